This is an optimization exercise on Yosys and OpenROAD, whose aim is small area, not a production implementation. Function was checked by simulation only, so behaviour that the tests miss may differ from the original. Order is by start time. A run may have started before the one above it ended, and the first run may already hold edits. The series may have gaps, and a smaller design here may also do less where the tests do not look. No activity file was given, so power comes from the tool's default toggle rates.

`flow/design.v`:
```
module regfile_mp #(
    parameter int XLEN     = 32,
    parameter int NREGS    = 32,
    parameter int NRD      = 2,
    parameter int BYPASS   = 1,
    parameter int ZERO_REG = 1,
    localparam int AW      = (NREGS > 1) ? $clog2(NREGS) : 1
) (
    input  logic                clk,
    input  logic                rst,
    input  logic                we,
    input  logic [AW-1:0]       wa,
    input  logic [XLEN-1:0]     wd,
    input  logic [NRD*AW-1:0]   ra,
    output logic [NRD*XLEN-1:0] rd,
    input  logic                busy_set,
    input  logic [AW-1:0]       busy_addr,
    output logic [NRD-1:0]      busy
);
    logic [XLEN-1:0]  regs [NREGS];
    logic [NREGS-1:0] pending;
    logic [AW-1:0]    ra_w [NRD];
    function automatic logic addr_valid(input logic [AW-1:0] a);
        addr_valid = ($unsigned(a) < NREGS) && !((ZERO_REG != 0) && (a == '0));
    endfunction
    for (genvar g = 0; g < NRD; g++) begin : g_ra
        assign ra_w[g] = ra[g*AW +: AW];
    end
    always_ff @(posedge clk) begin
        if (!rst) begin
            for (int i = 0; i < NREGS; i++) begin
                regs[i] <= '0;
            end
            pending <= '0;
        end else begin
            if (we && addr_valid(wa)) begin
                regs[wa]    <= wd;
                pending[wa] <= 1'b0;
            end
            if (busy_set && addr_valid(busy_addr)) begin
                pending[busy_addr] <= 1'b1;
            end
        end
    end
    always_comb begin
        rd   = '0;
        busy = '0;
        if (rst) begin
            for (int i = 0; i < NRD; i++) begin
                if (addr_valid(ra_w[i])) begin
                    if ((BYPASS != 0) && we && (wa == ra_w[i])) begin
                        rd[i*XLEN +: XLEN] = wd;
                        busy[i]            = 1'b0;
                    end else begin
                        rd[i*XLEN +: XLEN] = regs[ra_w[i]];
                        busy[i]            = pending[ra_w[i]];
                    end
                end
            end
        end
    end
endmodule
```
`flow/run.sh`:
```
#!/bin/bash
# synth_recipe.tcl (not shown) runs the flow's synth.tcl, then flattens the netlist and writes it again
# the make line also repeats each setting of config.mk as NAME=value (left out here)
make -C /OpenROAD-flow-scripts/flow DESIGN_CONFIG=/design/flow/config.mk WORK_HOME=/design/flow/orfs CLKGATE_MAP_FILE= SYNTH_SCRIPT=/design/flow/synth_recipe.tcl finish
```
`flow/config.mk`:
```
export PLATFORM = sky130hd
export DESIGN_NAME = regfile_mp
export DESIGN_NICKNAME = regfile_mp
export VERILOG_FILES = /design/flow/design.v
export SDC_FILE = /design/flow/constraint.sdc
export NUM_CORES = 4
export LEC_CHECK = 0
export CAP_MARGIN = 20
export CORE_MARGIN = 2
export CORE_UTILIZATION = 40
export SETUP_SLACK_MARGIN = 0.2
export SLEW_MARGIN = 20
```
`flow/constraint.sdc`:
```
create_clock -name core_clock -period 5.0 [get_ports {clk}]
set_input_delay 1.0000 -clock core_clock [delete_from_list [all_inputs] [get_ports {clk}]]
set_output_delay 1.0000 -clock core_clock [all_outputs]
set_load 0.01 [all_outputs]
```
==> results of run 1 <==
[tightest hold or removal path, stage by stage, from the launching register on]
cell and delay [ns]:
dfxtp_1 0.32, o41ai_1 0.05, a21boi_0 0.07
[how the worst max path moves through the flow]
stage                     cells after the start     endpoint  start  slack [ns]
after CTS                                     9       rd[32]  wa[4]        0.20
after floorplan                              10  regs[12][0]  wa[0]       -0.37
after detailed placement                     10       rd[48]  wa[4]       -0.16
after global placement                        9       rd[47]  wa[4]       -0.42
after global routing                          8       rd[36]  ra[5]        0.19
final                                         8       rd[46]  ra[5]        0.17
[synthesized netlist by cell type, types with 33 or more instances]
cell type	n
nor2b_1	40
nand2_1	215
o211ai_1	41
mux2i_1	174
o21ai_0	71
a22oi_1	48
mux4_2	472
buf_2	76
edfxtp_1	1024
mux2_2	74
nor2_1	83
o22ai_1	33
a211oi_1	34
clkbuf_1	290
and2_1	1030
[final cells by class]
cell class | count | area (um2)
multi-input cells | 2552 | 25300
clock buffers | 144 | 3040
diodes | 4 | 10.0
inverters | 7 | 26.3
well taps | 1903 | 2380
flip-flops and latches | 1056 | 31400
repair buffers | 476 | 4810
fillers | 12311 | 75600
clock inverters | 63 | 688
[flip-flops by register name, summed over array words and instances (netlist names)]
| name | flops |
|---|---|
| regs | 1024 |
| pending | 32 |
[per-stage QoR]
step / hold slack [ns] / setup slack (ns) / power (mW) / area, um2 / TNS (ns)
after global routing: 0.520 / 0.190 / 22.6 / 67700 / 0
after global placement: 0.476 / -0.420 / 13.5 / 63400 / -1.75
after floorplan: 0.454 / -0.368 / 12.1 / 57600 / -359.80
after CTS: 0.488 / 0.198 / 22.1 / 67400 / 0
final: 0.493 / 0.165 / 22.1 / 67700 / 0
after detailed placement: 0.479 / -0.161 / 13.5 / 63400 / -1.30
[power breakdown]
part	total, mW	switching, mW	internal, mW
Sequential	10.4	0.233	10.2
Combinational	3.03	1.71	1.32
Clock	8.63	3.60	5.04
[cells by family (layout without fill, tap and decap cells)]
logic type / Yosys count / count (layout) / share of synthesized area [%]
simple gates: 1421 / 1421 / 14.1
flops: 1056 / 1056 / 54.5
mux: 720 / 720 / 22.9
buf+inv: 430 / 690 / 3.27
compound gates: 383 / 383 / 4.74
xor+xnor: 19 / 19 / 0.289
fa+ha+maj: 9 / 9 / 0.195
other cells: 0 / 4 / 0
[layer usage]
layer  global-route usage [%]  up-vias  wire length, um
li1                         -    15734                -
met1                     37.6    19979            80300
met2                     42.5     2122            93100
met3                     5.30      379            19500
met4                     9.08        8             6520
met5                        0        -               51
[what timing repair did]
action	CTS	global route
gates resized for setup	37	33
setup buffers	2	1
cloned	1	0
endpoints found under the setup margin	40	39
pin swaps	1	2
==> impl_metrics.toml, run 1 <==
[setup_path]
r2r-end = "pending[16]"
path_cells = "buf_12, buf_4, mux4_2, a22oi_1, nand2_1, a311oi_1, o41ai_2, clkdlybuf4s50_1"
endpoint_kind = "output pin"
cp-start-kind = "input pin"
reg2regPathDepth = 2
crit_slowest_cell = "a311oi_1"
path_class = "in2out"
cpPeakStageDelay_ns = 0.63
path_buf_inv = 3
cp_max_fo = 15
rr_startpoint = "pending[16]"
cp.arrival_ns = 3.83
cp.required_ns = 4.00
reg2reg_slack_ns = 4.26
cp_top_family = "compound AO/OA/AOI/OAI gates"

[pwr]
cellPowerDensity_nw_per_um2 = 326
peakVddDrop_v = 0.000298
leakage_nw = 23.4

[die]
start_util_pct = 40.2
num_rows = 139
dieArea_um2 = 147000
die_y_um = 384
io_pins = 122
core-area_um2 = 143000
die_w_um = 384

[finish]
instances_no_fill = 6205
nets = 4271
mostFrequentLayoutCell = "and2_1"
final_core_util_pct = 47.2
area_growth_pct = 17.5
most-common-layout-cells = "1030 x and2_1, 1024 x edfxtp_1, 472 x mux4_2, 284 x buf_4, 213 x nand2_1"
layout-drive-gt1-share_pct = 28.0

[synthesis]
synth_top_flop_cell = "edfxtp_1"
synth.distinct_cells = 48
syn_avg_cell_area_um2 = 14.3
synth_area_leaders = "edfxtp_1 53%, mux4_2 18%, and2_1 11%, mux2i_1 3.0%, clkbuf_1 1.9%"
ys_seq_elements = 1056
yosysSeqAreaShare_pct = 54.5
synth-edff-count = 1024
postSynthCellCount = 4038
async_flop_share_pct = 0
yosysTopAreaCell = "edfxtp_1"
synth_area_um2 = 57600
syn_nets = 4103
yosys_warnings = 2
synth_top_area_share_pct = 53.4

[timing]
min_period_over_period_pct = 96.7
grt_setup_unrepaired = "yes"
fmax_ghz = 0.207
slew_viol_final = 0
tightest_slew_ns = 1.19
slew_headroom_pct = 20.5
clock_skew_ns = 0
fin_crit_ns = 4.83
hold_viol = 0
setup_viol = 0

[drt]
drt_iter0_drc = 5038
drtPass1Iterations = 5
drc = 0
ant_nets = 0
vias_per_cell = 6.16
num_vias = 38222
routed_wl_um = 200000
wl_per_cell_um = 32.2

[grt]
grt_pass1_wl_um = 284000
grt_overflow_total = 0
grt_use_total_pct = 27.0
grt_max_degree = 77
first_global_vias = 38003
antenna_found_initial = 14

[hold_path]
worstHoldPathType = "reg2reg"
worstHoldPathCells = 2
min_to = "pending[0]"
min-delay-start = "pending[0]"

[cts]
htree_levels = 3
clock-root-buffer = "clkbuf_16"
clkTransAtPathRegs_ns = 0.07
cts_made_buffers = 113
clk_latency_ns = 0.71
cts_tree = "built"
clk_path_buf_depth = 3
cts_hold_buf = 0
cts_sinks = 1056

[run_status]
status = "timing/DRC/antenna clean"

[placement]
port_buffers = 121
place_congestion = 0.892
dp.cells = 5989
dp_hpwl_um = 130000

[flow_run]
maxCapViolCount = 0
==> inputs of run 2 (changes only) <==
==> flow/design.v (replaced) <==
module rf_hold (
    input  logic en,
    input  logic en_n,
    input  logic d,
    input  logic q,
    output logic y
);
    assign y = (en & d) | (en_n & q);
endmodule
module rf_aoi222 (
    input  logic a1, a2, b1, b2, c1, c2,
    output logic y
);
    assign y = ~((a1 & a2) | (b1 & b2) | (c1 & c2));
endmodule
module rf_aoi22 (
    input  logic a1, a2, b1, b2,
    output logic y
);
    assign y = ~((a1 & a2) | (b1 & b2));
endmodule
module rf_rdbit #(
    parameter int N = 32
) (
    input  logic [N-1:0] sel,
    input  logic [N-1:0] d,
    output logic         y
);
    localparam int N3 = N / 3;
    localparam int NR = N - 3 * N3;
    localparam int NG = N3 + ((NR != 0) ? 1 : 0);
    logic [NG-1:0] n;
    for (genvar k = 0; k < N3; k++) begin : g_aoi
        rf_aoi222 u_aoi (
            .a1(sel[3*k]),   .a2(d[3*k]),
            .b1(sel[3*k+1]), .b2(d[3*k+1]),
            .c1(sel[3*k+2]), .c2(d[3*k+2]),
            .y(n[k])
        );
    end
    if (NR == 2) begin : g_r2
        rf_aoi22 u_aoi (
            .a1(sel[3*N3]),   .a2(d[3*N3]),
            .b1(sel[3*N3+1]), .b2(d[3*N3+1]),
            .y(n[N3])
        );
    end else if (NR == 1) begin : g_r1
        assign n[N3] = ~(sel[3*N3] & d[3*N3]);
    end
    assign y = ~&n;
endmodule
module regfile_mp #(
    parameter int XLEN     = 32,
    parameter int NREGS    = 32,
    parameter int NRD      = 2,
    parameter int BYPASS   = 1,
    parameter int ZERO_REG = 1,
    localparam int AW      = (NREGS > 1) ? $clog2(NREGS) : 1
) (
    input  logic                clk,
    input  logic                rst,
    input  logic                we,
    input  logic [AW-1:0]       wa,
    input  logic [XLEN-1:0]     wd,
    input  logic [NRD*AW-1:0]   ra,
    output logic [NRD*XLEN-1:0] rd,
    input  logic                busy_set,
    input  logic [AW-1:0]       busy_addr,
    output logic [NRD-1:0]      busy
);
    localparam int FIRST = (ZERO_REG != 0) ? 1 : 0;
    localparam int NT    = NREGS - FIRST + 1;
    logic [XLEN-1:0]  regs [NREGS];
    logic [NREGS-1:0] pending;
    function automatic logic addr_valid(input logic [AW-1:0] a);
        addr_valid = ($unsigned(a) < NREGS) && !((ZERO_REG != 0) && (a == '0));
    endfunction
    logic [XLEN-1:0] wdg;
    assign wdg = wd & {XLEN{rst}};
    logic wr_ok, bs_ok;
    assign wr_ok = we && addr_valid(wa);
    assign bs_ok = busy_set && addr_valid(busy_addr);
    if (ZERO_REG != 0) begin : g_zero
        assign regs[0]    = '0;
        assign pending[0] = 1'b0;
    end
    for (genvar r = FIRST; r < NREGS; r++) begin : g_reg
        logic            wsel, bsel, en, en_n;
        logic [XLEN-1:0] q, dn;
        logic            p;
        assign wsel = wr_ok && (wa == AW'(r));
        assign bsel = bs_ok && (busy_addr == AW'(r));
        assign en   = !rst || wsel;
        assign en_n = !en;
        for (genvar b = 0; b < XLEN; b++) begin : g_bit
            rf_hold u_hold (.en(en), .en_n(en_n), .d(wdg[b]), .q(q[b]), .y(dn[b]));
        end
        always_ff @(posedge clk) begin
            q <= dn;
        end
        always_ff @(posedge clk) begin
            p <= rst && (bsel || (p && !wsel));
        end
        assign regs[r]    = q;
        assign pending[r] = p;
    end
    for (genvar g = 0; g < NRD; g++) begin : g_rd
        logic [AW-1:0]   a;
        logic            hit;
        logic [NT-1:0]   sel;
        logic [NT-1:0]   pt;
        assign a   = ra[g*AW +: AW] & {AW{rst}};
        assign hit = (BYPASS != 0) && we && addr_valid(a) && (wa == a);
        assign sel[0] = hit;
        for (genvar t = 1; t < NT; t++) begin : g_sel
            assign sel[t] = !hit && (a == AW'(t - 1 + FIRST));
            assign pt[t]  = pending[t - 1 + FIRST];
        end
        for (genvar b = 0; b < XLEN; b++) begin : g_bit
            logic [NT-1:0] dt;
            assign dt[0] = wd[b];
            for (genvar t = 1; t < NT; t++) begin : g_t
                assign dt[t] = regs[t - 1 + FIRST][b];
            end
            rf_rdbit #(.N(NT)) u_rd (.sel(sel), .d(dt), .y(rd[g*XLEN + b]));
        end
        rf_rdbit #(.N(NT-1)) u_busy (.sel(sel[NT-1:1]), .d(pt[NT-1:1]), .y(busy[g]));
    end
endmodule
--- a/flow/config.mk
+++ b/flow/config.mk
@@ -8,5 +8,6 @@
 export CAP_MARGIN = 20
 export CORE_MARGIN = 2
-export CORE_UTILIZATION = 40
-export SETUP_SLACK_MARGIN = 0.2
+export CORE_UTILIZATION = 65
+export SETUP_SLACK_MARGIN = 0.05
 export SLEW_MARGIN = 20
+export SYNTH_HIERARCHICAL = 1
==> impl_metrics.toml, run 2 <==
[cts]
cts_sinks = 1023
clock-root-buffer = "clkbuf_16"
cts_hold_buf = 0
cts_made_buffers = 98
clk_path_buf_depth = 3
htree_levels = 3

[timing]
crit_endpoint = "rd[55]"
worstEpCategory = "primary output"

[die]
io_pins = 122
die_w_um = 252
num_rows = 90
start_util_pct = 66.0
die_y_um = 252

[run_status]
failing_step = "global routing"
error = "[ERROR GRT-0232] Routing congestion too high. Check the congestion heatmap in the GUI."
status = "did not finish"

[synthesis]
async_flop_share_pct = 0
synth_top_flop_cell = "dfxtp_1"
postSynthCellCount = 3329
yosysSeqAreaShare_pct = 51.2
synth_area_leaders = "dfxtp_1 51%, a22o_1 22%, a222oi_1 17%, nand4_1 2.1%, a22oi_2 2.0%"
synth.distinct_cells = 42
synth-edff-count = 0
synth_most_common_cell = "dfxtp_1"
ys_seq_elements = 1023
yosysTopAreaCell = "dfxtp_1"
syn_nets = 3385
syn_avg_cell_area_um2 = 12.0
yosys-top-cells-count = "1023 x dfxtp_1, 1015 x a22o_1, 660 x a222oi_1, 136 x nand4_1, 78 x nand3_1"
yosys_warnings = 8
synth_area_um2 = 40000
synth_top_area_share_pct = 51.2

[placement]
port_buffers = 121
dp_hpwl_um = 123000
place_congestion = 1.10
pre_cts_slack_ns = -1.17

[grt]
grt_use_total_pct = 83.8
grt_max_degree = 44
grt_overflow_total = 13
antenna_found_initial = 28
-- run 2: metal layers --
metal  track usage [%]  overflow
met1              84.4         1
met2              94.4         3
met3              75.3         1
met4              79.9         8
met5              55.3         0
-- run 2: timing repair --
action | 4_1_cts
pin swaps | 341
setup endpoints to repair | 66
gates cloned | 18
resized for setup | 538
setup buffers | 149
-- run 2: power by group through the flow --
stage | clock, mW | sequential, mW | combinational, mW
floorplan | 0 | 9.39 | 1.12
global placement | 0 | 9.50 | 2.01
detailed placement | 0 | 9.56 | 2.09
CTS | 7.78 | 9.41 | 2.20
-- run 2: worst max-delay path by stage --
stage	to	slack, ns
floorplan	g_reg[13].q[0]	-0.14
global placement	rd[49]	-1.17
detailed placement	rd[49]	-1.17
CTS	rd[55]	-0.33
-- run 2: modules after synthesis (local to each module, per instance), excerpt --
module      area [um2]  cells
regfile_mp       22300   1349
rf_aoi22          12.5      1
rf_aoi222         10.0      1
rf_hold           8.76      1
-- run 2: logic make-up after synthesis --
kind of cell	Yosys count	share of synthesized area [%]
DFF	1023	51.2
and+or+nand+nor	451	6.47
AOI/OAI and AO/OA	1791	41.7
xor gates and xnor gates	2	0.0438
buffers and inverters	62	0.616
-- run 2: stage by stage --
stage	TNS (ns)	instances	utilization (%)	area, um2	hold WS [ns]
after floorplan	-26.82	3329	-	40400	0.445
after global placement	-61.08	4720	79.6	48200	0.468
after detailed placement	-63.20	4728	79.8	48400	0.473
after CTS	-8.98	5061	89.1	54000	0.493
==> inputs of run 3 (changes only) <==
--- a/flow/design.v
+++ b/flow/design.v
@@ -21,8 +21,12 @@
 endmodule
 module rf_rdbit #(
-    parameter int N = 32
+    parameter int N   = 31,
+    parameter int BYP = 1
 ) (
     input  logic [N-1:0] sel,
     input  logic [N-1:0] d,
+    input  logic         byp,
+    input  logic         byp_n,
+    input  logic         bd,
     output logic         y
 );
@@ -48,5 +52,9 @@
         assign n[N3] = ~(sel[3*N3] & d[3*N3]);
     end
-    assign y = ~&n;
+    if (BYP != 0) begin : g_byp
+        assign y = (byp_n & ~&n) | (byp & bd);
+    end else begin : g_nobyp
+        assign y = byp_n & ~&n;
+    end
 endmodule
 module regfile_mp #(
@@ -70,5 +78,5 @@
 );
     localparam int FIRST = (ZERO_REG != 0) ? 1 : 0;
-    localparam int NT    = NREGS - FIRST + 1;
+    localparam int NR    = NREGS - FIRST;
     logic [XLEN-1:0]  regs [NREGS];
     logic [NREGS-1:0] pending;
@@ -107,23 +115,26 @@
     for (genvar g = 0; g < NRD; g++) begin : g_rd
         logic [AW-1:0]   a;
-        logic            hit;
-        logic [NT-1:0]   sel;
-        logic [NT-1:0]   pt;
-        assign a   = ra[g*AW +: AW] & {AW{rst}};
-        assign hit = (BYPASS != 0) && we && addr_valid(a) && (wa == a);
-        assign sel[0] = hit;
-        for (genvar t = 1; t < NT; t++) begin : g_sel
-            assign sel[t] = !hit && (a == AW'(t - 1 + FIRST));
-            assign pt[t]  = pending[t - 1 + FIRST];
+        logic            hit, hit_n;
+        logic [NR-1:0]   sel;
+        assign a     = ra[g*AW +: AW] & {AW{rst}};
+        assign hit   = (BYPASS != 0) && we && addr_valid(a) && (wa == a);
+        assign hit_n = !hit;
+        for (genvar t = 0; t < NR; t++) begin : g_sel
+            assign sel[t] = (a == AW'(t + FIRST));
         end
         for (genvar b = 0; b < XLEN; b++) begin : g_bit
-            logic [NT-1:0] dt;
-            assign dt[0] = wd[b];
-            for (genvar t = 1; t < NT; t++) begin : g_t
-                assign dt[t] = regs[t - 1 + FIRST][b];
+            logic [NR-1:0] dt;
+            for (genvar t = 0; t < NR; t++) begin : g_t
+                assign dt[t] = regs[t + FIRST][b];
             end
-            rf_rdbit #(.N(NT)) u_rd (.sel(sel), .d(dt), .y(rd[g*XLEN + b]));
+            rf_rdbit #(.N(NR), .BYP(1)) u_rd (
+                .sel(sel), .d(dt), .byp(hit), .byp_n(hit_n), .bd(wd[b]),
+                .y(rd[g*XLEN + b])
+            );
         end
-        rf_rdbit #(.N(NT-1)) u_busy (.sel(sel[NT-1:1]), .d(pt[NT-1:1]), .y(busy[g]));
+        rf_rdbit #(.N(NR), .BYP(0)) u_busy (
+            .sel(sel), .d(pending[NREGS-1:FIRST]), .byp(hit), .byp_n(hit_n), .bd(1'b0),
+            .y(busy[g])
+        );
     end
 endmodule
==> flow/flow/run.sh (new file) <==
#!/bin/bash
# Standard ORFS layout with two changes:
#  * ports are buffered with sky130_fd_sc_hd__buf_2 instead of the delay-cell buffer
#    that buffer_ports picks by default;
#  * CTS runs without dummy loads.
# The make output goes to make.log in the work folder; ORFS's per-step logs stay under orfs/logs.
set -euo pipefail
bash standard.sh \
  "BUFFER_PORTS_ARGS=-buffer_cell sky130_fd_sc_hd__buf_2" \
  "CTS_ARGS=-sink_clustering_enable -repair_clock_nets -dont_use_dummy_load" \
  finish > make.log 2>&1
==> flow/standard.sh (new file) <==
#!/bin/bash
# synth_recipe.tcl (not shown) runs the flow's synth.tcl, then flattens the netlist and writes it again
# the make line also repeats each setting of config.mk as NAME=value (left out here)
make -C /OpenROAD-flow-scripts/flow DESIGN_CONFIG=/design/flow/config.mk WORK_HOME=/design/flow/orfs CLKGATE_MAP_FILE= SYNTH_SCRIPT=/design/flow/synth_recipe.tcl "${@:-finish}"
--- a/flow/config.mk
+++ b/flow/config.mk
@@ -8,5 +8,5 @@
 export CAP_MARGIN = 20
 export CORE_MARGIN = 2
-export CORE_UTILIZATION = 65
+export CORE_UTILIZATION = 55
 export SETUP_SLACK_MARGIN = 0.05
 export SLEW_MARGIN = 20
removed: flow/run.sh
==> impl_metrics.toml, run 3 <==
[run_status]
status = "failed layout checks"
so.violations = "negative setup slack"

[die]
start_util_pct = 55.5
num_rows = 99
die_w_um = 275
io_pins = 122
dieArea_um2 = 75600
core-area_um2 = 72800
die_y_um = 275

[pwr]
leakage_nw = 18.7
peakVddDrop_v = 0.000340
cellPowerDensity_nw_per_um2 = 382
fin_total_pwr_mw = 18.1

[synthesis]
syn_avg_cell_area_um2 = 11.7
synth_area_um2 = 40400
postSynthCellCount = 3454
yosys_warnings = 8
syn_nets = 3510

[finish]
final_core_util_pct = 65.3
fin_area_um2 = 47500
nets = 3942
area_growth_pct = 17.7
largest-register = "g.q"
largest_register_ffs = 992
layout-drive-gt1-share_pct = 16.5
instances_no_fill = 4845
mostFrequentLayoutCell = "dfxtp_1"
top_regs = "g.q: 992 flops, g.p: 31 flops"
most-common-layout-cells = "1023 x dfxtp_1, 1011 x a22o_1, 660 x a222oi_1, 195 x buf_4, 141 x nand2_1"

[grt]
grt_use_total_pct = 47.9
antenna_found_initial = 4
grt_overflow_total = 0
grt_pass1_wl_um = 270000
first_global_vias = 39505
grt_max_degree = 52

[drt]
drc = 0
routed_wl_um = 195000
wl_met1_um = 67400
wl_met2_um = 77000
drt_iter0_drc = 10823
dr_wl_met3_um = 33600
vias_per_cell = 8.69
drtPass1Iterations = 14
ant_nets = 0
wl_per_cell_um = 40.2
num_vias = 42104
top_layer = "met5"

[cts]
clkTransAtPathRegs_ns = 0.06
cts_hold_buf = 0
cts_made_buffers = 104
clk_latency_ns = 0.66
clk_path_buf_depth = 3
cts_sinks = 1023
htree_levels = 3
cts_tree = "built"
clock-root-buffer = "clkbuf_16"

[timing]
setup_viol = 37
hold_viol = 0
grt_setup_unrepaired = "yes"
fin_crit_ns = 5.20
tightest_slew_ns = 1.38
slew_headroom_pct = 7.89
tns_ns = -2.83
min_period_over_period_pct = 104
hold_ws_ns = 0.473
clock_skew_ns = 0
fmax_ghz = 0.192
setup_ws_ns = -0.199
slew_viol_final = 0

[placement]
dp.cells = 4698
pre_cts_slack_ns = 0.0998
dp_hpwl_um = 112000
post_dp_cell_area_um2 = 44400
place_congestion = 1.11
port_buffers = 121

[setup_path]
path_class = "in2out"
cpPeakStageDelay_ns = 1.22
endpoint_kind = "output pin"
cp-start-kind = "input pin"
cp.required_ns = 4.00
cp.arrival_ns = 4.20
crit_slowest_cell = "nor2_2"
reg2reg_slack_ns = 4.26
r2r-end = "g_reg[19].p"
rr_startpoint = "g_reg[19].p"
reg2regPathDepth = 1
crit_top_cell = "buf_2"
cp_max_fo = 13
path_cells = "buf_2, nor2b_1, nand3_2, nor2_2, a222oi_1, nand4_1, a2111oi_2, o21ai_1, buf_2"

[hold_path]
min-delay-start = "g_reg[11].p"
min_to = "g_reg[11].p"
worstHoldPathCells = 2
worstHoldPathType = "reg2reg"

[flow_run]
maxCapViolCount = 0
-- run 3: timing repair --
item	4_1_cts	5_1_grt
gates resized for setup	0	17
setup endpoints to repair	0	13
setup buffers	0	28
-- run 3: area by class of cell --
| class | count | area, um2 |
|---|---|---|
| Antenna cell | 2 | 5.00 |
| Clock buffer | 104 | 2600 |
| Fill cell | 5506 | 25300 |
| Inverter | 110 | 413 |
| Multi-Input combinational cell | 2309 | 20300 |
| Sequential cell | 1023 | 20500 |
| Tap cell | 959 | 1200 |
| Timing Repair Buffer | 338 | 2540 |
-- run 3: worst max-delay path by stage --
| stage | from | to | slack, ns | cells past startpoint |
|---|---|---|---|---|
| 6_report | ra[7] | rd[41] | -0.20 | 9 |
| 5_1_grt | rst | rd[34] | 0.003 | 10 |
| 4_1_cts | ra[2] | rd[10] | 0.08 | 10 |
| 3_5_place_dp | ra[7] | rd[37] | 0.1 | 11 |
| 3_3_place_gp | ra[7] | rd[37] | 0.05 | 11 |
| 2_1_floorplan | wa[4] | g_reg[13].q[0] | 0.15 | 4 |
-- run 3: where the power goes --
| part | switching (mW) | leakage (nW) | internal, mW |
|---|---|---|---|
| clock | 3.07 | 1.28 | 3.62 |
| combinational | 1.28 | 8.97 | 0.764 |
| sequential | 0.569 | 8.50 | 8.84 |
-- run 3: layer usage --
metal,up-vias,global-route usage [%]
met4,6,33.4
met3,970,17.2
met1,20199,61.2
met5,-,1.32
li1,16546,-
met2,4383,66.8
-- run 3: critical path: cells and delay by family --
family | cells | cell delay [ns]
AND/OR/NAND/NOR | 4 | 2.26
AO/OA/AOI/OAI | 3 | 0.61
buffers and inverters | 2 | 0.31
==> inputs of run 4 (changes only) <==
--- a/flow/design.v
+++ b/flow/design.v
@@ -14,26 +14,48 @@
     assign y = ~((a1 & a2) | (b1 & b2) | (c1 & c2));
 endmodule
-module rf_aoi22 (
-    input  logic a1, a2, b1, b2,
+module rf_nand2 (
+    input  logic a, b,
     output logic y
 );
-    assign y = ~((a1 & a2) | (b1 & b2));
+    assign y = ~(a & b);
+endmodule
+module rf_nand3 (
+    input  logic a, b, c,
+    output logic y
+);
+    assign y = ~(a & b & c);
+endmodule
+module rf_nand4 (
+    input  logic a, b, c, d,
+    output logic y
+);
+    assign y = ~(a & b & c & d);
+endmodule
+module rf_o31a (
+    input  logic a1, a2, a3, b1,
+    output logic y
+);
+    assign y = (a1 | a2 | a3) & b1;
+endmodule
+module rf_a21o (
+    input  logic a1, a2, b1,
+    output logic y
+);
+    assign y = (a1 & a2) | b1;
 endmodule
 module rf_rdbit #(
-    parameter int N   = 31,
     parameter int BYP = 1
 ) (
-    input  logic [N-1:0] sel,
-    input  logic [N-1:0] d,
-    input  logic         byp,
-    input  logic         byp_n,
-    input  logic         bd,
-    output logic         y
+    input  logic [30:0] sel,
+    input  logic [30:0] d,
+    input  logic        byp,
+    input  logic        byp_n,
+    input  logic        bd,
+    output logic        y
 );
-    localparam int N3 = N / 3;
-    localparam int NR = N - 3 * N3;
-    localparam int NG = N3 + ((NR != 0) ? 1 : 0);
-    logic [NG-1:0] n;
-    for (genvar k = 0; k < N3; k++) begin : g_aoi
+    logic [10:0] n;
+    logic [2:0]  p;
+    logic        z;
+    for (genvar k = 0; k < 10; k++) begin : g_aoi
         rf_aoi222 u_aoi (
             .a1(sel[3*k]),   .a2(d[3*k]),
@@ -43,17 +65,22 @@
         );
     end
-    if (NR == 2) begin : g_r2
-        rf_aoi22 u_aoi (
-            .a1(sel[3*N3]),   .a2(d[3*N3]),
-            .b1(sel[3*N3+1]), .b2(d[3*N3+1]),
-            .y(n[N3])
-        );
-    end else if (NR == 1) begin : g_r1
-        assign n[N3] = ~(sel[3*N3] & d[3*N3]);
+    rf_nand2 u_n30 (.a(sel[30]), .b(d[30]), .y(n[10]));
+    rf_nand4 u_p0 (.a(n[0]), .b(n[1]), .c(n[2]), .d(n[3]), .y(p[0]));
+    rf_nand4 u_p1 (.a(n[4]), .b(n[5]), .c(n[6]), .d(n[7]), .y(p[1]));
+    rf_nand3 u_p2 (.a(n[8]), .b(n[9]), .c(n[10]), .y(p[2]));
+    rf_o31a u_z (.a1(p[0]), .a2(p[1]), .a3(p[2]), .b1(byp_n), .y(z));
+    if (BYP != 0) begin : g_byp
+        rf_a21o u_y (.a1(byp), .a2(bd), .b1(z), .y(y));
+    end else begin : g_nobyp
+        assign y = z;
     end
-    if (BYP != 0) begin : g_byp
-        assign y = (byp_n & ~&n) | (byp & bd);
-    end else begin : g_nobyp
-        assign y = byp_n & ~&n;
+endmodule
+module rf_dec (
+    input  logic [7:0]  lo_n,
+    input  logic [3:0]  hi_n,
+    output logic [30:0] sel
+);
+    for (genvar t = 0; t < 31; t++) begin : g_sel
+        assign sel[t] = ~(lo_n[(t + 1) % 8] | hi_n[(t + 1) / 8]);
     end
 endmodule
@@ -116,25 +143,35 @@
         logic [AW-1:0]   a;
         logic            hit, hit_n;
-        logic [NR-1:0]   sel;
+        logic [7:0]      lo_n;
+        logic [3:0]      hi_n;
         assign a     = ra[g*AW +: AW] & {AW{rst}};
         assign hit   = (BYPASS != 0) && we && addr_valid(a) && (wa == a);
         assign hit_n = !hit;
-        for (genvar t = 0; t < NR; t++) begin : g_sel
-            assign sel[t] = (a == AW'(t + FIRST));
+        for (genvar j = 0; j < 8; j++) begin : g_lo
+            assign lo_n[j] = !(a[2:0] == 3'(j));
         end
-        for (genvar b = 0; b < XLEN; b++) begin : g_bit
-            logic [NR-1:0] dt;
-            for (genvar t = 0; t < NR; t++) begin : g_t
-                assign dt[t] = regs[t + FIRST][b];
+        for (genvar j = 0; j < 4; j++) begin : g_hi
+            assign hi_n[j] = !(a[4:3] == 2'(j));
+        end
+        for (genvar q = 0; q < XLEN / 8; q++) begin : g_grp
+            logic [30:0] sel;
+            rf_dec u_dec (.lo_n(lo_n), .hi_n(hi_n), .sel(sel));
+            for (genvar b = 8 * q; b < 8 * q + 8; b++) begin : g_bit
+                logic [30:0] dt;
+                for (genvar t = 0; t < 31; t++) begin : g_t
+                    assign dt[t] = regs[t + 1][b];
+                end
+                rf_rdbit #(.BYP(1)) u_rd (
+                    .sel(sel), .d(dt), .byp(hit), .byp_n(hit_n), .bd(wd[b]),
+                    .y(rd[g*XLEN + b])
+                );
             end
-            rf_rdbit #(.N(NR), .BYP(1)) u_rd (
-                .sel(sel), .d(dt), .byp(hit), .byp_n(hit_n), .bd(wd[b]),
-                .y(rd[g*XLEN + b])
-            );
+            if (q == XLEN / 8 - 1) begin : g_busy
+                rf_rdbit #(.BYP(0)) u_busy (
+                    .sel(sel), .d(pending[31:1]), .byp(hit), .byp_n(hit_n), .bd(1'b0),
+                    .y(busy[g])
+                );
+            end
         end
-        rf_rdbit #(.N(NR), .BYP(0)) u_busy (
-            .sel(sel), .d(pending[NREGS-1:FIRST]), .byp(hit), .byp_n(hit_n), .bd(1'b0),
-            .y(busy[g])
-        );
     end
 endmodule
==> flow/flow/run.sh (replaced) <==
#!/bin/bash
# Standard ORFS layout with two changes:
#  * ports are buffered with sky130_fd_sc_hd__buf_2 instead of the delay-cell buffer
#    that buffer_ports picks by default;
#  * CTS builds the tree from clkbuf_8 with sink clusters of at most 50 um and
#    inserts no dummy loads.
# The make output goes to make.log in the work folder; ORFS's per-step logs stay under orfs/logs.
set -euo pipefail
bash standard.sh \
  "BUFFER_PORTS_ARGS=-buffer_cell sky130_fd_sc_hd__buf_2" \
  "CTS_ARGS=-sink_clustering_enable -repair_clock_nets -dont_use_dummy_load -buf_list sky130_fd_sc_hd__clkbuf_8 -sink_clustering_size 30 -sink_clustering_max_diameter 50" \
  finish > make.log 2>&1
--- a/flow/config.mk
+++ b/flow/config.mk
@@ -6,8 +6,9 @@
 export NUM_CORES = 4
 export LEC_CHECK = 0
-export CAP_MARGIN = 20
+export CAP_MARGIN = 5
 export CORE_MARGIN = 2
-export CORE_UTILIZATION = 55
-export SETUP_SLACK_MARGIN = 0.05
-export SLEW_MARGIN = 20
+export CORE_UTILIZATION = 45
+export PLACE_DENSITY = 0.5
+export SETUP_SLACK_MARGIN = 0.15
+export SLEW_MARGIN = 5
 export SYNTH_HIERARCHICAL = 1
==> impl_metrics.toml, run 4 <==
[cts]
cts_made_buffers = 118
cts_hold_buf = 0
clk_path_buf_depth = 3
cts_sinks = 1023
cts_tree = "built"
htree_levels = 3
clock-root-buffer = "clkbuf_8"
clk_latency_ns = 0.76
cts_resized = 0
clkTransAtPathRegs_ns = 0.06
cts_setup_buffers = 0

[setup_path]
rr_startpoint = "g_reg[2].p"
endpoint_kind = "output pin"
cp_max_fo = 23
cpPeakStageDelay_ns = 0.61
r2r-end = "g_reg[2].p"
cp-start-kind = "input pin"
crit_top_cell = "buf_4"
cp.arrival_ns = 3.79
reg2regPathDepth = 2
cp_top_family = "compound AO/OA/AOI/OAI gates"
cp.required_ns = 4.00
crit_cells = 10
reg2reg_slack_ns = 4.25
path_buf_inv = 3
critPathLaunch = "rst"
setup.worst_path.end = "rd[63]"
crit_slowest_cell = "a222oi_1"
path_cells = "buf_4, nor2b_1, nand2_1, buf_4, nor2_1, a222oi_1, nand4_1, o31a_1, a21o_1, buf_2"
path_class = "in2out"

[die]
start_util_pct = 45.6
io_pins = 122
die_y_um = 306
core-area_um2 = 90300
num_rows = 110
die_w_um = 306
dieArea_um2 = 93900

[finish]
largest_register_ffs = 992
most-common-layout-cells = "1023 x dfxtp_1, 1004 x a22o_1, 660 x a222oi_1, 243 x nor2_1, 146 x buf_4"
area_growth_pct = 11.9
layout-drive-gt1-share_pct = 11.3
largest-register = "g.q"
final_core_util_pct = 51.0
fill_cells = 8076
mostFrequentLayoutCell = "dfxtp_1"
nets = 4038
fin_area_um2 = 46000
top_regs = "g.q: 992 flops, g.p: 31 flops"

[synthesis]
synth_area_um2 = 41100
yosys_warnings = 8
syn_nets = 3685
syn_avg_cell_area_um2 = 11.3
postSynthCellCount = 3629

[placement]
post_dp_cell_area_um2 = 44400
place_congestion = 1.05
dp_hpwl_um = 130000
port_buffers = 121
pre_cts_slack_ns = 0.341

[grt]
grt_overflow_total = 0
antenna_found_initial = 13
grt_use_total_pct = 40.9
grt_max_degree = 34
first_global_vias = 39609
grt_pass1_wl_um = 283000

[timing]
clock_skew_ns = 0
slew_headroom_pct = 10.6
min_period_over_period_pct = 95.8
fmax_ghz = 0.209
grt_setup_unrepaired = "no"
slew_viol_final = 0
tns_ns = 0
hold_viol = 0
hold_ws_ns = 0.497
setup_ws_ns = 0.208
setup_viol = 0
tightest_slew_ns = 1.34
fin_crit_ns = 4.79

[flow_run]
maxCapViolCount = 0

[pwr]
power.switching_mw = 4.81
peakVddDrop_v = 0.000205
power_frac_clock_pct = 30.1
leakage_nw = 17.9
cellPowerDensity_nw_per_um2 = 359
pwr-share-comb_pct = 12.9
switching_share_pct = 29.1
p_int_mw = 11.7
seqPwrFrac_pct = 57.0

[drt]
routed_wl_um = 202000
drc = 0
num_vias = 42302
ant_nets = 0
drt_iter0_drc = 9941
vias_per_cell = 8.19
drtPass1Iterations = 14
wl_per_cell_um = 39.2

[hold_path]
worstHoldPathType = "reg2reg"
min-delay-start = "g_reg[21].q[2]"

[run_status]
status = "timing/DRC/antenna clean"
run 4: power by group through the flow:
stage / clock network (mW) / registers (mW) / logic, mW
floorplan: 0 / 9.38 / 1.20
global placement: 0 / 9.52 / 2.00
detailed placement: 0 / 9.55 / 2.04
CTS: 4.99 / 9.38 / 2.04
global route: 5.29 / 9.48 / 2.18
finish: 4.96 / 9.42 / 2.13
run 4: worst min-delay path by stage:
stage / to / cells after the start
global route: g_reg[26].q[6] / 1
finish: g_reg[21].q[2] / 1
floorplan: g_reg[27].p / 2
CTS: g_reg[27].p / 2
detailed placement: g_reg[27].p / 2
global placement: g_reg[27].p / 2
run 4: cell type report:
cell class	instances	area (um2)	share of cell area [%]
Inverter	36	135	0.293
Multi-Input combinational cell	2523	20300	44.2
Antenna cell	8	20.0	0.0435
Tap cell	1176	1470	3.20
Clock buffer	118	1620	3.53
Timing Repair Buffer	280	1970	4.27
Sequential cell	1023	20500	44.5
run 4: metrics by stage:
stage | power [mW] | instances
finish | 16.5 | 5164
global route | 16.9 | 5162
CTS | 16.4 | 5156
detailed placement | 11.6 | 5038
global placement | 11.5 | 5038
floorplan | 10.6 | 3629
run 4: routing by layer:
metal / global-route usage [%] / vias up / share of wire [%]
met5: 0 / - / 0.048
met4: 21.7 / 14 / 6.0
met3: 12.3 / 735 / 15
met2: 59.3 / 3776 / 41
met1: 54.5 / 20806 / 38
li1: - / 16971 / -
run 4: worst register-to-register path: cells and delay by family, from the launching register on:
kind / cells / cell delay (ns)
AOI/OAI and AO/OA: 1 / 0.13
and+or+nand+nor: 1 / 0.14
DFF: 1 / 0.42
==> inputs of run 5 (changes only) <==
--- a/flow/config.mk
+++ b/flow/config.mk
@@ -7,7 +7,9 @@
 export LEC_CHECK = 0
 export CAP_MARGIN = 5
+export CELL_PAD_IN_SITES_DETAIL_PLACEMENT = 1
+export CELL_PAD_IN_SITES_GLOBAL_PLACEMENT = 1
 export CORE_MARGIN = 2
 export CORE_UTILIZATION = 45
-export PLACE_DENSITY = 0.5
+export PLACE_DENSITY = 0.55
 export SETUP_SLACK_MARGIN = 0.15
 export SLEW_MARGIN = 5
==> impl_metrics.toml, run 5 <==
[run_status]
status = "timing/DRC/antenna clean"

[finish]
largest-register = "g.q"
top_regs = "g.q: 992 flops, g.p: 31 flops"
fill_cells = 9626
largest_register_ffs = 992
instances_no_fill = 5143
layout-drive-gt1-share_pct = 11.1
nets = 4021
mostFrequentLayoutCell = "dfxtp_1"
area_growth_pct = 12.0
most-common-layout-cells = "1023 x dfxtp_1, 1004 x a22o_1, 660 x a222oi_1, 240 x nor2_1, 139 x nand4_1"

[grt]
grt_pass1_wl_um = 295000
antenna_found_initial = 7
grt_use_total_pct = 42.2
grt_overflow_total = 0
grt_max_degree = 54
first_global_vias = 41732

[timing]
clock_skew_ns = 0
tns_ns = 0
fmax_ghz = 0.206
grt_setup_unrepaired = "no"
setup_viol = 0
slew_headroom_pct = 10.4
slew_viol_final = 0
hold_viol = 0
fin_crit_ns = 4.85
min_period_over_period_pct = 97.0
tightest_slew_ns = 1.34

[synthesis]
synth_area_um2 = 41100
syn_nets = 3685
syn_avg_cell_area_um2 = 11.3
yosys_warnings = 8
postSynthCellCount = 3629

[die]
die_w_um = 306
start_util_pct = 45.6
die_y_um = 306
dieArea_um2 = 93900
io_pins = 122
num_rows = 110
core-area_um2 = 90300

[drt]
routed_wl_um = 207000
vias_per_cell = 8.26
ant_nets = 0
drc = 0
dr_wl_met3_um = 26000
wl_met2_um = 88600
num_vias = 42485
wl_per_cell_um = 40.3
drt_iter0_drc = 8654
drtPass1Iterations = 9
wl_met1_um = 79100
top_layer = "met5"

[placement]
dp.cells = 5027
place_congestion = 1.02
port_buffers = 121
dp_hpwl_um = 132000

[setup_path]
path_class = "in2out"
cp.arrival_ns = 3.85
cp-start-kind = "input pin"
endpoint_kind = "output pin"
cp_max_fo = 32
cp.required_ns = 4.00

[cts]
cts_tree = "built"
cts_sinks = 1023
cts_made_buffers = 112
htree_levels = 3
clk_latency_ns = 0.82
clock-root-buffer = "clkbuf_8"
clk_path_buf_depth = 3
clkTransAtPathRegs_ns = 0.06
cts_hold_buf = 0

[pwr]
cellPowerDensity_nw_per_um2 = 358
fin_total_pwr_mw = 16.5
peakVddDrop_v = 0.000213
leakage_nw = 17.9

[flow_run]
maxCapViolCount = 0

[hold_path]
worstHoldPathType = "reg2reg"
-- run 5: critical path, stage by stage --
cell and delay (ns):
buf_4 0.28, a21bo_2 0.19, a31oi_1 0.09, nor4_1 0.71, nand3_2 0.65, buf_4 0.42
o31a_1 0.16, a21o_1 0.19, buf_2 0.14
-- run 5: final timing paths --
check / from / end / slack (ns) / cells after the start
worst min register to register: g_reg[31].q[5] / g_reg[31].q[5] / 0.50 / 1
worst max-delay path: rst / rd[42] / 0.15 / 9
worst max register to register: g_reg[2].p / g_reg[2].p / 4.24 / 2
worst min-delay path: g_reg[31].q[5] / g_reg[31].q[5] / 0.50 / 1
-- run 5: through the flow --
step           setup WS (ns)  cell area [um2]  util [%]  hold slack (ns)
6_report               0.151            46100      51.0            0.500
5_1_grt                0.170            46100      51.0            0.513
4_1_cts                0.178            46000      51.0            0.499
3_5_place_dp           0.185            44500      49.3            0.478
3_3_place_gp           0.171            44500      49.3            0.473
2_1_floorplan          0.169            41100         -            0.445
-- run 5: area by class of cell --
type	instances	area, um2	area share [%]
Antenna cell	4	10.0	0.0217
Clock buffer	112	1540	3.35
Inverter	36	135	0.293
Multi-Input combinational cell	2523	20400	44.2
Sequential cell	1023	20500	44.5
Tap cell	1176	1470	3.19
Timing Repair Buffer	269	2070	4.49
-- run 5: per-layer routing --
| layer | up-vias | global-route usage, % |
|---|---|---|
| met5 | - | 0 |
| met4 | 8 | 25.3 |
| met3 | 730 | 11.1 |
| met2 | 3385 | 62.8 |
| met1 | 21444 | 54.9 |
| li1 | 16918 | - |
-- run 5: power breakdown --
part	total, mW	internal [mW]	switching (mW)
clock	4.87	1.97	2.89
sequential	9.46	8.83	0.626
combinational	2.15	0.804	1.34
-- run 5: repair_timing --
| item | CTS | global route |
|---|---|---|
| setup endpoints to repair | 0 | 8 |
| setup buffers | 0 | 0 |
| gates resized for setup | 0 | 3 |
==> inputs of run 6 (changes only) <==
--- a/flow/design.v
+++ b/flow/design.v
@@ -1,10 +1,10 @@
 module rf_hold (
     input  logic en,
-    input  logic en_n,
+    input  logic hold,
     input  logic d,
     input  logic q,
     output logic y
 );
-    assign y = (en & d) | (en_n & q);
+    assign y = (en & d) | (hold & q);
 endmodule
 module rf_aoi222 (
@@ -111,6 +111,4 @@
         addr_valid = ($unsigned(a) < NREGS) && !((ZERO_REG != 0) && (a == '0));
     endfunction
-    logic [XLEN-1:0] wdg;
-    assign wdg = wd & {XLEN{rst}};
     logic wr_ok, bs_ok;
     assign wr_ok = we && addr_valid(wa);
@@ -121,13 +119,13 @@
     end
     for (genvar r = FIRST; r < NREGS; r++) begin : g_reg
-        logic            wsel, bsel, en, en_n;
+        logic            wsel, bsel, en, hold;
         logic [XLEN-1:0] q, dn;
         logic            p;
         assign wsel = wr_ok && (wa == AW'(r));
         assign bsel = bs_ok && (busy_addr == AW'(r));
-        assign en   = !rst || wsel;
-        assign en_n = !en;
+        assign en   = rst && wsel;
+        assign hold = rst && !wsel;
         for (genvar b = 0; b < XLEN; b++) begin : g_bit
-            rf_hold u_hold (.en(en), .en_n(en_n), .d(wdg[b]), .q(q[b]), .y(dn[b]));
+            rf_hold u_hold (.en(en), .hold(hold), .d(wd[b]), .q(q[b]), .y(dn[b]));
         end
         always_ff @(posedge clk) begin
--- a/flow/config.mk
+++ b/flow/config.mk
@@ -6,5 +6,5 @@
 export NUM_CORES = 4
 export LEC_CHECK = 0
-export CAP_MARGIN = 5
+export CAP_MARGIN = 10
 export CELL_PAD_IN_SITES_DETAIL_PLACEMENT = 1
 export CELL_PAD_IN_SITES_GLOBAL_PLACEMENT = 1
@@ -13,4 +13,4 @@
 export PLACE_DENSITY = 0.55
 export SETUP_SLACK_MARGIN = 0.15
-export SLEW_MARGIN = 5
+export SLEW_MARGIN = 10
 export SYNTH_HIERARCHICAL = 1
==> impl_metrics.toml, run 6 <==
[setup_path]
critPathLaunch = "rst"
endpoint_kind = "output pin"
cp_top_family = "compound AO/OA/AOI/OAI gates"
cp.arrival_ns = 3.87
cp-start-kind = "input pin"
cpPeakStageDelay_ns = 0.83
cp.required_ns = 4.00
cp_max_fo = 25
path_buf_inv = 3
path_class = "in2out"
crit_slowest_cell = "a222oi_1"
path_cells = "buf_2, nand4_1, buf_12, nor2_1, a222oi_1, nand4_1, o31a_1, a21o_1, buf_2"
rr_startpoint = "g_reg[10].p"

[synthesis]
syn_avg_cell_area_um2 = 11.4
syn_nets = 3660
synth_area_um2 = 41100
postSynthCellCount = 3604
yosys_warnings = 8

[timing]
grt_setup_unrepaired = "yes"
slew_viol_final = 0
slew_headroom_pct = 7.23
fin_crit_ns = 4.87
fmax_ghz = 0.205
clock_skew_ns = 0
hold_viol = 0
tns_ns = 0
tightest_slew_ns = 1.39
min_period_over_period_pct = 97.4
setup_ws_ns = 0.129
setup_viol = 0

[finish]
fin_area_um2 = 46300
nets = 4026
largest-register = "g.q"
mostFrequentLayoutCell = "dfxtp_1"
top_regs = "g.q: 992 flops, g.p: 31 flops"
fill_cells = 9601
final_core_util_pct = 51.3
most-common-layout-cells = "1023 x dfxtp_1, 993 x a22o_1, 660 x a222oi_1, 240 x nor2_1, 140 x buf_4"
layout-drive-gt1-share_pct = 11.8
area_growth_pct = 12.8
largest_register_ffs = 992

[grt]
first_global_vias = 41821
grt_pass1_wl_um = 304000
grt_max_degree = 74
top_usage_layer = "met2"
antenna_found_initial = 10
grt_use_total_pct = 43.7
grt_use_met1_pct = 57.1
grt_overflow_total = 0
use_met3_pct = 11.6
grt_use_met2_pct = 65.4

[placement]
dp_hpwl_um = 141000
port_buffers = 121
pre_cts_slack_ns = 0.255
post_dp_cell_area_um2 = 44600
place_congestion = 1.05

[die]
io_pins = 122
die_w_um = 306
core-area_um2 = 90300
dieArea_um2 = 93700
start_util_pct = 45.5
die_y_um = 306
num_rows = 110

[run_status]
status = "timing/DRC/antenna clean"

[drt]
drtPass1Iterations = 13
routed_wl_um = 215000
ant_nets = 0
num_vias = 43164
vias_per_cell = 8.38
drc = 0
wl_per_cell_um = 41.8
drt_iter0_drc = 9173

[hold_path]
min-delay-start = "g_reg[16].p"
worstHoldPathType = "reg2reg"

[cts]
clk_path_buf_depth = 3
clk_latency_ns = 0.79
cts_sinks = 1023
cts_tree = "built"
htree_levels = 3
cts_setup_buffers = 0
cts_made_buffers = 120
clkTransAtPathRegs_ns = 0.06
clock-root-buffer = "clkbuf_8"

[pwr]
leakage_nw = 17.1
cellPowerDensity_nw_per_um2 = 309
peakVddDrop_v = 0.000254

[flow_run]
maxCapViolCount = 0
-- run 6: metrics by stage --
| stage | power, mW | instances | hold slack (ns) |
|---|---|---|---|
| floorplan | 8.76 | 3604 | 0.452 |
| global placement | 9.33 | 5023 | 0.466 |
| detailed placement | 9.36 | 5023 | 0.479 |
| CTS | 14.3 | 5143 | 0.494 |
| global route | 14.6 | 5149 | 0.511 |
| finish | 14.3 | 5153 | 0.496 |
-- run 6: what timing repair did --
item / 4_1_cts / 5_1_grt
hold buffers: 0 / 0
resized for setup: 0 / 9
setup endpoints to repair: 0 / 64
-- run 6: final cells by class --
cell class | instances | area, um2 | share of cell area, %
diodes | 9 | 22.5 | 0.0486
clock buffers | 120 | 1650 | 3.57
inverters | 4 | 15.0 | 0.0324
multi-input cells | 2527 | 20400 | 44.0
flip-flops and latches | 1023 | 20500 | 44.2
well taps | 1176 | 1470 | 3.18
repair buffers | 294 | 2310 | 4.98
-- run 6: worst paths after layout --
| path | to | slack [ns] | depth (start not counted) |
|---|---|---|---|
| max | rd[24] | 0.13 | 9 |
| min | g_reg[16].p | 0.50 | 1 |
| max reg2reg | g_reg[10].p | 4.25 | 2 |
| min reg2reg | g_reg[16].p | 0.50 | 1 |
-- run 6: where the power goes --
| group | leakage (nW) | total, mW | internal, mW | switching, mW |
|---|---|---|---|---|
| combinational | 7.98 | 0.979 | 0.187 | 0.792 |
| sequential | 8.25 | 8.26 | 8.21 | 0.0561 |
| clock | 0.863 | 5.07 | 2.11 | 2.97 |
| total | 17.1 | 14.3 | 10.5 | 3.82 |
-- run 6: routing by layer --
| metal | vias to the layer above | routed length, um | share of wire [%] |
|---|---|---|---|
| met2 | 3644 | 91100 | 42 |
| li1 | 16950 | - | - |
| met1 | 21760 | 81000 | 38 |
| met4 | 6 | 14600 | 6.8 |
| met3 | 804 | 28500 | 13 |
| met5 | - | 42 | 0.020 |
==> inputs of run 7 (changes only) <==
--- a/flow/design.v
+++ b/flow/design.v
@@ -152,8 +152,8 @@
             assign hi_n[j] = !(a[4:3] == 2'(j));
         end
-        for (genvar q = 0; q < XLEN / 8; q++) begin : g_grp
+        for (genvar q = 0; q < XLEN / 16; q++) begin : g_grp
             logic [30:0] sel;
             rf_dec u_dec (.lo_n(lo_n), .hi_n(hi_n), .sel(sel));
-            for (genvar b = 8 * q; b < 8 * q + 8; b++) begin : g_bit
+            for (genvar b = 16 * q; b < 16 * q + 16; b++) begin : g_bit
                 logic [30:0] dt;
                 for (genvar t = 0; t < 31; t++) begin : g_t
@@ -165,5 +165,5 @@
                 );
             end
-            if (q == XLEN / 8 - 1) begin : g_busy
+            if (q == XLEN / 16 - 1) begin : g_busy
                 rf_rdbit #(.BYP(0)) u_busy (
                     .sel(sel), .d(pending[31:1]), .byp(hit), .byp_n(hit_n), .bd(1'b0),
==> impl_metrics.toml, run 7 <==
[cts]
cts_sinks = 1023
cts_made_buffers = 117
cts_hold_buf = 0
cts_tree = "built"
clk_path_buf_depth = 3
clk_latency_ns = 0.80
htree_levels = 3
clock-root-buffer = "clkbuf_8"
clkTransAtPathRegs_ns = 0.07

[finish]
mostFrequentLayoutCell = "dfxtp_1"
layout-drive-gt1-share_pct = 13.1
area_growth_pct = 13.6
top_regs = "g.q: 992 flops, g.p: 31 flops"
largest-register = "g.q"
largest_register_ffs = 992
instances_no_fill = 5075
most-common-layout-cells = "1023 x dfxtp_1, 993 x a22o_1, 660 x a222oi_1, 219 x buf_4, 134 x nand4_1"
nets = 3957

[grt]
grt_use_total_pct = 43.2
grt_max_degree = 37
antenna_found_initial = 18
first_global_vias = 41507
grt_pass1_wl_um = 297000
grt_overflow_total = 0

[die]
dieArea_um2 = 92300
core-area_um2 = 88800
die_y_um = 304
start_util_pct = 45.5
io_pins = 122
die_w_um = 304
num_rows = 109

[timing]
hold_viol = 0
fmax_ghz = 0.202
grt_setup_unrepaired = "yes"
fin_crit_ns = 4.95
tns_ns = 0
tightest_slew_ns = 1.42
hold_ws_ns = 0.494
setup_ws_ns = 0.0459
slew_viol_final = 0
min_period_over_period_pct = 99.1
slew_headroom_pct = 4.81
setup_viol = 0
clock_skew_ns = 0

[synthesis]
syn_avg_cell_area_um2 = 11.7
syn_nets = 3524
yosys_warnings = 8
postSynthCellCount = 3468
synth_area_um2 = 40400

[setup_path]
cp-start-kind = "input pin"
cp_max_fo = 9
endpoint_kind = "output pin"
cp_top_family = "simple AND/OR/NAND/NOR gates"
cpPeakStageDelay_ns = 0.96
path_class = "in2out"
cp.required_ns = 4.00
cp.arrival_ns = 3.95
path_buf_inv = 3
crit_slowest_cell = "nor2_1"
path_cells = "buf_2, o31a_1, buf_4, nor2_1, a222oi_1, nand4_1, o31a_1, a21o_1, buf_2"

[placement]
pre_cts_slack_ns = 0.00686
port_buffers = 121
dp_hpwl_um = 128000
dp.cells = 4944
place_congestion = 0.999

[drt]
num_vias = 42123
drtPass1Iterations = 14
routed_wl_um = 209000
drc = 0
wl_per_cell_um = 41.3
drt_iter0_drc = 8599
vias_per_cell = 8.30
ant_nets = 0

[pwr]
peakVddDrop_v = 0.000220
leakage_nw = 17.2
cellPowerDensity_nw_per_um2 = 308

[flow_run]
maxCapViolCount = 0

[run_status]
status = "timing/DRC/antenna clean"

[hold_path]
worstHoldPathType = "reg2reg"
[run 7: layer usage]
metal	up-vias	global-route usage, %	wire (um)
met2	3481	64.5	89100
met4	10	29.2	15800
met5	-	0	66
met1	21181	55.0	77500
li1	16666	-	-
met3	785	11.0	26900
[run 7: metrics by stage]
stage	power (mW)	util, %	instance area [um2]
after detailed placement	9.28	49.8	44200
after CTS	14.1	51.6	45900
after global placement	9.26	49.8	44200
after global routing	14.5	51.7	45900
after floorplan	8.74	-	40400
final	14.2	51.8	46000
[run 7: final cells by class]
type	instances	area (um2)
Tap cell	1165	1460
Sequential cell	1023	20500
Antenna cell	11	27.5
Fill cell	9391	42800
Timing Repair Buffer	352	2490
Multi-Input combinational cell	2403	19900
Clock buffer	117	1610
Inverter	4	15.0
[run 7: report_power, final]
| group | total (mW) | internal [mW] | switching [mW] | leakage [nW] |
|---|---|---|---|---|
| clock network | 5.00 | 2.06 | 2.94 | 0.841 |
| registers | 8.26 | 8.21 | 0.0537 | 8.25 |
| logic | 0.897 | 0.172 | 0.726 | 8.08 |
[run 7: final timing paths]
check / cells after the start / slack, ns / startpoint / to
min: 1 / 0.49 / g_reg[26].p / g_reg[26].p
min reg2reg: 1 / 0.49 / g_reg[26].p / g_reg[26].p
max reg2reg: 2 / 4.24 / g_reg[10].p / g_reg[10].p
max: 9 / 0.05 / ra[5] / rd[56]
[run 7: repair_timing]
| item | in CTS | in global routing |
|---|---|---|
| endpoints found under the setup margin | 32 | 30 |
| setup buffers | 0 | 2 |
| gates resized for setup | 3 | 7 |
| pin swaps | 0 | 11 |
==> inputs of run 8 (changes only) <==
--- a/flow/design.v
+++ b/flow/design.v
@@ -1,10 +1,10 @@
 module rf_hold (
     input  logic en,
-    input  logic hold,
+    input  logic en_n,
     input  logic d,
     input  logic q,
     output logic y
 );
-    assign y = (en & d) | (hold & q);
+    assign y = (en & d) | (en_n & q);
 endmodule
 module rf_aoi222 (
@@ -111,4 +111,6 @@
         addr_valid = ($unsigned(a) < NREGS) && !((ZERO_REG != 0) && (a == '0));
     endfunction
+    logic [XLEN-1:0] wdg;
+    assign wdg = wd & {XLEN{rst}};
     logic wr_ok, bs_ok;
     assign wr_ok = we && addr_valid(wa);
@@ -119,13 +121,13 @@
     end
     for (genvar r = FIRST; r < NREGS; r++) begin : g_reg
-        logic            wsel, bsel, en, hold;
+        logic            wsel, bsel, en, en_n;
         logic [XLEN-1:0] q, dn;
         logic            p;
         assign wsel = wr_ok && (wa == AW'(r));
         assign bsel = bs_ok && (busy_addr == AW'(r));
-        assign en   = rst && wsel;
-        assign hold = rst && !wsel;
+        assign en   = !rst || wsel;
+        assign en_n = !en;
         for (genvar b = 0; b < XLEN; b++) begin : g_bit
-            rf_hold u_hold (.en(en), .hold(hold), .d(wd[b]), .q(q[b]), .y(dn[b]));
+            rf_hold u_hold (.en(en), .en_n(en_n), .d(wdg[b]), .q(q[b]), .y(dn[b]));
         end
         always_ff @(posedge clk) begin
--- a/flow/config.mk
+++ b/flow/config.mk
@@ -6,5 +6,5 @@
 export NUM_CORES = 4
 export LEC_CHECK = 0
-export CAP_MARGIN = 10
+export CAP_MARGIN = 5
 export CELL_PAD_IN_SITES_DETAIL_PLACEMENT = 1
 export CELL_PAD_IN_SITES_GLOBAL_PLACEMENT = 1
@@ -13,4 +13,4 @@
 export PLACE_DENSITY = 0.55
 export SETUP_SLACK_MARGIN = 0.15
-export SLEW_MARGIN = 10
+export SLEW_MARGIN = 5
 export SYNTH_HIERARCHICAL = 1
==> impl_metrics.toml, run 8 <==
[cts]
cts_tree = "built"
clk_path_buf_depth = 3
clkTransAtPathRegs_ns = 0.03
clk_latency_ns = 0.81
cts_made_buffers = 130
cts_sinks = 1023
htree_levels = 4
clock-root-buffer = "clkbuf_8"

[synthesis]
syn_nets = 3549
postSynthCellCount = 3493
syn_avg_cell_area_um2 = 11.6
yosys_warnings = 8
synth_area_um2 = 40500

[die]
die_w_um = 304
num_rows = 110
io_pins = 122
start_util_pct = 45.2
dieArea_um2 = 92400
die_y_um = 304
core-area_um2 = 89600

[finish]
largest-register = "g.q"
area_growth_pct = 15.0
fill_cells = 9502
mostFrequentLayoutCell = "dfxtp_1"
largest_register_ffs = 992
layout-drive-gt1-share_pct = 14.7
instances_no_fill = 5175
top_regs = "g.q: 992 flops, g.p: 31 flops"
nets = 4049
most-common-layout-cells = "1023 x dfxtp_1, 1004 x a22o_1, 660 x a222oi_1, 275 x buf_4, 139 x nand4_1"

[timing]
tightest_slew_ns = 1.32
fmax_ghz = 0.205
clock_skew_ns = 0
grt_setup_unrepaired = "yes"
setup_viol = 0
min_period_over_period_pct = 97.7
fin_crit_ns = 4.88
hold_viol = 0
tns_ns = 0
slew_viol_final = 0
slew_headroom_pct = 12.2
setup_ws_ns = 0.117

[drt]
routed_wl_um = 205000
ant_nets = 0
num_vias = 42385
drt_iter0_drc = 8888
wl_per_cell_um = 39.6
vias_per_cell = 8.19
drc = 0
drtPass1Iterations = 10

[grt]
grt_overflow_total = 0
grt_use_total_pct = 42.5
first_global_vias = 42008
grt_pass1_wl_um = 294000
grt_max_degree = 66
antenna_found_initial = 13

[flow_run]
maxCapViolCount = 0

[hold_path]
worstHoldPathType = "reg2reg"

[run_status]
status = "timing/DRC/antenna clean"

[setup_path]
path_buf_inv = 4
crit_slowest_cell = "a222oi_1"
path_cells = "buf_2, nand3b_1, buf_4, nor2_1, buf_4, a222oi_1, nand4_1, o31a_1, a21o_1, buf_2"
cp.required_ns = 4.00
endpoint_kind = "output pin"
cpPeakStageDelay_ns = 0.61
cp_top_family = "compound AO/OA/AOI/OAI gates"
cp_max_fo = 16
reg2reg_slack_ns = 4.21
cp-start-kind = "input pin"
path_class = "in2out"
cp.arrival_ns = 3.88

[placement]
dp_hpwl_um = 130000
pre_cts_slack_ns = 0.148
place_congestion = 0.981
port_buffers = 121
dp.cells = 5031

[pwr]
leakage_nw = 18.4
peakVddDrop_v = 0.000262
cellPowerDensity_nw_per_um2 = 361
## run 8: final cells by class
| cell class | count | area [um2] | area share, % |
|---|---|---|---|
| Timing Repair Buffer | 403 | 2810 | 6.03 |
| Clock buffer | 130 | 1790 | 3.84 |
| Sequential cell | 1023 | 20500 | 44.0 |
| Antenna cell | 8 | 20.0 | 0.0430 |
| Multi-Input combinational cell | 2399 | 19900 | 42.7 |
| Inverter | 36 | 135 | 0.290 |
| Tap cell | 1176 | 1470 | 3.16 |
## run 8: final timing paths
kind                     end       startpoint  cells past startpoint
max reg2reg      g_reg[27].p      g_reg[27].p                      2
min reg2reg  g_reg[20].q[29]  g_reg[20].q[29]                      1
min          g_reg[20].q[29]  g_reg[20].q[29]                      1
max                    rd[5]            ra[4]                     10
## run 8: timing repair
item / 4_1_cts / 5_1_grt
resized for setup: 1 / 18
pin swaps: 0 / 8
hold buffers: 0 / 0
setup buffers: 0 / 6
endpoints found under the setup margin: 1 / 52
## run 8: stage by stage
| step | total power [mW] | instance area, um2 | hold WS [ns] | utilization (%) |
|---|---|---|---|---|
| floorplan | 10.6 | 40500 | 0.445 | - |
| global placement | 11.4 | 44700 | 0.472 | 49.8 |
| finish | 16.8 | 46600 | 0.498 | 52.0 |
| detailed placement | 11.5 | 44700 | 0.480 | 49.8 |
| CTS | 16.7 | 46400 | 0.498 | 51.8 |
| global route | 17.3 | 46600 | 0.507 | 52.0 |
## run 8: worst reg2reg max path: cells and delay by family, from the launching register on
kind	cells	cell delay, ns
buffers and inverters	1	0.09
DFF	1	0.50
AOI/OAI and AO/OA	1	0.11
## run 8: power by group
part	switching [mW]	internal, mW	leakage, nW	total [mW]
Sequential	0.583	8.83	8.50	9.42
Clock	2.99	2.30	0.935	5.29
Combinational	1.29	0.801	9.01	2.09
Total	4.86	11.9	18.4	16.8
## run 8: per-layer routing
metal	vias up	routed length, um	global-route usage (%)
met5	-	75	0
met3	658	30100	15.6
li1	16827	-	-
met4	12	9510	19.3
met1	21495	78700	55.5
met2	3393	86700	62.5
==> inputs of run 9 (changes only) <==
--- a/flow/design.v
+++ b/flow/design.v
@@ -1,10 +1,10 @@
 module rf_hold (
     input  logic en,
-    input  logic en_n,
+    input  logic hold,
     input  logic d,
     input  logic q,
     output logic y
 );
-    assign y = (en & d) | (en_n & q);
+    assign y = (en & d) | (hold & q);
 endmodule
 module rf_aoi222 (
@@ -111,6 +111,4 @@
         addr_valid = ($unsigned(a) < NREGS) && !((ZERO_REG != 0) && (a == '0));
     endfunction
-    logic [XLEN-1:0] wdg;
-    assign wdg = wd & {XLEN{rst}};
     logic wr_ok, bs_ok;
     assign wr_ok = we && addr_valid(wa);
@@ -121,13 +119,13 @@
     end
     for (genvar r = FIRST; r < NREGS; r++) begin : g_reg
-        logic            wsel, bsel, en, en_n;
+        logic            wsel, bsel, en, hold;
         logic [XLEN-1:0] q, dn;
         logic            p;
         assign wsel = wr_ok && (wa == AW'(r));
         assign bsel = bs_ok && (busy_addr == AW'(r));
-        assign en   = !rst || wsel;
-        assign en_n = !en;
+        assign en   = rst && wsel;
+        assign hold = rst && !wsel;
         for (genvar b = 0; b < XLEN; b++) begin : g_bit
-            rf_hold u_hold (.en(en), .en_n(en_n), .d(wdg[b]), .q(q[b]), .y(dn[b]));
+            rf_hold u_hold (.en(en), .hold(hold), .d(wd[b]), .q(q[b]), .y(dn[b]));
         end
         always_ff @(posedge clk) begin
==> impl_metrics.toml, run 9 <==
[run_status]
status = "timing/DRC/antenna clean"

[finish]
mostFrequentLayoutCell = "dfxtp_1"
layout-drive-gt1-share_pct = 13.1
top_regs = "g.q: 992 flops, g.p: 31 flops"
largest-register = "g.q"
largest_register_ffs = 992
most-common-layout-cells = "1023 x dfxtp_1, 993 x a22o_1, 660 x a222oi_1, 219 x buf_4, 134 x nand4_1"
area_growth_pct = 13.6
instances_no_fill = 5078
nets = 3956
fill_cells = 9390

[cts]
clock-root-buffer = "clkbuf_8"
clkTransAtPathRegs_ns = 0.07
cts_tree = "built"
clk_path_buf_depth = 3
cts_made_buffers = 117
htree_levels = 3
cts_sinks = 1023
cts_hold_buf = 0
clk_latency_ns = 0.79

[timing]
grt_setup_unrepaired = "yes"
setup_viol = 0
clock_skew_ns = 0
tightest_slew_ns = 1.41
min_period_over_period_pct = 98.7
fin_crit_ns = 4.93
hold_ws_ns = 0.495
fmax_ghz = 0.203
slew_viol_final = 0
hold_viol = 0
slew_headroom_pct = 5.88
tns_ns = 0

[setup_path]
cp_top_family = "compound AO/OA/AOI/OAI gates"
path_buf_inv = 4
crit_cells = 10
cp_max_fo = 30
critPathLaunch = "rst"
endpoint_kind = "output pin"
path_cells = "buf_6, nand4_1, buf_4, nor2_1, buf_4, a222oi_1, nand4_1, o31a_1, a21o_1, buf_2"
rr_startpoint = "g_reg[10].p"
cp.arrival_ns = 3.93
path_class = "in2out"
cpPeakStageDelay_ns = 0.53
crit_slowest_cell = "a222oi_1"
reg2regPathDepth = 2
cp.required_ns = 4.00
r2r-end = "g_reg[10].p"
cp-start-kind = "input pin"
setup.worst_path.end = "rd[56]"
reg2reg_slack_ns = 4.25

[drt]
ant_nets = 0
drt_iter0_drc = 8555
num_vias = 42144
wl_per_cell_um = 41.2
routed_wl_um = 209000
drc = 0
drtPass1Iterations = 13
vias_per_cell = 8.30

[grt]
first_global_vias = 41507
grt_overflow_total = 0
antenna_found_initial = 18
grt_max_degree = 37
grt_pass1_wl_um = 297000
grt_use_total_pct = 43.2

[placement]
place_congestion = 0.999
port_buffers = 121
dp_hpwl_um = 128000
dp.cells = 4944

[hold_path]
worstHoldPathType = "reg2reg"
min-delay-start = "g_reg[28].p"

[synthesis]
syn_nets = 3524
syn_avg_cell_area_um2 = 11.7
postSynthCellCount = 3468
yosys_warnings = 8
synth_area_um2 = 40400

[die]
io_pins = 122
start_util_pct = 45.5
num_rows = 109
die_w_um = 304
dieArea_um2 = 92300
die_y_um = 304
core-area_um2 = 88800

[pwr]
fin_total_pwr_mw = 14.1
leakage_nw = 17.2
cellPowerDensity_nw_per_um2 = 308
peakVddDrop_v = 0.000220

[flow_run]
maxCapViolCount = 0
## run 9: worst min path at each step
stage,to,depth (start not counted)
floorplan,g_reg[16].p,1
global placement,g_reg[25].p,1
detailed placement,g_reg[31].p,1
CTS,g_reg[28].p,1
global route,g_reg[26].p,1
finish,g_reg[28].p,1
## run 9: cell type report
type	instances	area, um2	area share (%)
repair buffers	351	2470	5.37
clock buffers	117	1610	3.51
flip-flops and latches	1023	20500	44.6
diodes	15	37.5	0.0817
inverters	4	15.0	0.0327
well taps	1165	1460	3.17
multi-input cells	2403	19900	43.2
## run 9: power by group
group	total, mW	internal [mW]	switching, mW
clock	4.99	2.06	2.93
sequential	8.26	8.21	0.0537
combinational	0.897	0.171	0.725
total	14.1	10.4	3.71
## run 9: timing repair
| item | 4_1_cts | 5_1_grt |
|---|---|---|
| gates resized for setup | 3 | 7 |
| endpoints found under the setup margin | 32 | 30 |
| setup buffers | 0 | 2 |
| pin swaps | 0 | 11 |
## run 9: per-stage QoR
stage	setup WS, ns	cell area (um2)	util (%)
after floorplan	0.705	40400	-
after global placement	0.0673	44200	49.8
after detailed placement	0.00686	44200	49.8
after CTS	0.197	45900	51.6
after global routing	0.104	45900	51.7
final	0.0669	45900	51.7
## run 9: routing by layer
metal  share of wire, %  GRT usage (%)  wire length (um)  vias up
met5              0.017              0                35        -
met4                7.7           29.2             16100        6
met3                 13           11.0             26200      813
met2                 43           64.5             89100     3475
met1                 37           55.0             77800    21162
li1                   -              -                 -    16688
==> inputs of run 10 (changes only) <==
==> flow/flow/run.sh (replaced) <==
#!/bin/bash
# Standard ORFS layout with two changes:
#  * ports are buffered with sky130_fd_sc_hd__buf_1 instead of the delay-cell buffer
#    that buffer_ports picks by default;
#  * CTS builds the tree from clkbuf_4 with clkbuf_8 sink-cluster buffers, clusters of
#    at most 50 um, and inserts no dummy loads.
# The make output goes to make.log in the work folder; ORFS's per-step logs stay under orfs/logs.
set -euo pipefail
bash standard.sh \
  "BUFFER_PORTS_ARGS=-buffer_cell sky130_fd_sc_hd__buf_1" \
  "CTS_ARGS=-sink_clustering_enable -repair_clock_nets -dont_use_dummy_load -buf_list sky130_fd_sc_hd__clkbuf_4 -sink_clustering_buffer sky130_fd_sc_hd__clkbuf_8 -sink_clustering_size 30 -sink_clustering_max_diameter 50" \
  finish > make.log 2>&1
==> impl_metrics.toml, run 10 <==
[drt]
vias_per_cell = 8.24
num_vias = 42086
drtPass1Iterations = 15
ant_nets = 0
routed_wl_um = 210000
wl_per_cell_um = 41.1
drt_iter0_drc = 8893
drc = 0

[cts]
clkTransAtPathRegs_ns = 0.08
clk_path_buf_depth = 3
cts_tree = "built"
clk_latency_ns = 1.09
cts_made_buffers = 117
clock-root-buffer = "clkbuf_4"
cts_sinks = 1023
htree_levels = 3

[grt]
grt_max_degree = 39
grt_overflow_total = 0
first_global_vias = 42196
grt_use_total_pct = 43.4
antenna_found_initial = 19
grt_pass1_wl_um = 299000

[pwr]
leakage_nw = 16.9
cellPowerDensity_nw_per_um2 = 305
peakVddDrop_v = 0.000239

[timing]
hold_viol = 0
tns_ns = 0
hold_ws_ns = 0.429
grt_setup_unrepaired = "yes"
clock_skew_ns = 0
fin_crit_ns = 4.91
fmax_ghz = 0.204
tightest_slew_ns = 1.40
slew_viol_final = 0
setup_viol = 0
min_period_over_period_pct = 98.2
slew_headroom_pct = 6.62

[finish]
largest-register = "g.q"
fin_area_um2 = 46000
layout-drive-gt1-share_pct = 11.9
area_growth_pct = 13.8
largest_register_ffs = 992
top_regs = "g.q: 992 flops, g.p: 31 flops"
mostFrequentLayoutCell = "dfxtp_1"
most-common-layout-cells = "1023 x dfxtp_1, 993 x a22o_1, 660 x a222oi_1, 250 x buf_4, 134 x nand4_1"
nets = 3987

[synthesis]
syn_avg_cell_area_um2 = 11.7
syn_nets = 3524
postSynthCellCount = 3468
yosys_warnings = 8
synth_area_um2 = 40400

[die]
start_util_pct = 45.5
die_w_um = 304
io_pins = 122
dieArea_um2 = 92300
num_rows = 109
core-area_um2 = 88800
die_y_um = 304

[setup_path]
cp.required_ns = 4.00
path_class = "in2out"
cp.arrival_ns = 3.91
cp-start-kind = "input pin"
endpoint_kind = "output pin"
cp_max_fo = 17

[hold_path]
worstHoldPathType = "in2reg"

[placement]
place_congestion = 1.00
port_buffers = 121
post_dp_cell_area_um2 = 44300
dp_hpwl_um = 128000

[flow_run]
maxCapViolCount = 0

[run_status]
status = "timing/DRC/antenna clean"
-- run 10: per-layer routing --
metal | track usage (%) | routed length (um)
met1 | 54.2 | 77400
met2 | 65.2 | 89700
met3 | 11.5 | 26400
met4 | 30.5 | 16300
met5 | 0 | 93
-- run 10: metrics by stage --
stage,utilization [%],power [mW],setup WS (ns),cells
after floorplan,-,8.74,0.705,3468
after global placement,49.9,9.26,0.100,4969
after detailed placement,49.9,9.29,0.128,4969
after CTS,51.6,14.0,0.187,5086
after global routing,51.8,14.4,0.0665,5102
final,51.8,14.1,0.0891,5108
-- run 10: power by group --
| part | switching (mW) | internal (mW) |
|---|---|---|
| logic | 0.728 | 0.173 |
| registers | 0.0533 | 8.21 |
| clock network | 2.93 | 1.96 |
| total | 3.71 | 10.3 |
-- run 10: what timing repair did --
| action | 4_1_cts | 5_1_grt |
|---|---|---|
| gates resized for setup | 2 | 25 |
| endpoints found under the setup margin | 4 | 52 |
| pin swaps | 0 | 26 |
| endpoints found under the hold margin | 0 | 0 |
| hold buffers | 0 | 0 |
| setup buffers | 0 | 8 |
-- run 10: worst paths after layout --
path         cells past startpoint          end    startpoint  slack [ns]
max                             10       rd[52]           rst        0.09
min                              3  g_reg[23].p  busy_addr[1]        0.43
max reg2reg                      2   g_reg[1].p    g_reg[1].p        4.29
min reg2reg                      1  g_reg[21].p   g_reg[21].p        0.49
-- run 10: worst max-delay path: stages --
cell	delay (ns)
buf_2	0.18
buf_4	0.21
nand3_1	0.33
nor2_1	0.13
buf_4	0.26
a222oi_1	0.47
nand4_1	0.49
o31a_1	0.41
a21o_1	0.24
buf_1	0.16
-- run 10: cell type report --
class,count,area (um2)
sequential,1023,20500
fill,9451,42800
clock buffer,117,1550
tap,1165,1460
multi-input combinational,2403,19900
inverter,4,15.0
antenna,14,35.0
timing repair buffer,382,2580

-- port drivers added, routing unchanged --
In the flow no input, the clock included, has a driving cell. The finished layouts below were timed again as built, in two steps.
Step 1, drivers: a clkbuf_16 drives clk and a buf_2 each remaining input, both assumed.
Step 2 also shifts input and output timing later by t, the mid clock arrival at the registers, as if the neighbouring blocks saw the same clock.
Slacks: ideal ports / drivers / drivers and shift; pairs: ideal ports / drivers.
run	t (ns)	setup WS [ns]	hold WS [ns]	worst setup path after step 2	slew at the worst register clock pin (ns)
run 1	0.796	0.165 / 0.088 / 0.088	0.493 / 0.493 / 0.493	input to output	0.07 / 0.07
run 3	0.722	-0.199 / -0.219 / -0.219	0.473 / 0.473 / 0.473	input to output	0.07 / 0.07
run 4	0.867	0.208 / 0.144 / 0.144	0.497 / 0.497 / 0.497	input to output	0.12 / 0.12
run 5	0.867	0.151 / 0.127 / 0.127	0.500 / 0.500 / 0.500	input to output	0.12 / 0.12
run 6	0.885	0.129 / 0.043 / 0.043	0.496 / 0.496 / 0.496	input to output	0.12 / 0.12
run 7	0.877	0.046 / -0.061 / -0.061	0.494 / 0.494 / 0.494	input to output	0.11 / 0.11
run 8	0.893	0.117 / -0.033 / -0.033	0.498 / 0.498 / 0.498	input to output	0.10 / 0.10
run 9	0.877	0.067 / -0.042 / -0.042	0.495 / 0.495 / 0.495	input to output	0.11 / 0.11
run 10	1.132	0.089 / -0.052 / -0.052	0.429 / 0.391 / 0.494	input to output	0.11 / 0.11
With both steps, setup timing fails in run 7, run 8, run 9 and run 10, where it was met with ideal ports. For run 8, which loses most, drivers alone change the setup slack by -0.150 ns; drivers and shift together by -0.150 ns.
